This is an optimization exercise on Yosys and OpenROAD, whose aim is small area, not a production implementation.
Where RTL was checked, it was by simulation tests only, not by an equivalence proof against the original.
Runs are listed by start time; runs that overlapped did not see each other's results, and the first one shown may already differ from the original design.
Some runs may be left out. An edit can pass the tests and still lose a function that they never use.
The RTL of run 2 was laid out without a check of its function.
Power and IR drop assume default switching activity.

===== flow/design.v =====
module motion_map_arbiter #(
  parameter int unsigned NTILES       = 256,
  parameter int unsigned AW           = 8,
  parameter logic        VS_POL       = 1'b1,
  parameter int unsigned ALARM_MIN    = 4,
  parameter int unsigned ALARM_FRAMES = 2
) (
  input  logic          pclk,
  input  logic          rst,
  input  logic          s_pVSync,
  input  logic          vec_we,
  input  logic [AW-1:0] vec_addr,
  input  logic          motion_detected,
  input  logic          r0_req,
  input  logic [AW-1:0] r0_addr,
  input  logic          r1_req,
  input  logic [AW-1:0] r1_addr,
  output logic          r0_gnt,
  output logic          r0_data,
  output logic          r1_gnt,
  output logic          r1_data,
  output logic [8:0]    active_tiles,
  output logic          frame_done,
  output logic          alarm
);
  localparam int unsigned CW = 9;
  localparam int unsigned SW = 3;
  logic [NTILES-1:0] bank0;
  logic [NTILES-1:0] bank1;
  logic              sel;
  logic              vs_q;
  logic [CW-1:0]     cnt;
  logic [SW-1:0]     streak;
  logic              last_gnt;
  logic              boundary_c;
  logic [NTILES-1:0] w_bank_c;
  logic [NTILES-1:0] r_bank_c;
  logic              old_bit_c;
  logic [CW-1:0]     cnt_next_c;
  logic [SW-1:0]     streak_next_c;
  logic              elig0_c;
  logic              elig1_c;
  logic              grant0_c;
  logic              grant1_c;
  always_comb begin
    boundary_c    = (s_pVSync == VS_POL) && (vs_q != VS_POL);
    w_bank_c      = sel ? bank1 : bank0;
    r_bank_c      = sel ? bank0 : bank1;
    old_bit_c     = w_bank_c[vec_addr];
    cnt_next_c    = cnt;
    streak_next_c = '0;
    if (vec_we && !old_bit_c && motion_detected) begin
      cnt_next_c = cnt + CW'(1);
    end else if (vec_we && old_bit_c && !motion_detected) begin
      cnt_next_c = cnt - CW'(1);
    end
    if (32'(cnt_next_c) >= ALARM_MIN) begin
      streak_next_c = (streak == '1) ? streak : streak + SW'(1);
    end
    elig0_c  = r0_req && !r0_gnt;
    elig1_c  = r1_req && !r1_gnt;
    grant0_c = elig0_c && (!elig1_c || last_gnt);
    grant1_c = elig1_c && !grant0_c;
  end
  always_ff @(posedge pclk or posedge rst) begin
    if (rst) begin
      bank0        <= '0;
      bank1        <= '0;
      sel          <= 1'b0;
      vs_q         <= VS_POL;
      cnt          <= '0;
      streak       <= '0;
      active_tiles <= '0;
      frame_done   <= 1'b0;
      alarm        <= 1'b0;
      r0_gnt       <= 1'b0;
      r0_data      <= 1'b0;
      r1_gnt       <= 1'b0;
      r1_data      <= 1'b0;
      last_gnt     <= 1'b1;
    end else begin
      vs_q       <= s_pVSync;
      frame_done <= boundary_c;
      if (vec_we) begin
        if (sel) bank1[vec_addr] <= motion_detected;
        else     bank0[vec_addr] <= motion_detected;
      end
      if (boundary_c) begin
        if (sel) bank0 <= '0;
        else     bank1 <= '0;
        sel          <= ~sel;
        active_tiles <= cnt_next_c;
        cnt          <= '0;
        streak       <= streak_next_c;
        alarm        <= (32'(streak_next_c) >= ALARM_FRAMES);
      end else begin
        cnt <= cnt_next_c;
      end
      r0_gnt  <= grant0_c;
      r0_data <= grant0_c ? r_bank_c[r0_addr] : 1'b0;
      r1_gnt  <= grant1_c;
      r1_data <= grant1_c ? r_bank_c[r1_addr] : 1'b0;
      if (grant0_c)      last_gnt <= 1'b0;
      else if (grant1_c) last_gnt <= 1'b1;
    end
  end
endmodule

===== flow/run.sh =====
#!/bin/bash
# synth_recipe.tcl (not shown) runs the flow's synth.tcl, then flattens the netlist and writes it again
# the make line also repeats each setting of config.mk as NAME=value (left out here)
make -C /OpenROAD-flow-scripts/flow DESIGN_CONFIG=/design/flow/config.mk WORK_HOME=/design/flow/orfs CLKGATE_MAP_FILE= SYNTH_SCRIPT=/design/flow/synth_recipe.tcl finish

===== flow/config.mk =====
export PLATFORM = sky130hd
export DESIGN_NAME = motion_map_arbiter
export DESIGN_NICKNAME = motion_map_arbiter
export VERILOG_FILES = /design/flow/design.v
export SDC_FILE = /design/flow/constraint.sdc
export NUM_CORES = 4
export LEC_CHECK = 0
export CAP_MARGIN = 20
export CORE_MARGIN = 2
export CORE_UTILIZATION = 40
export SLEW_MARGIN = 20

===== flow/constraint.sdc =====
create_clock -name core_clock -period 8.0 [get_ports {pclk}]
set_input_delay 1.6000 -clock core_clock [delete_from_list [all_inputs] [get_ports {pclk}]]
set_output_delay 1.6000 -clock core_clock [all_outputs]
set_load 0.01 [all_outputs]

==> qor.txt, run 1 <==
Hold EP = active_tiles[6]$_DFFE_PP0P_
gr busiest metal = met2
leak pwr = 14.8 nW
Sink Count = 542
final core utilization = 44.2%
Ports = 46
clock latency on the worst-skew pair = 0.64 ns
Area growth, synth to finish = 9.68%
most common cell after layout, fill and taps aside = o21ai_0
Distinct cells, synth = 68
mapped cell area = 36,100 µm²
cell row count = 110
Final setup viols = 0
Synth Net Count = 3,525
total grt overflow = 0
Antenna Violating Nets Remaining = 0
initial antenna violation count = 14
Layout Nets = 3,376
GR Layer Usage met1 = 42.5%
worst hold path type = reg -> reg
Die H = 305 µm
WP data arrival = 6.42 ns
total negative setup slack = 0 ns
proportion of layout cells with a drive suffix above 1 = 21.4%
Layout fillers = 8,339
H-tree depth = 3
flop2flop setup slack = 2.36 ns
most frequent cells in the layout = o21ai_0 (549), dfrtp_1 (539), a21oi_1 (524)
peak supply drop = 0.147 mV
capturing point of the worst reg2reg path = alarm$_DFFE_PP0P_
Fin. Hold Viols = 0
Max Cap Viol = 0
pins over their slew limit = 0
clock transition at the registers of the reported paths = 0.05 ns
worst endpoint required time = 8.49 ns
Root Buffer = clkbuf_16
Multi-input gate area = 21,200 µm²
Power Density = 200 nW/µm²
Worst Setup Start Kind = input port
total wire length = 143,000 µm
sequential area share after synthesis = 37.5%
FF+latch count, synth = 542
RSZ-0062 raised after global routing = no
CTS Buffer Depth = 3
die width = 305 µm
routed via count = 32,250
grt met3 use = 9.78%
status = finished clean
Core ar. = 89,700 µm²
largest net degree at the start of global routing = 185
R2R depth = 12
CTS tree = done
clk_skew = 0.0276 ns
Min-Delay Path Depth = 2
Wirelength per Cell = 31.4 µm
setup ws final = 2.06 ns
Initial Util = 40.3%
worst reg2reg path startpoint = sel$_DFFE_PP0P_
register area = 13,600 µm²
gpl congestion = 0.985
die area = 92,700 µm²
Post-Syn Instances = 3,487
Setup CP Type = in -> reg
Pre-Repair DR Iteration Count = 6
hpwl dp = 92,200 µm
post_cts resized = 0
CTS Buf Count = 66
critical path endpoint category = flop
syn avg cell area = 10.4 µm²
EDFF count, synth = 0
Total Routing Usage GR = 30.8%
YS warnings = 1
crit path time final = 5.94 ns
critical path fanouts, max = 21
Final period util = 74.2%
met2 Use GR = 44.7%
DRC = 0
vias in the first global route = 31,043
Post-CTS Setup Bufs = 0
top_reg_cell synth = dfrtp_1
drt initial violations = 5,378
Async SR Flop Fraction = 100%
fmax = 168 MHz
Hold Crit Start = active_tiles[6]$_DFFE_PP0P_
Worst Tran Pin Value = 1.26 ns
first-pass GRT wire length = 215,000 µm
CTS Hold Bufs = 0
pre-CTS setup slack = 1.72 ns
IO Port Bufs = 45
Max-slew headroom = 16.0%
ratio of routed vias to standard cells = 7.08
[where the power goes]
part / internal, mW / total [mW] / switching (mW)
Clock: 1.76 / 3.03 / 1.27
Sequential: 2.82 / 2.96 / 0.132
Combinational: 0.677 / 1.92 / 1.25
[Yosys cell counts, types with 3 or more instances]
cell type	n	area share, %
mux2i_1	33	0.91
or3_1	9	0.16
buf_1	19	0.20
nor3_1	35	0.48
a311oi_1	7	0.17
or2_2	6	0.10
buf_2	39	0.54
nand2_1	509	5.3
xor2_1	7	0.17
o2111ai_1	4	0.097
a22oi_1	10	0.21
mux4_2	460	29
o21ai_0	549	7.6
clkbuf_1	273	2.8
inv_1	8	0.083
a2111oi_0	4	0.097
buf_6	5	0.16
nand2b_1	18	0.31
o22ai_1	10	0.17
o21a_1	3	0.062
nor2b_1	9	0.16
xnor2_1	7	0.17
a211oi_1	3	0.062
nor2_1	98	1.0
a31oi_1	12	0.21
nand3_1	159	2.2
buf_12	4	0.22
o221ai_1	3	0.073
ha_1	7	0.24
nand4_1	13	0.23
and3_1	13	0.23
dfrtp_1	540	37
buf_4	13	0.27
and2_1	23	0.40
mux2_2	9	0.28
a21oi_1	524	7.3
nor4_1	4	0.069
o211ai_1	3	0.062
[worst max-delay path by stage]
stage / from / to / slack (ns) / cells after the start
after floorplan: rst / active_tiles[0]$_DFFE_PP0P_ / -0.97 / 1
after global placement: vec_addr[3] / alarm$_DFFE_PP0P_ / 1.51 / 12
after detailed placement: vec_addr[0] / alarm$_DFFE_PP0P_ / 1.72 / 13
after CTS: vec_addr[0] / alarm$_DFFE_PP0P_ / 2.33 / 13
after global routing: vec_addr[0] / alarm$_DFFE_PP0P_ / 1.96 / 13
final: vec_addr[0] / alarm$_DFFE_PP0P_ / 2.06 / 13
[per-stage QoR]
step	hold slack [ns]	total power [mW]	area (µm²)	instances
after floorplan	0.490	4.39	36100	3487
after global placement	0.466	4.87	37500	4444
after detailed placement	0.470	4.88	37500	4444
after CTS	0.482	7.87	39600	4553
after global routing	0.510	8.14	39600	4555
final	0.478	7.91	39600	4557
[critical path, cell delays in order]
cell and delay [ns]:
buf_2 0.46, buf_4 0.43, nand2b_1 0.42, o221ai_1 0.30, nor3_1 0.06, a2111oi_0 0.77, o2111ai_1 0.29, o211ai_1 0.34
o21ai_2 0.28, a2111oi_2 0.58, o21ai_0 0.24, a2111oi_4 0.50, nor3_1 0.11
[flip-flops by register name, summed over array words and instances, names as in the netlist, 3 cells and up]
signal / count
bank1: 256
streak: 3
bank0: 256
active_tiles: 9
cnt: 9
[layout make-up]
class | instances | share of cell area [%]
multi-input cells | 2582 | 53.4
flip-flops and latches | 542 | 34.2
clock buffers | 90 | 4.78
well taps | 1176 | 3.71
repair buffers | 136 | 3.22
clock inverters | 19 | 0.559
inverters | 10 | 0.104
diodes | 2 | 0.0126
[kinds of logic after synthesis]
kind of cell / after synthesis / synth area share [%]
XOR/XNOR: 14 / 0.339
buffers and inverters: 363 / 4.33
AO/OA/AOI/OAI: 1152 / 16.7
multiplexers: 504 / 30.0
adder cells (fa/ha/maj): 7 / 0.242
flip-flops: 542 / 37.5
AND/OR/NAND/NOR: 905 / 10.9
[metal layers]
layer  share of wire, %  vias to the layer above  wire length, µm
met4                5.2                       16             7410
met5              0.064                        -               92
li1                   -                    12909                -
met1                 38                    16366            53800
met3                 14                      467            19700
met2                 43                     2492            62200
==> inputs of run 2 (changes only) <==
==> flow/design.v (replaced) <==
module motion_map_arbiter #(
  parameter int unsigned NTILES       = 256,
  parameter int unsigned AW           = 8,
  parameter logic        VS_POL       = 1'b1,
  parameter int unsigned ALARM_MIN    = 4,
  parameter int unsigned ALARM_FRAMES = 2
) (
  input  logic          pclk,
  input  logic          rst,
  input  logic          s_pVSync,
  input  logic          vec_we,
  input  logic [AW-1:0] vec_addr,
  input  logic          motion_detected,
  input  logic          r0_req,
  input  logic [AW-1:0] r0_addr,
  input  logic          r1_req,
  input  logic [AW-1:0] r1_addr,
  output logic          r0_gnt,
  output logic          r0_data,
  output logic          r1_gnt,
  output logic          r1_data,
  output logic [8:0]    active_tiles,
  output logic          frame_done,
  output logic          alarm
);
  localparam int unsigned CW = 9;
  logic [NTILES-1:0] wmap;
  logic [NTILES-1:0] dmap;
  logic [NTILES-1:0] wmap_n;
  logic              wz;
  logic              dv;
  logic              vs_q;
  logic [CW-1:0]     cnt;
  logic              prev_hi;
  logic              last_gnt;
  logic              dbit;
  logic              boundary_c;
  logic              old_bit_c;
  logic [CW-1:0]     cnt_eff_c;
  logic [CW-1:0]     cnt_next_c;
  logic              hi_c;
  logic              elig0_c;
  logic              elig1_c;
  logic              grant0_c;
  logic              grant1_c;
  logic [AW-1:0]     raddr_c;
  logic [NTILES-1:0] dmap_n;
  logic [15:0]       rset_c;
  logic [15:0]       rclr_c;
  logic [15:0]       cset_c;
  logic [15:0]       cclr_c;
  always_comb begin
    boundary_c = (s_pVSync == VS_POL) && (vs_q != VS_POL);
    for (int r = 0; r < 16; r++) begin
      rset_c[r] = vec_we && motion_detected && (vec_addr[7:4] == 4'(r));
      rclr_c[r] = (vec_we && !motion_detected && (vec_addr[7:4] == 4'(r))) || wz;
    end
    for (int c = 0; c < 16; c++) begin
      cset_c[c] = (vec_addr[3:0] == 4'(c));
      cclr_c[c] = (vec_addr[3:0] == 4'(c)) || wz;
    end
    for (int i = 0; i < NTILES; i++) begin
      wmap_n[i] = (rset_c[i/16] && cset_c[i%16]) ||
                  (wmap[i] && !(rclr_c[i/16] && cclr_c[i%16]));
      dmap_n[i] = (boundary_c && wmap_n[i]) || (!boundary_c && dmap[i]);
    end
    old_bit_c  = wmap[vec_addr] && !wz;
    cnt_eff_c  = wz ? '0 : cnt;
    cnt_next_c = cnt_eff_c;
    if (vec_we && !old_bit_c && motion_detected) begin
      cnt_next_c = cnt_eff_c + CW'(1);
    end else if (vec_we && old_bit_c && !motion_detected) begin
      cnt_next_c = cnt_eff_c - CW'(1);
    end
    hi_c     = 32'(cnt_next_c) >= ALARM_MIN;
    elig0_c  = r0_req && !r0_gnt;
    elig1_c  = r1_req && !r1_gnt;
    grant0_c = elig0_c && (!elig1_c || last_gnt);
    grant1_c = elig1_c && !grant0_c;
    raddr_c  = grant0_c ? r0_addr : r1_addr;
  end
  always_ff @(posedge pclk) begin
    wmap <= wmap_n;
    dmap <= dmap_n;
    cnt  <= cnt_next_c;
    dbit <= dv && dmap[raddr_c];
  end
  always_ff @(posedge pclk or posedge rst) begin
    if (rst) begin
      wz           <= 1'b1;
      dv           <= 1'b0;
      vs_q         <= VS_POL;
      prev_hi      <= 1'b0;
      active_tiles <= '0;
      frame_done   <= 1'b0;
      alarm        <= 1'b0;
      r0_gnt       <= 1'b0;
      r1_gnt       <= 1'b0;
      last_gnt     <= 1'b1;
    end else begin
      vs_q       <= s_pVSync;
      frame_done <= boundary_c;
      wz         <= boundary_c;
      if (boundary_c) begin
        dv           <= 1'b1;
        active_tiles <= cnt_next_c;
        prev_hi      <= hi_c;
        alarm        <= prev_hi && hi_c;
      end
      r0_gnt <= grant0_c;
      r1_gnt <= grant1_c;
      if (grant0_c)      last_gnt <= 1'b0;
      else if (grant1_c) last_gnt <= 1'b1;
    end
  end
  assign r0_data = r0_gnt && dbit;
  assign r1_data = r1_gnt && dbit;
endmodule
--- a/flow/config.mk
+++ b/flow/config.mk
@@ -8,4 +8,5 @@
 export CAP_MARGIN = 20
 export CORE_MARGIN = 2
-export CORE_UTILIZATION = 40
+export CORE_UTILIZATION = 70
+export CTS_BUF_LIST = sky130_fd_sc_hd__clkbuf_4 sky130_fd_sc_hd__clkbuf_8
 export SLEW_MARGIN = 20
==> run 2 against run 1 <==
Compared with the run above: still clean on timing, DRC and antenna; clock skew is 0.0023 ns higher; register-to-register slack gained 1.3 ns; via count is 50% lower; maximum frequency up 8.3%; largest power group is now sequential cells.
==> qor.txt, run 2 <==
Hold EP = active_tiles[4]$_DFFE_PP0P_
Antenna Violating Nets Remaining = 0
crit path time final = 5.48 ns
Final period util = 68.5%
die width = 181 µm
Min-Delay Path Depth = 2
largest net degree at the start of global routing = 153
worst endpoint required time = 8.48 ns
total grt overflow = 0
post-synth top area share = 35.1%
proportion of layout cells with a drive suffix above 1 = 17.5%
ranking of synthesized cells by area = edfxtp_1 (35%), dfxtp_1 (24%), o21ai_0 (12%)
Core ar. = 30,700 µm²
clk_skew = 0.0299 ns
gpl congestion = 0.902
slowest library cell on the worst path = nor2b_2
worst reg2reg path startpoint = r0_gnt$_DFF_PP0_
cell row count = 64
die area = 32,700 µm²
delay-heaviest family, CP = simple AND/OR/NAND/NOR gates
Net Sw Frac = 25.3%
peak supply drop = 0.232 mV
Max Cap Viol = 0
IO Port Bufs = 45
hpwl dp = 38,700 µm
FF+latch count, synth = 540
Cell Chain, Critical Path = buf_2 > nor2b_2 > a22oi_1 > nand3_1 > nand4_1 > a211oi_2 > a21oi_1 > a21oi_2 > mux2i_1 > mux2i_1 > nor4_1 > a32oi_2
Sequential Power Share = 48.1%
clock latency on the worst-skew pair = 0.64 ns
syn avg cell area = 12.6 µm²
Critical Path Most Common Cell = mux2i_1
drt initial violations = 2,497
CTS Hold Bufs = 0
Post-Syn Instances = 1,735
post_cts resized = 0
Layout Nets = 1,802
EDFF count, synth = 256
Area growth, synth to finish = 12.7%
R2R depth = 12
vias in the first global route = 15,677
critical path endpoint category = flop
Worst Setup Start Kind = input port
initial antenna violation count = 1
Sink Count = 540
total wire length = 64,700 µm
WP data arrival = 5.96 ns
Wirelength per Cell = 29.0 µm
H-tree depth = 3
CTS Buffer Depth = 3
DRC = 0
sequential area share after synthesis = 61.6%
Worst Tran Pin Value = 1.27 ns
first-pass GRT wire length = 95,900 µm
Setup CP Type = in -> reg
worst hold path type = reg -> reg
flop2flop setup slack = 3.66 ns
Distinct cells, synth = 54
CTS Buf Count = 83
setup ws final = 2.52 ns
Die H = 181 µm
Internal Power = 4.73 mW
Final Total Pwr = 6.33 mW
leak pwr = 8.67 nW
capturing point of the worst reg2reg path = dbit$_DFF_P_
Power Density = 257 nW/µm²
most frequent cells in the layout = o21ai_0 (521), dfxtp_1 (266), edfxtp_1 (256)
count leader, synth = o21ai_0
RSZ-0062 raised after global routing = no
Async SR Flop Fraction = 3.33%
Synth Net Count = 1,768
total negative setup slack = 0 ns
YS warnings = 1
Pre-Repair DR Iteration Count = 6
Post-CTS Setup Bufs = 0
Root Buffer = clkbuf_8
status = finished clean
pins over their slew limit = 0
Total Routing Usage GR = 39.5%
Hold Crit Start = active_tiles[4]$_DFFE_PP0P_
Final setup viols = 0
top_reg_cell synth = dfxtp_1
mapped cell area = 21,900 µm²
Worst path max stage delay = 1.03 ns
critical path fanouts, max = 38
Fin. Hold Viols = 0
Ports = 46
ratio of routed vias to standard cells = 7.23
clock transition at the registers of the reported paths = 0.06 ns
Max-slew headroom = 15.0%
area leader, netlist = edfxtp_1
top cells by count, synth = o21ai_0 (521), dfxtp_1 (266), edfxtp_1 (256)
Layout fillers = 1,823
CTS tree = done
fmax = 182 MHz
pre-CTS setup slack = 2.04 ns
Buf/Inv on CP = 1
Clk network pwr share = 40.4%
combinational share of power = 11.4%
routed via count = 16,153
Net Switching = 1.60 mW
Initial Util = 71.3%
most common cell after layout, fill and taps aside = o21ai_0
## run 2: cell types whose count changed after synthesis, moves of 28 or more
cell,before,now
a21oi_1,524,46
dfxtp_1,0,266
nand2_1,509,59
o21ai_0,549,521
nand3_1,159,23
nor2_1,98,22
clkbuf_1,273,102
edfxtp_1,0,256
nor3_1,35,7
dfrtp_1,540,15
mux4_2,460,92
mux2i_1,33,113
## run 2: worst max-delay path by stage
stage / to / startpoint / depth (start not counted) / slack [ns]
global route: alarm$_DFFE_PP0P_ / vec_addr[2] / 12 / 2.29
floorplan: active_tiles[0]$_DFFE_PP0P_ / s_pVSync / 3 / 2.87
finish: alarm$_DFFE_PP0P_ / vec_addr[2] / 12 / 2.52
CTS: alarm$_DFFE_PP0P_ / vec_addr[2] / 12 / 2.67
detailed placement: alarm$_DFFE_PP0P_ / vec_addr[2] / 12 / 2.04
global placement: alarm$_DFFE_PP0P_ / vec_addr[0] / 13 / 2.07
## run 2: worst register-to-register path, delay by kind of cell (launching register included)
| family | cells | cell delay, ns |
|---|---|---|
| buffers and inverters | 1 | 0.47 |
| AND/OR/NAND/NOR | 3 | 0.82 |
| AO/OA/AOI/OAI | 4 | 0.68 |
| flip-flops | 1 | 0.38 |
| multiplexers | 4 | 1.86 |
## run 2: stage by stage
stage                     instances  hold slack, ns  instance area, µm²  utilization, %
final                          2235           0.471               24600            80.4
after floorplan                1735           0.414               21900               -
after detailed placement       2077           0.462               22700            74.0
after global placement         2076           0.459               22700            73.9
after global routing           2234           0.502               24600            80.4
after CTS                      2231           0.476               24600            80.1
## run 2: metal layers
metal  part of all wire [%]  wire length (µm)  vias up  track usage [%]
met5                      0                 0        -                0
met4                    5.0              3250        0             18.2
met3                     14              8810      237             11.0
met2                     45             28900     1319             58.8
met1                     37             23800     7882             54.8
li1                       -                 -     6715                -
## run 2: kinds of logic (layout without fill, tap and decap cells)
family,count (synthesis),count (layout),share of synthesized area [%]
XOR/XNOR,3,3,0.154
buffers and inverters,138,241,2.70
AO/OA/AOI/OAI,656,656,16.0
flip-flops,540,540,61.6
other,0,1,0
adder cells (fa/ha/maj),2,2,0.114
multiplexers,217,217,15.3
AND/OR/NAND/NOR,179,179,4.13
## run 2: power groups by stage
stage / sequential, mW / clock [mW] / combinational, mW
after floorplan: 3.10 / 0 / 0.439
after global placement: 3.10 / 0 / 0.685
after detailed placement: 3.11 / 0 / 0.699
after CTS: 3.05 / 2.56 / 0.704
after global routing: 3.06 / 2.67 / 0.757
final: 3.05 / 2.56 / 0.723
## run 2: cell type report
type	instances	area, µm²	area share (%)
multi-input combinational	1057	7990	32.4
tap	396	495	2.01
timing repair buffer	79	772	3.13
antenna	1	2.50	0.0102
sequential	540	13500	54.6
inverter	8	37.5	0.152
clock inverter	30	329	1.34
clock buffer	124	1560	6.31
==> inputs of run 3 (changes only) <==
--- a/flow/design.v
+++ b/flow/design.v
@@ -50,4 +50,8 @@
   logic [15:0]       cset_c;
   logic [15:0]       cclr_c;
+  logic              wbit_c;
+  logic              rbit_c;
+  mm_rd256 u_wrd (.m(wmap), .a(vec_addr), .y(wbit_c));
+  mm_rd256 u_drd (.m(dmap), .a(raddr_c),  .y(rbit_c));
   always_comb begin
     boundary_c = (s_pVSync == VS_POL) && (vs_q != VS_POL);
@@ -65,5 +69,5 @@
       dmap_n[i] = (boundary_c && wmap_n[i]) || (!boundary_c && dmap[i]);
     end
-    old_bit_c  = wmap[vec_addr] && !wz;
+    old_bit_c  = wbit_c && !wz;
     cnt_eff_c  = wz ? '0 : cnt;
     cnt_next_c = cnt_eff_c;
@@ -84,5 +88,5 @@
     dmap <= dmap_n;
     cnt  <= cnt_next_c;
-    dbit <= dv && dmap[raddr_c];
+    dbit <= dv && rbit_c;
   end
   always_ff @(posedge pclk or posedge rst) begin
@@ -117,2 +121,61 @@
   assign r1_data = r1_gnt && dbit;
 endmodule
+module mm_rd256 (
+  input  logic [255:0] m,
+  input  logic [7:0]   a,
+  output logic         y
+);
+  logic [7:0]  s0;
+  logic [7:0]  s1;
+  logic [3:0]  s2;
+  logic [31:0] l1;
+  logic [3:0]  l2;
+  always_comb begin
+    for (int i = 0; i < 8; i++) begin
+      s0[i] = (a[2:0] == 3'(i));
+      s1[i] = (a[5:3] == 3'(i));
+    end
+    for (int i = 0; i < 4; i++) begin
+      s2[i] = (a[7:6] == 2'(i));
+    end
+  end
+  for (genvar i = 0; i < 32; i++) begin : g_l1
+    mm_sel8 u (.a(m[i*8 +: 8]), .s(s0), .y(l1[i]));
+  end
+  for (genvar i = 0; i < 4; i++) begin : g_l2
+    mm_sel8 u (.a(l1[i*8 +: 8]), .s(s1), .y(l2[i]));
+  end
+  mm_sel4 u_l3 (.a(l2), .s(s2), .y(y));
+endmodule
+module mm_sel8 (
+  input  logic [7:0] a,
+  input  logic [7:0] s,
+  output logic       y
+);
+  logic [1:0] n;
+  mm_aoi3 u0 (.a(a[2:0]), .s(s[2:0]), .yn(n[0]));
+  mm_aoi3 u1 (.a(a[5:3]), .s(s[5:3]), .yn(n[1]));
+  mm_fin2 u2 (.n(n), .a(a[7:6]), .s(s[7:6]), .y(y));
+endmodule
+module mm_aoi3 (
+  input  logic [2:0] a,
+  input  logic [2:0] s,
+  output logic       yn
+);
+  assign yn = !((a[0] && s[0]) || (a[1] && s[1]) || (a[2] && s[2]));
+endmodule
+module mm_fin2 (
+  input  logic [1:0] n,
+  input  logic [1:0] a,
+  input  logic [1:0] s,
+  output logic       y
+);
+  assign y = !(n[0] && n[1] && !((a[0] && s[0]) || (a[1] && s[1])));
+endmodule
+module mm_sel4 (
+  input  logic [3:0] a,
+  input  logic [3:0] s,
+  output logic       y
+);
+  assign y = |(a & s);
+endmodule
--- a/flow/config.mk
+++ b/flow/config.mk
@@ -9,4 +9,8 @@
 export CORE_MARGIN = 2
 export CORE_UTILIZATION = 70
-export CTS_BUF_LIST = sky130_fd_sc_hd__clkbuf_4 sky130_fd_sc_hd__clkbuf_8
+export CTS_BUF_LIST = sky130_fd_sc_hd__clkbuf_8
+export CTS_CLUSTER_DIAMETER = 60
+export CTS_CLUSTER_SIZE = 10
 export SLEW_MARGIN = 20
+export SYNTH_HIERARCHICAL = 1
+export SYNTH_MINIMUM_KEEP_SIZE = 0
==> run 3 against run 2 <==
Compared with the run above: still clean; wire length up 6.2%; first-iteration DRC count grew 65%; cell count down 2.8%; synthesized cell count fell by 2.8%; die area is 7.3% lower; critical endpoint unchanged; largest cell class unchanged.
==> qor.txt, run 3 <==
status = finished clean
Initial Util = 70.7%
RSZ-0062 raised after global routing = no
CTS Hold Bufs = 0
Distinct cells, synth = 45
Wirelength per Cell = 31.6 µm
routed via count = 17,011
Net Sw Frac = 26.5%
IO Port Bufs = 45
H-tree depth = 2
Internal Power = 3.80 mW
ranking of synthesized cells by area = edfxtp_1 (38%), dfxtp_1 (26%), o21ai_0 (13%)
gpl congestion = 0.923
non-filler cells, final = 2,173
count leader, synth = o21ai_0
total negative setup slack = 0 ns
Net Switching = 1.37 mW
clock transition at the registers of the reported paths = 0.07 ns
DRC = 0
total wire length = 68,700 µm
most common cell after layout, fill and taps aside = o21ai_0
Max Cap Viol = 0
Sequential Power Share = 58.2%
WP data arrival = 6.88 ns
first-pass GRT wire length = 100,000 µm
top_reg_cell synth = dfxtp_1
Root Buffer = clkbuf_8
Cells after DPL = 2,062
total grt overflow = 0
CTS Buf Count = 59
top cells by count, synth = o21ai_0 (523), dfxtp_1 (266), edfxtp_1 (256)
Synth Net Count = 1,719
cell row count = 62
YS warnings = 8
critical path endpoint category = flop
proportion of layout cells with a drive suffix above 1 = 8.39%
Clk network pwr share = 31.5%
Sink Count = 540
die width = 174 µm
vias in the first global route = 16,414
hpwl dp = 39,600 µm
clk_skew = 0.0283 ns
post-synth top area share = 38.0%
area leader, netlist = edfxtp_1
EDFF count, synth = 256
Max-slew headroom = 17.1%
Pre-Repair DR Iteration Count = 12
Antenna Violating Nets Remaining = 0
leak pwr = 7.62 nW
Worst Setup Start Kind = input port
largest net degree at the start of global routing = 142
clock latency on the worst-skew pair = 0.63 ns
most frequent cells in the layout = o21ai_0 (523), dfxtp_1 (266), edfxtp_1 (256)
Layout fillers = 1,859
Post-Syn Instances = 1,686
peak supply drop = 0.163 mV
setup ws final = 1.67 ns
Async SR Flop Fraction = 3.33%
post_cts resized = 0
Core ar. = 28,600 µm²
Fin. Hold Viols = 0
Post-CTS Setup Bufs = 0
die area = 30,300 µm²
combinational share of power = 10.3%
Layout Nets = 1,773
pre-CTS setup slack = 1.30 ns
pins over their slew limit = 0
drt initial violations = 4,120
worst hold path type = reg -> reg
Die H = 174 µm
mapped cell area = 20,200 µm²
crit path time final = 6.33 ns
FF+latch count, synth = 540
ratio of routed vias to standard cells = 7.83
Area growth, synth to finish = 10.0%
Setup CP Type = in -> reg
CTS tree = done
Worst Tran Pin Value = 1.24 ns
fmax = 158 MHz
syn avg cell area = 12.0 µm²
Power Density = 232 nW/µm²
sequential area share after synthesis = 66.5%
Final period util = 79.2%
worst endpoint required time = 8.55 ns
Total Routing Usage GR = 44.7%
CTS Buffer Depth = 3
Ports = 46
Final setup viols = 0
critical path fanouts, max = 32
initial antenna violation count = 2
## run 3: cell types whose count changed after synthesis, sizes merged, moves of 22 or more
cell,before,now
buf,28,1
nand3,23,79
a211oi,22,0
mux2i,116,5
mux4,92,0
a222oi,0,144
a22oi,36,79
## run 3: power groups by stage
stage          Sequential [mW]  Combinational (mW)  Clock, mW
5_1_grt                   3.02               0.540       1.73
3_3_place_gp              3.07               0.487          0
6_report                  3.01               0.532       1.63
2_1_floorplan             3.07               0.258          0
4_1_cts                   3.01               0.499       1.61
3_5_place_dp              3.07               0.498          0
## run 3: logic make-up (layout without fill, tap and decap cells)
kind of cell / count (synthesis) / count (layout) / synth area share [%]
buf+inv: 96 / 197 / 1.79
other cells: 0 / 2 / 0
flops: 540 / 540 / 66.5
fa+ha+maj: 2 / 2 / 0.124
mux: 14 / 14 / 0.748
xor+xnor: 4 / 4 / 0.173
compound gates: 788 / 788 / 24.2
simple gates: 242 / 242 / 6.40
## run 3: final cells by class
type | count | area [µm²] | area share (%)
antenna | 2 | 5.00 | 0.0225
clock buffer | 59 | 812 | 3.65
clock inverter | 49 | 195 | 0.877
inverter | 12 | 52.6 | 0.236
multi-input combinational | 1050 | 6550 | 29.4
sequential | 540 | 13500 | 60.5
tap | 384 | 480 | 2.16
timing repair buffer | 77 | 707 | 3.17
## run 3: metrics by stage
stage	hold WS [ns]	area [µm²]	power [mW]	utilization, %
2_1_floorplan	0.426	20200	3.33	-
3_3_place_gp	0.457	21200	3.55	74.1
3_5_place_dp	0.462	21200	3.57	74.1
4_1_cts	0.479	22200	5.12	77.6
5_1_grt	0.520	22300	5.28	77.8
6_report	0.476	22300	5.17	77.8
## run 3: critical path, stage by stage
cell and delay, ns:
clkdlybuf4s50_1 0.96, and3b_2 0.61, a222oi_1 0.45, nand3_1 0.13, a222oi_1 0.83, nand3_1 0.18, a22oi_1 0.20, nand2_1 0.27
nand2b_1 0.28, or4_1 0.53, a22oi_1 0.25, mux2i_1 0.29, nor2_1 0.09, a31oi_1 0.17
## run 3: metal layers
layer	share of wire (%)	vias to the layer above	track usage (%)
met4	6.5	0	25.1
met5	0	-	0
met2	43	1629	66.8
li1	-	6893	-
met3	17	362	16.4
met1	34	8127	57.0
## run 3: final timing paths
path / startpoint / end / slack [ns] / cells after the start
max reg2reg: last_gnt$_DFFE_PP1P_ / dbit$_DFF_P_ / 3.50 / 11
max in group asynchronous: rst / prev_hi$_DFFE_PP0P_ / 6.07 / 2
min: active_tiles[6]$_DFFE_PP0P_ / active_tiles[6]$_DFFE_PP0P_ / 0.48 / 2
min in group asynchronous: rst / r1_gnt$_DFF_PP0_ / 1.41 / 2
max: vec_addr[2] / alarm$_DFFE_PP0P_ / 1.67 / 14
min reg2reg: active_tiles[6]$_DFFE_PP0P_ / active_tiles[6]$_DFFE_PP0P_ / 0.48 / 2
## run 3: Yosys stat by module (local to each module, per instance), a selection
module / cell area (µm²) / cells inside
motion_map_arbiter: 17600 / 1352
mm_rd256: 153 / 20
mm_sel4: 18.8 / 3
mm_fin2: 12.5 / 2
mm_aoi3: 10.0 / 1
==> inputs of run 4 (changes only) <==
--- a/flow/design.v
+++ b/flow/design.v
@@ -52,4 +52,9 @@
   logic              wbit_c;
   logic              rbit_c;
+  logic boundary_n_c;
+  assign boundary_n_c = !boundary_c;
+  for (genvar i = 0; i < NTILES; i++) begin : g_dld
+    mm_ld u (.ld(boundary_c), .hold(boundary_n_c), .d(wmap_n[i]), .q(dmap[i]), .y(dmap_n[i]));
+  end
   mm_rd256 u_wrd (.m(wmap), .a(vec_addr), .y(wbit_c));
   mm_rd256 u_drd (.m(dmap), .a(raddr_c),  .y(rbit_c));
@@ -67,5 +72,4 @@
       wmap_n[i] = (rset_c[i/16] && cset_c[i%16]) ||
                   (wmap[i] && !(rclr_c[i/16] && cclr_c[i%16]));
-      dmap_n[i] = (boundary_c && wmap_n[i]) || (!boundary_c && dmap[i]);
     end
     old_bit_c  = wbit_c && !wz;
@@ -180,2 +184,11 @@
   assign y = |(a & s);
 endmodule
+module mm_ld (
+  input  logic ld,
+  input  logic hold,
+  input  logic d,
+  input  logic q,
+  output logic y
+);
+  assign y = (ld && d) || (hold && q);
+endmodule
--- a/flow/config.mk
+++ b/flow/config.mk
@@ -8,8 +8,8 @@
 export CAP_MARGIN = 20
 export CORE_MARGIN = 2
-export CORE_UTILIZATION = 70
+export CORE_UTILIZATION = 60
 export CTS_BUF_LIST = sky130_fd_sc_hd__clkbuf_8
 export CTS_CLUSTER_DIAMETER = 60
-export CTS_CLUSTER_SIZE = 10
+export CTS_CLUSTER_SIZE = 15
 export SLEW_MARGIN = 20
 export SYNTH_HIERARCHICAL = 1
==> run 4 against run 3 <==
Compared with the run above: largest power group unchanged; global-route usage shrank 4.7 points; combinational power decreased by 13%; clock-buffer cell count fell by 14; core utilization shrank 11 points; maximum frequency increased by 1.7%; flip-flop and latch count did not move; synthesized cell count up 14%; still clean on timing, DRC and antenna; critical path depth stayed put.
==> qor.txt, run 4 <==
status = finished clean
hpwl dp = 41,800 µm
Power Density = 214 nW/µm²
biggest regs = dmap x256, wmap x256
critical path endpoint category = flop
Wirelength per Cell = 29.6 µm
RSZ-0062 raised after global routing = no
critical path fanouts, max = 32
Sink Count = 540
first-pass GRT wire length = 107,000 µm
Max-slew headroom = 18.0%
Root Buffer = clkbuf_8
largest net degree at the start of global routing = 199
clk_skew = 0.0303 ns
H-tree depth = 2
Net Switching = 1.25 mW
Cells after DPL = 2,374
worst hold path type = reg -> reg
vias in the first global route = 17,268
die width = 186 µm
gpl congestion = 0.959
proportion of layout cells with a drive suffix above 1 = 7.70%
most common cell after layout, fill and taps aside = dfxtp_1
Sequential Power Share = 59.8%
Final period util = 77.9%
Total Routing Usage GR = 40.1%
top_reg_cell synth = dfxtp_1
Worst Tran Pin Value = 1.23 ns
clock transition at the registers of the reported paths = 0.10 ns
total wire length = 71,900 µm
syn avg cell area = 10.3 µm²
crit path time final = 6.23 ns
ranking of synthesized cells by area = dfxtp_1 (52%), o21ai_0 (13%), a22o_1 (11%)
IO Port Bufs = 45
Max Cap Viol = 0
placed inst area = 21,100 µm²
area leader, netlist = dfxtp_1
Setup CP Type = in -> reg
WHS = 0.467 ns
leak pwr = 7.75 nW
die area = 34,700 µm²
Layout Nets = 2,010
Post-Syn Instances = 1,930
Layout Cell Area excl Fill = 21,800 µm²
Pre-Repair DR Iteration Count = 8
Core ar. = 32,600 µm²
Ports = 46
pins over their slew limit = 0
non-filler cells, final = 2,429
EDFF count, synth = 0
Antenna Violating Nets Remaining = 0
FF+latch count, synth = 540
count leader, synth = dfxtp_1
Hold Crit Start = dv$_DFFE_PP0P_
fmax = 161 MHz
Distinct cells, synth = 55
WP data arrival = 6.77 ns
most frequent cells in the layout = dfxtp_1 (522), o21ai_0 (505), a22o_1 (256)
mapped cell area = 19,900 µm²
routed via count = 18,341
CTS Buffer Depth = 3
Worst Setup Start Kind = input port
drt initial violations = 3,364
flop2flop setup slack = 3.65 ns
Die H = 186 µm
YS warnings = 8
sequential area share after synthesis = 54.7%
CTS Buf Count = 42
Net Sw Frac = 26.9%
antenna cell count = 0
Clk network pwr share = 30.3%
cell row count = 66
Hold EP = dv$_DFFE_PP0P_
Internal Power = 3.41 mW
Initial Util = 61.1%
worst endpoint required time = 8.54 ns
Fin. Hold Viols = 0
top cells by count, synth = dfxtp_1 (522), o21ai_0 (505), a22o_1 (256)
total negative setup slack = 0 ns
ratio of routed vias to standard cells = 7.55
CTS tree = done
worst reg2reg path startpoint = last_gnt$_DFFE_PP1P_
Min-Delay Path Depth = 1
Async SR Flop Fraction = 3.33%
Area growth, synth to finish = 9.17%
clock latency on the worst-skew pair = 0.63 ns
post-synth top area share = 52.4%
peak supply drop = 0.205 mV
Post-CTS Setup Bufs = 0
DRC = 0
initial antenna violation count = 2
post_cts resized = 0
R2R depth = 13
total grt overflow = 0
capturing point of the worst reg2reg path = dbit$_DFF_P_
Final setup viols = 0
combinational share of power = 9.9%
final core utilization = 66.7%
Synth Net Count = 1,963
CTS Hold Bufs = 0
-- run 4: layout make-up --
class                      instances  area (µm²)
clock inverter                     9        66.3
tap                              442         553
timing repair buffer              84         763
inverter                           5        26.3
multi-input combinational       1304        8840
fill                            2655       10800
clock buffer                      45         619
sequential                       540       10900
-- run 4: cells by family (layout without fill, tap and decap cells) --
logic type	Yosys count	count (layout)	share of synthesized area, %
compound gates	1042	1042	35.9
flops	540	540	54.7
simple gates	248	248	6.95
buf+inv	86	143	1.65
mux	10	10	0.558
fa+ha+maj	2	2	0.125
xor+xnor	2	2	0.182
-- run 4: how the worst max path moves through the flow --
stage,startpoint,cells after the start,endpoint,slack (ns)
after CTS,vec_addr[2],14,prev_hi$_DFFE_PP0P_,2.02
after global placement,vec_addr[2],14,active_tiles[8]$_DFFE_PP0P_,1.54
final,vec_addr[2],14,prev_hi$_DFFE_PP0P_,1.77
after floorplan,s_pVSync,3,active_tiles[5]$_DFFE_PP0P_,0.24
after global routing,vec_addr[2],14,active_tiles[8]$_DFFE_PP0P_,1.61
after detailed placement,vec_addr[2],14,alarm$_DFFE_PP0P_,1.41
-- run 4: Yosys stat by module (local to each module, per instance), excerpt --
module,times used,flops+latches,cells,cell area (µm²)
mm_aoi3,144,0,1,10.0
mm_fin2,72,0,2,12.5
mm_ld,256,0,1,8.76
mm_rd256,2,0,20,153
mm_sel4,2,0,3,18.8
motion_map_arbiter,1,540,1340,15000
-- run 4: metrics by stage --
stage | setup WS, ns | total power, mW
final | 1.77 | 4.67
after global routing | 1.61 | 4.78
after CTS | 2.02 | 4.65
after detailed placement | 1.41 | 3.29
after global placement | 1.54 | 3.28
after floorplan | 0.243 | 3.06
-- run 4: worst max-delay path: stages --
cell and delay, ns:
clkdlybuf4s50_1 0.90, and3b_2 0.63, a222oi_1 0.50, nand3_1 0.14
a222oi_1 0.77, nand3_1 0.17, a22oi_1 0.21, nand2_1 0.22
and2b_1 0.29, or4_4 0.56, nor2_1 0.15, nor3_1 0.05
or3b_1 0.41, a21oi_1 0.15
-- run 4: metal layers --
metal / wire (µm) / global-route usage, %
met4: 4800 / 23.6
met1: 27700 / 54.5
met2: 30100 / 59.5
met5: 0 / 0
met3: 9290 / 7.96
-- run 4: power groups by stage --
stage	sequential, mW	combinational [mW]	clock [mW]
finish	2.79	0.464	1.41
global route	2.80	0.474	1.51
CTS	2.79	0.441	1.43
detailed placement	2.85	0.440	0
global placement	2.85	0.431	0
floorplan	2.84	0.225	0
==> inputs of run 5 (changes only) <==
==> flow/flow/run.sh (new file) <==
#!/bin/bash
# The standard layout (standard.sh, unchanged synthesis) with two changes:
#  - clock tree synthesis without dummy loads, with clkbuf_8 leaf clusters;
#  - port buffers use the smallest buffer cell instead of a delay cell.
set -euo pipefail
export CTS_ARGS="-sink_clustering_enable -repair_clock_nets -dont_use_dummy_load -buf_list sky130_fd_sc_hd__clkbuf_8 -sink_clustering_size 15 -sink_clustering_max_diameter 60"
export BUFFER_PORTS_ARGS="-buffer_cell sky130_fd_sc_hd__buf_1"
bash standard.sh > standard.log 2>&1
==> flow/standard.sh (new file) <==
#!/bin/bash
# synth_recipe.tcl (not shown) runs the flow's synth.tcl, then flattens the netlist and writes it again
# the make line also repeats each setting of config.mk as NAME=value (left out here)
make -C /OpenROAD-flow-scripts/flow DESIGN_CONFIG=/design/flow/config.mk WORK_HOME=/design/flow/orfs CLKGATE_MAP_FILE= SYNTH_SCRIPT=/design/flow/synth_recipe.tcl "${@:-finish}"
--- a/flow/config.mk
+++ b/flow/config.mk
@@ -9,7 +9,4 @@
 export CORE_MARGIN = 2
 export CORE_UTILIZATION = 60
-export CTS_BUF_LIST = sky130_fd_sc_hd__clkbuf_8
-export CTS_CLUSTER_DIAMETER = 60
-export CTS_CLUSTER_SIZE = 15
 export SLEW_MARGIN = 20
 export SYNTH_HIERARCHICAL = 1
removed: flow/run.sh
==> run 5 against run 4 <==
Compared with the run above: register-to-register slack got worse by 0.05 ns; setup slack improved by 0.29 ns; clock-buffer cell count decreased by 3; die area unchanged; non-clock buffer count increased by 3; via count increased by 0.74%; largest power group unchanged.
==> qor.txt, run 5 <==
status = finished clean
YS warnings = 8
DRC = 0
Layout Nets = 2,013
initial antenna violation count = 4
top cells by count, synth = dfxtp_1 (522), o21ai_0 (505), a22o_1 (256)
WP data arrival = 6.46 ns
CTS Buffer Depth = 3
total grt overflow = 0
leak pwr = 7.57 nW
Distinct cells, synth = 55
Layout fillers = 2,678
Antenna Violating Nets Remaining = 0
Clk network pwr share = 29.0%
register area = 10,900 µm²
mapped cell area = 19,900 µm²
combinational share of power = 10.0%
Wirelength per Cell = 30.2 µm
Final period util = 74.2%
Synth Net Count = 1,963
post-synth top area share = 52.4%
Root Buffer = clkbuf_8
Net Sw Frac = 27.3%
H-tree depth = 2
slowest library cell on the worst path = and3b_2
Power Density = 214 nW/µm²
most frequent cells in the layout = dfxtp_1 (522), o21ai_0 (505), a22o_1 (256)
Multi-input gate area = 8850 µm²
die width = 186 µm
IO Port Bufs = 45
Buf/Inv on CP = 1
area leader, netlist = dfxtp_1
Pre-Repair DR Iteration Count = 12
placed inst area = 20,800 µm²
clk_skew = 0.0311 ns
CTS Buf Count = 42
Fin. Hold Viols = 0
routed via count = 18,476
syn avg cell area = 10.3 µm²
Die H = 186 µm
first-pass GRT wire length = 108,000 µm
final core utilization = 65.6%
Layout Cell Area excl Fill = 21,400 µm²
hpwl dp = 42,600 µm
Final setup viols = 0
setup ws final = 2.06 ns
Sequential Power Share = 61.0%
ranking of synthesized cells by area = dfxtp_1 (52%), o21ai_0 (13%), a22o_1 (11%)
RSZ-0062 raised after global routing = no
drt initial violations = 3,212
crit path time final = 5.94 ns
count leader, synth = dfxtp_1
vias in the first global route = 17,209
Max Cap Viol = 0
pins over their slew limit = 0
worst endpoint required time = 8.52 ns
largest net degree at the start of global routing = 107
Total Routing Usage GR = 40.6%
Max-slew headroom = 14.5%
biggest regs = dmap x256, wmap x256
FF+latch count, synth = 540
Post-CTS Setup Bufs = 0
sequential area share after synthesis = 54.7%
peak supply drop = 0.149 mV
Initial Util = 61.1%
pre-CTS setup slack = 1.70 ns
Sink Count = 540
critical path endpoint category = flop
proportion of layout cells with a drive suffix above 1 = 7.58%
Async SR Flop Fraction = 3.33%
top_reg_cell synth = dfxtp_1
cell row count = 66
die area = 34,700 µm²
Cells after DPL = 2,378
Final Total Pwr = 4.57 mW
total negative setup slack = 0 ns
CTS Hold Bufs = 0
flop2flop setup slack = 3.60 ns
clock latency on the worst-skew pair = 0.62 ns
Worst Tran Pin Value = 1.28 ns
Area growth, synth to finish = 7.36%
clock transition at the registers of the reported paths = 0.09 ns
delay-heaviest family, CP = simple AND/OR/NAND/NOR gates
Internal Power = 3.32 mW
Worst path max stage delay = 0.63 ns
Net Switching = 1.25 mW
Post-Syn Instances = 1,930
Ports = 46
post_cts resized = 0
Worst Setup Start Kind = input port
worst hold path type = reg -> reg
most common cell after layout, fill and taps aside = dfxtp_1
critical path fanouts, max = 32
non-filler cells, final = 2,424
gpl congestion = 0.967
Cell Chain, Critical Path = buf_1 > and3b_2 > a222oi_1 > nand3_1 > a222oi_1 > nand3_1 > a22oi_1 > nand2_1 > and2b_1 > or4_4 > nor2_1 > nor3_1 > or3b_1 > a21oi_1
Core ar. = 32,600 µm²
total wire length = 73,300 µm
Setup CP Type = in -> reg
WHS = 0.468 ns
CTS tree = done
fmax = 168 MHz
ratio of routed vias to standard cells = 7.62
EDFF count, synth = 0
-- run 5: layer usage --
layer / GRT usage [%] / vias up / wire length, µm
met5: 0 / - / 0
met4: 26.0 / 0 / 5190
met3: 10.6 / 343 / 9920
met2: 58.7 / 1471 / 30300
met1: 54.0 / 8793 / 27900
li1: - / 7869 / -
-- run 5: power by group through the flow --
stage	clock network, mW	registers (mW)	logic, mW
5_1_grt	1.42	2.80	0.460
3_3_place_gp	0	2.85	0.419
3_5_place_dp	0	2.85	0.427
6_report	1.33	2.79	0.455
2_1_floorplan	0	2.84	0.225
4_1_cts	1.32	2.79	0.427
-- run 5: cell type report --
class,instances,area share [%]
sequential,540,50.9
timing repair buffer,87,2.28
inverter,5,0.123
multi-input combinational,1304,41.3
tap,442,2.58
clock buffer,42,2.70
antenna,4,0.0467
-- run 5: Yosys stat by module, one instance, submodules excluded, a selection --
module | cells inside | flip-flops and latches
mm_aoi3 | 1 | 0
mm_ld | 1 | 0
mm_sel4 | 3 | 0
mm_fin2 | 2 | 0
motion_map_arbiter | 1340 | 540
mm_rd256 | 20 | 0
-- run 5: final timing paths --
check,start,endpoint,depth (start not counted)
min,dv$_DFFE_PP0P_,dv$_DFFE_PP0P_,1
max,vec_addr[1],prev_hi$_DFFE_PP0P_,14
max reg2reg,last_gnt$_DFFE_PP1P_,dbit$_DFF_P_,13
min reg2reg,dv$_DFFE_PP0P_,dv$_DFFE_PP0P_,1
min in group asynchronous,rst,active_tiles[0]$_DFFE_PP0P_,2
max in group asynchronous,rst,dv$_DFFE_PP0P_,2
-- run 5: worst reg2reg max path: cells and delay by family, from the launching register on --
family | cells | cell delay, ns
compound gates | 3 | 1.61
simple gates | 7 | 1.11
buf+inv | 2 | 0.59
flops | 1 | 0.54
mux | 1 | 0.45
-- run 5: cell families after synthesis --
logic type,after synthesis,synth area share [%]
multiplexers,10,0.558
buffers and inverters,86,1.65
AO/OA/AOI/OAI,1042,35.9
flip-flops,540,54.7
adder cells (fa/ha/maj),2,0.125
XOR/XNOR,2,0.182
AND/OR/NAND/NOR,248,6.95
==> inputs of run 6 (changes only) <==
--- a/flow/config.mk
+++ b/flow/config.mk
@@ -6,8 +6,8 @@
 export NUM_CORES = 4
 export LEC_CHECK = 0
-export CAP_MARGIN = 20
+export CAP_MARGIN = 5
 export CORE_MARGIN = 2
 export CORE_UTILIZATION = 60
-export SLEW_MARGIN = 20
+export SLEW_MARGIN = 5
 export SYNTH_HIERARCHICAL = 1
 export SYNTH_MINIMUM_KEEP_SIZE = 0
==> run 6 against run 5 <==
Compared with the run above: cell count unchanged; non-clock buffer count up 1; flip-flop and latch count did not move; clock skew grew 0.0099 ns; sequential share of layout area up 0.086 points; final area down 0.17%; total power barely moved; global-route usage up 0.082 points; critical path type unchanged; critical endpoint unchanged.
==> qor.txt, run 6 <==
critical path startpoint = vec_addr[2]
DRC = 0
H-tree depth = 2
critical path endpoint category = flop
vias in the first global route = 17,214
Cell Chain, Critical Path = buf_1 > and3b_2 > a222oi_1 > nand3_1 > a222oi_1 > nand3_1 > a22oi_1 > nand2_1 > and2b_1 > or4_4 > nor2_1 > nor3_1 > or3b_1 > a21oi_1
EDFF count, synth = 0
largest net degree at the start of global routing = 107
Internal Power = 3.34 mW
worst hold path type = reg -> reg
drt initial violations = 3,373
area leader, netlist = dfxtp_1
Power Density = 214 nW/µm²
Total Routing Usage GR = 40.7%
worst reg2reg path startpoint = last_gnt$_DFFE_PP1P_
clock transition at the registers of the reported paths = 0.09 ns
mapped cell area = 19,900 µm²
first-pass GRT wire length = 108,000 µm
critical path fanouts, max = 32
Layout fillers = 2,688
Final period util = 73.3%
sequential area share after synthesis = 54.7%
Root Buffer = clkbuf_8
Min-Delay Path Depth = 1
Net Switching = 1.24 mW
Synth Net Count = 1,963
Wirelength per Cell = 30.1 µm
cell row count = 66
RSZ-0062 raised after global routing = no
Final Total Pwr = 4.58 mW
total wire length = 73,100 µm
gpl congestion = 0.967
IO Port Bufs = 45
ratio of routed vias to standard cells = 7.55
routed via count = 18,308
Layout Nets = 2,015
slowest library cell on the worst path = and3b_2
clk_skew = 0.0409 ns
total grt overflow = 0
top cells by count, synth = dfxtp_1 (522), o21ai_0 (505), a22o_1 (256)
proportion of layout cells with a drive suffix above 1 = 7.17%
Sequential Power Share = 60.9%
fmax = 171 MHz
Antenna Violating Nets Remaining = 0
clock latency on the worst-skew pair = 0.62 ns
WHS = 0.468 ns
WP data arrival = 6.41 ns
combinational share of power = 9.9%
Die H = 186 µm
Area growth, synth to finish = 7.18%
R2R depth = 13
Setup CP Type = in -> reg
Net Sw Frac = 27.1%
biggest regs = dmap x256, wmap x256
Post-Syn Instances = 1,930
Sink Count = 540
status = finished clean
Final setup viols = 0
die area = 34,700 µm²
die width = 186 µm
ranking of synthesized cells by area = dfxtp_1 (52%), o21ai_0 (13%), a22o_1 (11%)
final core utilization = 65.5%
Initial Util = 61.1%
Distinct cells, synth = 55
top_reg_cell synth = dfxtp_1
total negative setup slack = 0 ns
most common cell after layout, fill and taps aside = dfxtp_1
leak pwr = 7.57 nW
Worst Tran Pin Value = 1.37 ns
Worst path max stage delay = 0.63 ns
Core ar. = 32,600 µm²
CTS Buffer Depth = 3
flop2flop setup slack = 3.68 ns
syn avg cell area = 10.3 µm²
Cells after DPL = 2,377
CTS tree = done
pins over their slew limit = 0
Pre-Repair DR Iteration Count = 8
initial antenna violation count = 3
Hold Crit Start = dv$_DFFE_PP0P_
Clk network pwr share = 29.2%
non-filler cells, final = 2,424
most frequent cells in the layout = dfxtp_1 (522), o21ai_0 (505), a22o_1 (256)
Post-CTS Setup Bufs = 0
post-synth top area share = 52.4%
Ports = 46
hpwl dp = 42,500 µm
Worst Setup Start Kind = input port
worst endpoint required time = 8.54 ns
YS warnings = 8
count leader, synth = dfxtp_1
CTS Buf Count = 43
Fin. Hold Viols = 0
Max Cap Viol = 0
CTS Hold Bufs = 0
crit path time final = 5.86 ns
Max-slew headroom = 8.30%
Async SR Flop Fraction = 3.33%
peak supply drop = 0.143 mV
FF+latch count, synth = 540
post_cts resized = 0
==> run 6: changes by cell type in the layout (fill, tap and decap cells not counted) <==
cell      change
a21oi_1       +5
a21oi_2       -5
a31oi_1       +4
a31oi_2       -4
buf_4         +2
diode_2       -2
buf_6         -1
clkbuf_8      +1
nand3_1       +1
nand3_2       -1
==> run 6: modules after synthesis, one instance, submodules excluded, excerpt <==
module,times used,cells,flip-flops and latches
mm_aoi3,144,1,0
mm_fin2,72,2,0
mm_ld,256,1,0
mm_rd256,2,20,0
mm_sel4,2,3,0
motion_map_arbiter,1,1340,540
==> run 6: layer usage <==
metal  GRT usage (%)  wire length (µm)
met1            54.2             28300
met2            59.7             30600
met3            10.6              9460
met5               0                 0
met4            23.6              4730
==> run 6: area by class of cell <==
type                    count  area, µm²  area share, %
flip-flops and latches    540      10900           51.0
inverters                   5       26.3          0.123
multi-input cells        1304       8800           41.2
diodes                      2       5.00         0.0234
repair buffers             88        492           2.30
clock buffers              43        592           2.77
well taps                 442        553           2.59
==> run 6: path summary, 6_finish.rpt <==
path                                               end
setup / recovery                   prev_hi$_DFFE_PP0P_
hold / removal                          dv$_DFFE_PP0P_
setup reg to reg                          dbit$_DFF_P_
hold reg to reg                         dv$_DFFE_PP0P_
max in group asynchronous  active_tiles[1]$_DFFE_PP0P_
min in group asynchronous  active_tiles[5]$_DFFE_PP0P_
==> run 6: through the flow <==
| stage | instance area (µm²) | setup WS [ns] |
|---|---|---|
| 2_1_floorplan | 19900 | 0.243 |
| 3_5_place_dp | 20800 | 1.71 |
| 4_1_cts | 21400 | 2.36 |
| 6_report | 21400 | 2.14 |
| 3_3_place_gp | 20800 | 1.81 |
| 5_1_grt | 21400 | 1.93 |
==> run 6: critical path, delay by kind of cell <==
family / cells / cell delay [ns]
AND/OR/NAND/NOR: 9 / 2.66
AO/OA/AOI/OAI: 4 / 1.54
buffers and inverters: 1 / 0.58
==> run 6: logic make-up after synthesis <==
kind of cell / Yosys count / synth area share, %
compound gates: 1042 / 35.9
xor+xnor: 2 / 0.182
fa+ha+maj: 2 / 0.125
buf+inv: 86 / 1.65
flops: 540 / 54.7
mux: 10 / 0.558
simple gates: 248 / 6.95
==> run 6: power groups by stage <==
stage                     Clock [mW]  Combinational [mW]  Sequential (mW)
final                           1.34               0.452             2.79
after CTS                       1.34               0.427             2.79
after floorplan                    0               0.225             2.84
after global routing            1.44               0.459             2.80
after global placement             0               0.419             2.85
after detailed placement           0               0.425             2.85
==> inputs of run 7 (changes only) <==
--- a/flow/config.mk
+++ b/flow/config.mk
@@ -8,5 +8,6 @@
 export CAP_MARGIN = 5
 export CORE_MARGIN = 2
-export CORE_UTILIZATION = 60
+export CORE_UTILIZATION = 45
+export PLACE_DENSITY = 0.7
 export SLEW_MARGIN = 5
 export SYNTH_HIERARCHICAL = 1
==> run 7 against run 6 <==
Compared with the run above: still clean on timing, DRC and antenna; critical path depth unchanged; clock skew up 0.015 ns; core utilization down 17 points; die area up 33%; register-to-register slack better by 0.06 ns; cell count up 5.8%; setup slack better by 0.12 ns; total power up 0.56%; synthesized cell count unchanged; global-route usage down 9.6 points.
==> qor.txt, run 7 <==
WHS = 0.471 ns
leak pwr = 7.54 nW
Area growth, synth to finish = 7.95%
post-synth top area share = 52.4%
EDFF count, synth = 0
Die H = 215 µm
CTS tree = done
register area = 10,900 µm²
worst hold path type = reg -> reg
Synth Net Count = 1,963
ratio of routed vias to standard cells = 7.19
wire length on met3 = 8990 µm
Async SR Flop Fraction = 3.33%
fmax = 174 MHz
worst endpoint required time = 8.58 ns
total wire length = 74,200 µm
Distinct cells, synth = 55
cell row count = 77
syn avg cell area = 10.3 µm²
DRC = 0
critical path endpoint category = flop
first-pass GRT wire length = 110,000 µm
delay-heaviest family, CP = simple AND/OR/NAND/NOR gates
Max Cap Viol = 0
CTS Buf Count = 44
routed via count = 18,443
biggest regs = dmap x256, wmap x256
non-filler cells, final = 2,564
Multi-input gate area = 8820 µm²
most common cell after layout, fill and taps aside = dfxtp_1
Total Routing Usage GR = 31.1%
proportion of layout cells with a drive suffix above 1 = 7.10%
Fin. Hold Viols = 0
clk_skew = 0.0559 ns
largest net degree at the start of global routing = 185
Cells after DPL = 2,519
count leader, synth = dfxtp_1
Max-slew headroom = 6.41%
Layout Nets = 2,006
most frequent cells in the layout = dfxtp_1 (522), o21ai_0 (505), a22o_1 (256)
Worst Setup Start Kind = input port
Worst path max stage delay = 0.68 ns
RSZ-0062 raised after global routing = no
Antenna Violating Nets Remaining = 0
final core utilization = 48.9%
initial antenna violation count = 3
Initial Util = 45.3%
slowest library cell on the worst path = a222oi_1
clock transition at the registers of the reported paths = 0.09 ns
clock latency on the worst-skew pair = 0.67 ns
Final setup viols = 0
Final period util = 71.7%
pre-CTS setup slack = 1.82 ns
Core ar. = 44,000 µm²
hpwl dp = 43,700 µm
Layout Cell Area excl Fill = 21,500 µm²
Buf/Inv on CP = 1
area leader, netlist = dfxtp_1
flop2flop setup slack = 3.74 ns
H-tree depth = 2
peak supply drop = 0.104 mV
top cells by count, synth = dfxtp_1 (522), o21ai_0 (505), a22o_1 (256)
die area = 46,000 µm²
FF+latch count, synth = 540
Metal-1 WL = 28,500 µm
Cell Chain, Critical Path = buf_1 > and3b_2 > a222oi_1 > nand3_1 > a222oi_1 > nand3_1 > a22oi_1 > nand2_1 > and2b_1 > or4_4 > nor2_1 > nor3_1 > or3b_1 > a21oi_1
IO Port Bufs = 45
sequential area share after synthesis = 54.7%
setup ws final = 2.26 ns
Root Buffer = clkbuf_8
Wirelength per Cell = 28.9 µm
gpl congestion = 0.958
critical path fanouts, max = 32
status = finished clean
total negative setup slack = 0 ns
WP data arrival = 6.32 ns
Setup CP Type = in -> reg
Final Total Pwr = 4.60 mW
post_cts resized = 0
drt initial violations = 3,354
Post-Syn Instances = 1,930
CTS Buffer Depth = 3
placed inst area = 20,900 µm²
Worst Tran Pin Value = 1.40 ns
Pre-Repair DR Iteration Count = 10
crit path time final = 5.74 ns
pins over their slew limit = 0
Post-CTS Setup Bufs = 0
Power Density = 214 nW/µm²
mapped cell area = 19,900 µm²
Ports = 46
die width = 215 µm
total grt overflow = 0
CTS Hold Bufs = 0
Layout fillers = 4,010
highest routed layer = met5
YS warnings = 8
ranking of synthesized cells by area = dfxtp_1 (52%), o21ai_0 (13%), a22o_1 (11%)
top_reg_cell synth = dfxtp_1
vias in the first global route = 17,648
Sink Count = 540
wire length on met2 = 31,400 µm
-- run 7: cell counts after synthesis --
No cell type changed its count.
-- run 7: path summary, 6_finish.rpt --
path	to	start	depth (start not counted)
min in group asynchronous	active_tiles[7]$_DFFE_PP0P_	rst	2
max in group asynchronous	active_tiles[1]$_DFFE_PP0P_	rst	2
worst max-delay path	alarm$_DFFE_PP0P_	vec_addr[2]	14
worst max register to register	dbit$_DFF_P_	last_gnt$_DFFE_PP1P_	12
worst min register to register	dmap[190]$_DFF_P_	dmap[190]$_DFF_P_	1
worst min-delay path	dmap[190]$_DFF_P_	dmap[190]$_DFF_P_	1
-- run 7: power by group --
part / internal, mW / switching [mW]
Combinational: 0.0968 / 0.353
Sequential: 2.75 / 0.0350
Clock: 0.493 / 0.874
Total: 3.34 / 1.26
-- run 7: per-layer routing --
metal / track usage [%] / up-vias
met2: 46.5 / 1388
li1: - / 7846
met1: 40.1 / 8843
met3: 7.59 / 362
met4: 20.0 / 4
met5: 0 / -
-- run 7: Yosys stat by module, one instance, submodules excluded, a selection --
| module | flip-flops and latches | times used |
|---|---|---|
| mm_fin2 | 0 | 72 |
| motion_map_arbiter | 540 | 1 |
| mm_sel4 | 0 | 2 |
| mm_ld | 0 | 256 |
| mm_rd256 | 0 | 2 |
| mm_aoi3 | 0 | 144 |
-- run 7: layout make-up --
type	instances	area share, %
antenna	1	0.0116
clock buffer	44	2.81
inverter	5	0.122
multi-input combinational	1304	41.0
sequential	540	50.6
tap	592	3.44
timing repair buffer	78	1.99
-- run 7: kinds of logic (layout without fill, tap and decap cells) --
family          Yosys count  in the layout  share of synthesized area [%]
compound gates         1042           1042                           35.9
other cells               0              1                              0
fa+ha+maj                 2              2                          0.125
mux                      10             10                          0.558
flops                   540            540                           54.7
buf+inv                  86            127                           1.65
simple gates            248            248                           6.95
xor+xnor                  2              2                          0.182
-- run 7: worst reg2reg max path, cell delays in order, from the launching register on --
cell,delay (ns)
dfstp_2,0.54
nor2_1,0.05
nor2_1,0.08
buf_4,0.24
mux2_2,0.45
and3b_2,0.65
a222oi_1,0.53
nand3_1,0.22
a222oi_1,0.62
nand3_1,0.20
a22oi_1,0.21
nand2_1,0.18
and2_1,0.19
==> inputs of run 8 (changes only) <==
==> flow/flow/run.sh (replaced) <==
#!/bin/bash
# The standard layout (standard.sh, unchanged synthesis) with two changes:
#  - clock tree synthesis without dummy loads, with clkbuf_8 leaf clusters;
#  - port buffers use the smallest buffer cell instead of a delay cell.
set -euo pipefail
export CTS_ARGS="-sink_clustering_enable -repair_clock_nets -dont_use_dummy_load -buf_list sky130_fd_sc_hd__clkbuf_8 -sink_clustering_size 15 -sink_clustering_max_diameter 80"
export BUFFER_PORTS_ARGS="-buffer_cell sky130_fd_sc_hd__buf_1"
bash standard.sh > standard.log 2>&1
==> run 8 against run 7 <==
Compared with the run above: critical path depth unchanged; highest routed layer unchanged; setup slack worse by 0.049 ns; wire length rose by 0.15%; clock power down 4%; die area stayed put; combinational power hardly changed; still clean; non-clock buffer count stayed put; area after synthesis did not move; sequential power is essentially flat; cell count fell by 0.12%.
==> qor.txt, run 8 <==
Fin. Hold Viols = 0
CTS Buf Count = 41
vias in the first global route = 17,629
setup ws final = 2.21 ns
pre-CTS setup slack = 1.82 ns
total grt overflow = 0
CTS Hold Bufs = 0
Cells after DPL = 2,519
Net Switching = 1.25 mW
Die H = 215 µm
pins over their slew limit = 0
Post-CTS Setup Bufs = 0
DRC = 0
proportion of layout cells with a drive suffix above 1 = 6.96%
non-filler cells, final = 2,561
critical path endpoint category = flop
critical path fanouts, max = 32
Area growth, synth to finish = 7.75%
leak pwr = 7.52 nW
Max Cap Viol = 0
ranking of synthesized cells by area = dfxtp_1 (52%), o21ai_0 (13%), a22o_1 (11%)
total negative setup slack = 0 ns
top cells by count, synth = dfxtp_1 (522), o21ai_0 (505), a22o_1 (256)
mapped cell area = 19,900 µm²
hpwl dp = 43,700 µm
Setup CP Type = in -> reg
Final period util = 72.3%
Async SR Flop Fraction = 3.33%
EDFF count, synth = 0
largest net degree at the start of global routing = 185
YS warnings = 8
CTS tree = done
Wirelength per Cell = 29.0 µm
total wire length = 74,300 µm
Total Routing Usage GR = 31.0%
post-synth top area share = 52.4%
Hold EP = dv$_DFFE_PP0P_
drt initial violations = 3,672
Root Buffer = clkbuf_8
worst hold path type = reg -> reg
clk_skew = 0.0661 ns
Layout Nets = 2,003
Distinct cells, synth = 55
clock latency on the worst-skew pair = 0.68 ns
placed inst area = 20,900 µm²
capturing point of the worst reg2reg path = dbit$_DFF_P_
Core ar. = 44,000 µm²
Pre-Repair DR Iteration Count = 10
Final setup viols = 0
cell row count = 77
sequential area share after synthesis = 54.7%
most frequent cells in the layout = dfxtp_1 (522), o21ai_0 (505), a22o_1 (256)
RSZ-0062 raised after global routing = no
first-pass GRT wire length = 110,000 µm
Sequential Power Share = 61.1%
worst reg2reg path startpoint = last_gnt$_DFFE_PP1P_
post_cts resized = 0
die width = 215 µm
biggest regs = dmap x256, wmap x256
Synth Net Count = 1,963
Clk network pwr share = 29.0%
combinational share of power = 9.9%
Post-Syn Instances = 1,930
routed via count = 18,451
Initial Util = 45.3%
ratio of routed vias to standard cells = 7.20
R2R depth = 12
Worst Setup Start Kind = input port
Ports = 46
Net Sw Frac = 27.4%
Power Density = 212 nW/µm²
Final Total Pwr = 4.56 mW
CTS Buffer Depth = 3
crit path time final = 5.79 ns
Min-Delay Path Depth = 1
syn avg cell area = 10.3 µm²
Hold Crit Start = dv$_DFFE_PP0P_
status = finished clean
Sink Count = 540
Cell Chain, Critical Path = buf_1 > and3b_2 > a222oi_1 > nand3_1 > a222oi_1 > nand3_1 > a22oi_1 > nand2_1 > and2b_1 > or4_4 > nor2_1 > nor3_1 > or3b_1 > a21oi_1
H-tree depth = 2
die area = 46,000 µm²
Worst path max stage delay = 0.68 ns
clock transition at the registers of the reported paths = 0.10 ns
initial antenna violation count = 2
Worst Tran Pin Value = 1.40 ns
most common cell after layout, fill and taps aside = dfxtp_1
flop2flop setup slack = 3.74 ns
gpl congestion = 0.958
area leader, netlist = dfxtp_1
count leader, synth = dfxtp_1
FF+latch count, synth = 540
IO Port Bufs = 45
worst endpoint required time = 8.56 ns
fmax = 173 MHz
Layout Cell Area excl Fill = 21,500 µm²
slowest library cell on the worst path = a222oi_1
top_reg_cell synth = dfxtp_1
peak supply drop = 0.110 mV
Antenna Violating Nets Remaining = 0
WP data arrival = 6.35 ns
Internal Power = 3.31 mW
Max-slew headroom = 6.92%
-- run 8: cell counts after synthesis --
No cell type changed its count.
-- run 8: power by group through the flow --
stage | Clock, mW | Combinational, mW | Sequential, mW
floorplan | 0 | 0.225 | 2.84
global placement | 0 | 0.420 | 2.84
detailed placement | 0 | 0.426 | 2.85
CTS | 1.33 | 0.427 | 2.78
global route | 1.42 | 0.461 | 2.79
finish | 1.32 | 0.450 | 2.79
-- run 8: metal layers --
layer	vias up	track usage [%]	share of wire, %
met4	6	18.9	6.4
met2	1427	46.7	43
met3	339	7.63	13
li1	7838	-	-
met1	8841	40.3	38
met5	-	0	0.051
-- run 8: cell type report --
cell class | instances | area (µm²)
Sequential cell | 540 | 10900
Multi-Input combinational cell | 1304 | 8820
Inverter | 5 | 26.3
Tap cell | 592 | 741
Fill cell | 4028 | 22500
Antenna cell | 1 | 2.50
Timing Repair Buffer | 78 | 429
Clock buffer | 41 | 564
-- run 8: worst max-delay path: cells and delay by family --
kind	cells	cell delay, ns
AND/OR/NAND/NOR	9	2.60
AO/OA/AOI/OAI	4	1.52
buffers and inverters	1	0.60
-- run 8: kinds of logic (layout without fill, tap and decap cells) --
family,count (synthesis),count (layout),synth area share [%]
AOI/OAI and AO/OA,1042,1042,35.9
xor gates and xnor gates,2,2,0.182
adders and majority gates,2,2,0.125
buffers and inverters,86,124,1.65
DFF,540,540,54.7
muxes,10,10,0.558
other,0,1,0
and+or+nand+nor,248,248,6.95
-- run 8: worst max-delay path by stage --
stage	slack [ns]	depth (start not counted)	startpoint	to
final	2.21	14	vec_addr[2]	prev_hi$_DFFE_PP0P_
after detailed placement	1.82	14	vec_addr[2]	alarm$_DFFE_PP0P_
after global routing	2.22	14	vec_addr[2]	alarm$_DFFE_PP0P_
after CTS	2.51	14	vec_addr[2]	alarm$_DFFE_PP0P_
after floorplan	0.24	3	s_pVSync	active_tiles[5]$_DFFE_PP0P_
after global placement	2.02	14	vec_addr[2]	active_tiles[8]$_DFFE_PP0P_
-- run 8: modules after synthesis (local to each module, per instance), excerpt --
module	copies in the design	cells inside
mm_aoi3	144	1
mm_ld	256	1
mm_sel4	2	3
mm_rd256	2	20
motion_map_arbiter	1	1340
mm_fin2	72	2
-- run 8: through the flow --
step           hold slack (ns)  util (%)
6_report                 0.473      48.8
5_1_grt                  0.488      48.8
4_1_cts                  0.473      48.8
3_5_place_dp             0.450      47.5
3_3_place_gp             0.449      47.5
2_1_floorplan            0.426         -
==> inputs of run 9 (changes only) <==
==> flow/flow/run.sh (replaced) <==
#!/bin/bash
# The standard layout (standard.sh, unchanged synthesis) with two changes:
#  - clock tree synthesis without dummy loads, with clkbuf_8 leaf clusters;
#  - port buffers use the smallest buffer cell instead of a delay cell.
set -euo pipefail
export CTS_ARGS="-sink_clustering_enable -repair_clock_nets -dont_use_dummy_load -buf_list sky130_fd_sc_hd__clkbuf_8 -sink_clustering_size 18 -sink_clustering_max_diameter 80"
export BUFFER_PORTS_ARGS="-buffer_cell sky130_fd_sc_hd__buf_1"
bash standard.sh > standard.log 2>&1
==> run 9 against run 8 <==
Compared with the run above: still clean; clock skew up 0.0012 ns; cell count down 0.12%; clock-buffer cell count down 5; combinational power about the same; die area unchanged; via count down 0.43%; sequential power about the same; global-route usage down 0.28 points; clock power down 6%; register-to-register slack better by 0.02 ns; core utilization down 0.15 points.
==> qor.txt, run 9 <==
status = finished clean
most frequent cells in the layout = dfxtp_1 (522), o21ai_0 (505), a22o_1 (256)
Async SR Flop Fraction = 3.33%
FF+latch count, synth = 540
vias in the first global route = 17,532
clock latency on the worst-skew pair = 0.60 ns
first-pass GRT wire length = 109,000 µm
Final setup viols = 0
leak pwr = 7.48 nW
proportion of layout cells with a drive suffix above 1 = 6.72%
worst endpoint required time = 8.53 ns
H-tree depth = 2
Layout fillers = 4,022
IO Port Bufs = 45
Buf/Inv on CP = 1
Wirelength per Cell = 28.8 µm
non-filler cells, final = 2,558
mapped cell area = 19,900 µm²
CTS Buf Count = 36
capturing point of the worst reg2reg path = dbit$_DFF_P_
YS warnings = 8
die width = 215 µm
Final period util = 72.4%
peak supply drop = 0.0906 mV
top_reg_cell synth = dfxtp_1
worst hold path type = reg -> reg
syn avg cell area = 10.3 µm²
CTS tree = done
top cells by count, synth = dfxtp_1 (522), o21ai_0 (505), a22o_1 (256)
R2R depth = 12
Antenna Violating Nets Remaining = 0
clock transition at the registers of the reported paths = 0.10 ns
clk_skew = 0.0673 ns
Clk network pwr share = 27.7%
total negative setup slack = 0 ns
Distinct cells, synth = 55
WHS = 0.472 ns
register area = 10,900 µm²
Cell Chain, Critical Path = buf_1 > and3b_2 > a222oi_1 > nand3_1 > a222oi_1 > nand3_1 > a22oi_1 > nand2_1 > and2b_1 > or4_4 > nor2_1 > nor3_1 > or3b_1 > a21oi_1
Power Density = 209 nW/µm²
CTS Hold Bufs = 0
Min-Delay Path Depth = 1
critical path fanouts, max = 32
Fin. Hold Viols = 0
final core utilization = 48.7%
WP data arrival = 6.32 ns
Worst Tran Pin Value = 1.43 ns
Worst Setup Start Kind = input port
Final Total Pwr = 4.48 mW
Synth Net Count = 1,963
area leader, netlist = dfxtp_1
post-synth top area share = 52.4%
die area = 46,000 µm²
Root Buffer = clkbuf_8
ranking of synthesized cells by area = dfxtp_1 (52%), o21ai_0 (13%), a22o_1 (11%)
Post-CTS Setup Bufs = 0
Die H = 215 µm
ratio of routed vias to standard cells = 7.18
drt initial violations = 3,511
Total Routing Usage GR = 30.8%
Pre-Repair DR Iteration Count = 10
EDFF count, synth = 0
Setup CP Type = in -> reg
Sink Count = 540
Initial Util = 45.3%
most common cell after layout, fill and taps aside = dfxtp_1
Internal Power = 3.26 mW
fmax = 173 MHz
critical path endpoint category = flop
Net Sw Frac = 27.3%
routed via count = 18,372
worst reg2reg path startpoint = last_gnt$_DFFE_PP1P_
hpwl dp = 43,700 µm
Core ar. = 44,000 µm²
Worst path depth = 14
pre-CTS setup slack = 1.82 ns
Layout Cell Area excl Fill = 21,400 µm²
gpl congestion = 0.958
biggest regs = dmap x256, wmap x256
flop2flop setup slack = 3.76 ns
Cells after DPL = 2,519
delay-heaviest family, CP = simple AND/OR/NAND/NOR gates
sequential area share after synthesis = 54.7%
RSZ-0062 raised after global routing = no
Ports = 46
post_cts resized = 0
count leader, synth = dfxtp_1
Max Cap Viol = 0
Area growth, synth to finish = 7.43%
Hold EP = dmap[177]$_DFF_P_
setup ws final = 2.21 ns
Multi-input gate area = 8820 µm²
total wire length = 73,700 µm
pins over their slew limit = 0
cell row count = 77
Layout Nets = 1,998
initial antenna violation count = 3
DRC = 0
largest net degree at the start of global routing = 185
Net Switching = 1.22 mW
Worst path max stage delay = 0.69 ns
CTS Buffer Depth = 3
Hold Crit Start = dmap[177]$_DFF_P_
crit path time final = 5.79 ns
placed inst area = 20,900 µm²
slowest library cell on the worst path = a222oi_1
total grt overflow = 0
Sequential Power Share = 62.2%
Post-Syn Instances = 1,930
Max-slew headroom = 4.99%
combinational share of power = 10.0%
run 9: cell counts after synthesis:
No cell type changed its count.
run 9: cells by family (layout without fill, tap and decap cells):
kind of cell	after synthesis	after routing	synth area share, %
other cells	0	3	0
fa+ha+maj	2	2	0.125
buf+inv	86	119	1.65
simple gates	248	248	6.95
flops	540	540	54.7
mux	10	10	0.558
xor+xnor	2	2	0.182
compound gates	1042	1042	35.9
run 9: power groups by stage:
stage / registers (mW) / clock network [mW] / logic [mW]
2_1_floorplan: 2.84 / 0 / 0.225
3_3_place_gp: 2.84 / 0 / 0.420
3_5_place_dp: 2.85 / 0 / 0.426
4_1_cts: 2.79 / 1.25 / 0.427
5_1_grt: 2.79 / 1.34 / 0.460
6_report: 2.79 / 1.24 / 0.449
run 9: layout make-up:
class	instances	area share (%)
antenna	3	0.0350
clock buffer	36	2.31
inverter	5	0.123
multi-input combinational	1304	41.2
sequential	540	50.9
tap	592	3.46
timing repair buffer	78	2.00
run 9: worst max-delay path by stage:
stage	from	to	slack, ns
2_1_floorplan	s_pVSync	active_tiles[5]$_DFFE_PP0P_	0.24
3_3_place_gp	vec_addr[2]	active_tiles[8]$_DFFE_PP0P_	2.02
3_5_place_dp	vec_addr[2]	alarm$_DFFE_PP0P_	1.82
4_1_cts	vec_addr[2]	alarm$_DFFE_PP0P_	2.43
5_1_grt	vec_addr[2]	alarm$_DFFE_PP0P_	2.17
6_report	vec_addr[2]	alarm$_DFFE_PP0P_	2.21
run 9: modules after synthesis, one instance, submodules excluded, excerpt:
module	copies in the design	cells	cell area (µm²)
motion_map_arbiter	1	1340	15000
mm_rd256	2	20	153
mm_sel4	2	3	18.8
mm_fin2	72	2	12.5
mm_aoi3	144	1	10.0
mm_ld	256	1	8.76
run 9: routing by layer:
metal	global-route usage (%)	up-vias	wire length (µm)	part of all wire, %
li1	-	7815	-	-
met1	40.4	8807	27900	38
met2	46.6	1403	31700	43
met3	6.27	341	9180	12
met4	19.1	6	4810	6.5
met5	0	-	44	0.060
==> inputs of run 10 (changes only) <==
==> flow/flow/run.sh (replaced) <==
#!/bin/bash
# The standard layout (standard.sh, unchanged synthesis) with two changes:
#  - clock tree synthesis without dummy loads, with clkbuf_8 leaf clusters;
#  - port buffers use the smallest buffer cell instead of a delay cell.
set -euo pipefail
export CTS_ARGS="-sink_clustering_enable -repair_clock_nets -dont_use_dummy_load -buf_list sky130_fd_sc_hd__clkbuf_8 -sink_clustering_size 15 -sink_clustering_max_diameter 80"
export BUFFER_PORTS_ARGS="-buffer_cell sky130_fd_sc_hd__buf_1"
bash standard.sh > standard.log 2>&1
--- a/flow/config.mk
+++ b/flow/config.mk
@@ -9,4 +9,5 @@
 export CORE_MARGIN = 2
 export CORE_UTILIZATION = 45
+export GPL_TIMING_DRIVEN = 0
 export PLACE_DENSITY = 0.7
 export SLEW_MARGIN = 5
==> run 10 against run 9 <==
Compared with the run above: total power increased by 1.8%; setup slack improved by 0.28 ns; flip-flop and latch count unchanged; still clean; highest routed layer is now met4; core utilization increased by 1.0 points; critical path type unchanged; worst hold slack improved by 0.0080 ns; register-to-register slack got worse by 0.35 ns; cell count increased by 3.2%; maximum frequency increased by 5.0%.
==> qor.txt, run 10 <==
status = finished clean
Total Routing Usage GR = 29.1%
YS warnings = 8
total grt overflow = 0
Net Sw Frac = 27.1%
delay-heaviest family, CP = simple AND/OR/NAND/NOR gates
CTS tree = done
Max Cap Viol = 0
RSZ-0062 raised after global routing = no
H-tree depth = 2
Area growth, synth to finish = 9.70%
FF+latch count, synth = 540
biggest regs = dmap x256, wmap x256
pre-CTS setup slack = 1.94 ns
Initial Util = 45.3%
Die H = 215 µm
count leader, synth = dfxtp_1
top cells by count, synth = dfxtp_1 (522), o21ai_0 (505), a22o_1 (256)
hpwl dp = 45,600 µm
fmax = 181 MHz
CTS Hold Bufs = 0
routed via count = 18,445
largest net degree at the start of global routing = 124
initial antenna violation count = 1
die width = 215 µm
Cell Chain, Critical Path = buf_1 > and3b_2 > a222oi_1 > nand3_1 > a222oi_1 > nand3_1 > a22oi_1 > nand2_1 > and2b_1 > or4_4 > nor2_1 > nor3_1 > or3b_1 > a21oi_1
proportion of layout cells with a drive suffix above 1 = 6.25%
Clk network pwr share = 29.0%
cell row count = 77
worst hold path type = reg -> reg
Sequential Power Share = 61.1%
ratio of routed vias to standard cells = 6.99
IO Port Bufs = 45
Net Switching = 1.23 mW
Pre-Repair DR Iteration Count = 12
post_cts resized = 0
Worst path max stage delay = 0.63 ns
top_reg_cell synth = dfxtp_1
clock latency on the worst-skew pair = 0.66 ns
sequential area share after synthesis = 54.7%
Final period util = 69.0%
Ports = 46
post-synth top area share = 52.4%
total negative setup slack = 0 ns
Post-Syn Instances = 1,930
DRC = 0
Final setup viols = 0
gpl congestion = 0.924
flop2flop setup slack = 3.41 ns
Layout Nets = 2,082
Internal Power = 3.32 mW
vias in the first global route = 17,617
clock transition at the registers of the reported paths = 0.09 ns
first-pass GRT wire length = 105,000 µm
area leader, netlist = dfxtp_1
Max-slew headroom = 24.1%
Buf/Inv on CP = 1
CTS Buf Count = 41
Cells after DPL = 2,598
Final Total Pwr = 4.56 mW
Worst Setup Start Kind = input port
Setup CP Type = in -> reg
Distinct cells, synth = 55
leak pwr = 7.68 nW
Fin. Hold Viols = 0
crit path time final = 5.52 ns
non-filler cells, final = 2,640
Root Buffer = clkbuf_8
mapped cell area = 19,900 µm²
CTS Buffer Depth = 3
Layout fillers = 4,019
Antenna Violating Nets Remaining = 0
total wire length = 69,600 µm
Worst Tran Pin Value = 1.14 ns
worst endpoint required time = 8.59 ns
clk_skew = 0.0518 ns
setup ws final = 2.48 ns
Post-CTS Setup Bufs = 0
Core ar. = 44,000 µm²
Async SR Flop Fraction = 3.33%
critical path endpoint category = flop
drt initial violations = 3,227
die area = 46,000 µm²
ranking of synthesized cells by area = dfxtp_1 (52%), o21ai_0 (13%), a22o_1 (11%)
combinational share of power = 9.9%
most common cell after layout, fill and taps aside = dfxtp_1
critical path fanouts, max = 32
slowest library cell on the worst path = a222oi_1
pins over their slew limit = 0
syn avg cell area = 10.3 µm²
most frequent cells in the layout = dfxtp_1 (522), o21ai_0 (505), a22o_1 (256)
WP data arrival = 6.10 ns
Wirelength per Cell = 26.4 µm
Sink Count = 540
EDFF count, synth = 0
peak supply drop = 0.117 mV
Power Density = 208 nW/µm²
Synth Net Count = 1,963
==> run 10: worst register-to-register path, stage by stage, from the launching register on <==
cell	delay, ns
dfrtp_1	0.40
nand2b_1	0.18
nor2_2	0.69
mux2_2	0.50
and3b_2	0.63
a222oi_1	0.80
nand3_1	0.17
a222oi_1	0.42
nand3_1	0.12
a22oi_1	0.20
nand2_1	0.18
and2_1	0.19
==> run 10: logic make-up after synthesis <==
| logic type | share of synthesized area [%] |
|---|---|
| AND/OR/NAND/NOR | 6.95 |
| flip-flops | 54.7 |
| AO/OA/AOI/OAI | 35.9 |
| buffers and inverters | 1.65 |
| multiplexers | 0.558 |
| adder cells (fa/ha/maj) | 0.125 |
| XOR/XNOR | 0.182 |
==> run 10: power by group through the flow <==
stage          clock, mW  combinational, mW  sequential [mW]
6_report            1.32              0.453             2.78
5_1_grt             1.43              0.468             2.79
4_1_cts             1.32              0.433             2.78
3_5_place_dp           0              0.432             2.84
3_3_place_gp           0              0.398             2.84
2_1_floorplan          0              0.225             2.84
==> run 10: final timing paths <==
path / startpoint / endpoint / depth (start not counted)
min reg2reg: dmap[251]$_DFF_P_ / dmap[251]$_DFF_P_ / 1
max in group asynchronous: rst / active_tiles[0]$_DFFE_PP0P_ / 2
max reg2reg: r0_gnt$_DFF_PP0_ / dbit$_DFF_P_ / 11
min in group asynchronous: rst / r1_gnt$_DFF_PP0_ / 2
min: dmap[251]$_DFF_P_ / dmap[251]$_DFF_P_ / 1
max: vec_addr[2] / prev_hi$_DFFE_PP0P_ / 14
==> run 10: metal layers <==
metal / up-vias / track usage (%) / share of wire (%)
li1: 7991 / - / -
met1: 8909 / 37.9 / 39
met2: 1246 / 46.1 / 44
met3: 299 / 5.94 / 11
met4: 0 / 14.3 / 5.3
met5: - / 0 / 0
==> run 10: per-module statistics from Yosys (local to each module, per instance), a selection <==
module	cells inside	cell area [µm²]	flip-flops and latches	times used
mm_fin2	2	12.5	0	72
mm_rd256	20	153	0	2
mm_ld	1	8.76	0	256
motion_map_arbiter	1340	15000	540	1
mm_sel4	3	18.8	0	2
mm_aoi3	1	10.0	0	144
==> run 10: layout make-up <==
type                            count  area [µm²]  area share [%]
Antenna cell                        1        2.50          0.0114
Buffer                             81         324            1.48
Clock buffer                       41         564            2.58
Inverter                            5        18.8          0.0858
Multi-Input combinational cell   1304        8750            40.0
Sequential cell                   540       10900            49.8
Tap cell                          592         741            3.39
Timing Repair Buffer               76         571            2.61
==> run 10: metrics by stage <==
stage / hold slack [ns] / instance area, µm² / util, %
2_1_floorplan: 0.426 / 19900 / -
3_3_place_gp: 0.446 / 20900 / 47.4
3_5_place_dp: 0.452 / 21300 / 48.4
4_1_cts: 0.481 / 21900 / 49.7
5_1_grt: 0.491 / 21900 / 49.7
6_report: 0.480 / 21900 / 49.7

==> static timing again, ports no longer ideal <==
The results above use ideal ports. As a check the final layouts listed here were re-extracted and re-timed, cells and wires unchanged. Step 1 assumes that a clkbuf_16 drives the clock port and a buf_2 every other input. Step 2 also shifts input and output timing later by t, the mid clock arrival at the registers, as if the neighbouring blocks saw the same clock. a / b / c = ideal / step 1 / step 2; a / b = the first two.
run | t, ns | setup slack, ns | hold slack, ns | latest minus earliest clock arrival (ns) | worst slew at a driven data input, ns
run 1 | 0.700 | 2.063 / 2.114 / 1.414 | 0.478 / 0.478 / 0.478 | 0.028 / 0.028 | 0.11
run 2 | 0.679 | 2.517 / 2.545 / 1.866 | 0.471 / 0.471 / 0.471 | 0.031 / 0.030 | 0.09
run 3 | 0.669 | 1.667 / 1.687 / 1.018 | 0.476 / 0.476 / 0.476 | 0.033 / 0.033 | 0.04
run 4 | 0.670 | 1.770 / 1.799 / 1.129 | 0.467 / 0.467 / 0.467 | 0.030 / 0.030 | 0.04
run 5 | 0.660 | 2.064 / 2.091 / 1.431 | 0.468 / 0.468 / 0.468 | 0.036 / 0.036 | 0.09
run 6 | 0.651 | 2.140 / 2.168 / 1.516 | 0.468 / 0.468 / 0.468 | 0.045 / 0.045 | 0.09
run 7 | 0.691 | 2.261 / 2.268 / 1.577 | 0.471 / 0.471 / 0.471 | 0.056 / 0.056 | 0.11
run 8 | 0.694 | 2.212 / 2.220 / 1.526 | 0.473 / 0.473 / 0.473 | 0.071 / 0.070 | 0.10
run 9 | 0.627 | 2.205 / 2.211 / 1.584 | 0.472 / 0.472 / 0.472 | 0.075 / 0.075 | 0.10
run 10 | 0.688 | 2.483 / 2.512 / 1.824 | 0.480 / 0.480 / 0.480 | 0.056 / 0.056 | 0.06
After both steps every run listed still meets setup and hold. For run 8, which loses most, drivers alone change the setup slack by +0.008 ns; drivers and shift together by -0.686 ns.
